Background: an optimization exercise with open tools, aiming at small area. Do not read the settings as production practice. At most, simulation tests tie the RTL to the original design; equivalence was not proved. Order is by start time. A run may have started before the one above it ended, and the first run may already hold edits. The series may have gaps, and a smaller design here may also do less where the tests do not look. No functional check of the RTL was part of run 3. The flow treats the clock pin as an ideal source, which a real chip does not have.

--- design/flow/run.sh ---
#!/bin/bash
# synth_recipe.tcl (not shown) runs the flow's synth.tcl, then flattens the netlist and writes it again
# the make line also repeats each setting of config.mk as NAME=value (left out here)
make -C /OpenROAD-flow-scripts/flow DESIGN_CONFIG=/design/flow/config.mk WORK_HOME=/design/flow/orfs CLKGATE_MAP_FILE= SYNTH_SCRIPT=/design/flow/synth_recipe.tcl finish
--- design/flow/config.mk ---
export PLATFORM = sky130hd
export DESIGN_NAME = prbs_link_tester
export DESIGN_NICKNAME = prbs_link_tester
export VERILOG_FILES = /design/flow/design.v
export SDC_FILE = /design/flow/constraint.sdc
export NUM_CORES = 4
export LEC_CHECK = 0
export CAP_MARGIN = 20
export CORE_MARGIN = 2
export CORE_UTILIZATION = 40
export SLEW_MARGIN = 20
--- design/flow/constraint.sdc ---
create_clock -name core_clock -period 4.0 [get_ports {clock_async}]
set_input_delay 0.8000 -clock core_clock [delete_from_list [all_inputs] [get_ports {clock_async}]]
set_output_delay 0.8000 -clock core_clock [all_outputs]
set_load 0.01 [all_outputs]
--- design/flow/design.v ---
package link_test_pkg;
   localparam int frame_bits   = 64;
   localparam int payload_bits = 48;
   localparam int k_bits       = 8;  
   localparam logic [15:0]           comma_word   = 16'h50bc;
   localparam logic [frame_bits-1:0] start_word   = {8{8'hfc}};
   localparam logic [frame_bits-1:0] bonding_word = {8'hdc, 8'hfb, 8'hfe, 8'h1c, 32'h9999_9999};
   localparam logic [k_bits-1:0]     start_k      = 8'hff;
   localparam logic [k_bits-1:0]     bonding_k    = 8'hf0;  
   localparam logic [k_bits-1:0]     payload_k    = 8'h01;  
   localparam int restart_period = 100;  
   localparam int period_bits    = $clog2(restart_period + 1);
   localparam logic [period_bits-1:0] last_index    = period_bits'(restart_period);
   localparam logic [period_bits-1:0] bonding_index = period_bits'(1);
   localparam logic [payload_bits-1:0] prbs_seed = payload_bits'(1);
   localparam int err_count_bits  = 32;
   localparam int good_count_bits = 42;
   typedef struct packed {
      logic [payload_bits-1:0] payload;
      logic [15:0]             comma;
   } payload_view_t;
   typedef union packed {
      logic [frame_bits-1:0] raw;
      payload_view_t         pl;
   } frame_word_u;
   typedef struct packed {
      frame_word_u       word;
      logic [k_bits-1:0] charisk;
   } frame_t;
   typedef struct packed {
      logic                       ready;
      logic [err_count_bits-1:0]  error_count;
      logic [good_count_bits-1:0] good_count;
   } lane_status_t;
endpackage
`timescale 1ns/100ps
module prbs_gen (
   input  logic                                 clock_async,
   input  logic                                 reset,
   input  logic                                 restart,
   input  logic                                 err_pulse,
   output logic [link_test_pkg::payload_bits-1:0] word,
   output logic                                 start
);
   logic [link_test_pkg::payload_bits-1:0] state;
   logic                                   in_restart;  
   logic                                   feedback;
   assign feedback = state[47] ^ state[46] ^ state[20] ^ state[19];
   always_ff @(posedge clock_async) begin
      if (reset || restart) begin
         state      <= link_test_pkg::prbs_seed;
         in_restart <= 1'b1;
      end else begin
         state      <= {state[46:0], feedback};  
         in_restart <= 1'b0;
      end
   end
   assign start = in_restart & ~restart;
   assign word = state ^ {{(link_test_pkg::payload_bits - 1){1'b0}}, err_pulse};
endmodule
`timescale 1ns/100ps
module tx_framer (
   input  logic                  clock_async,
   input  logic                  reset,
   input  logic                  err_pulse,
   output link_test_pkg::frame_t frame
);
   logic [link_test_pkg::period_bits-1:0]  frame_index;
   logic                                   wrap;
   logic                                   prbs_restart;
   logic [link_test_pkg::payload_bits-1:0] prbs_word;
   logic                                   prbs_start;
   assign wrap = (frame_index == link_test_pkg::last_index);
   always_ff @(posedge clock_async) begin
      if (reset || wrap)
         frame_index <= '0;
      else
         frame_index <= frame_index + 1'b1;
   end
   assign prbs_restart = reset | wrap;
   prbs_gen i_prbs (
      .clock_async (clock_async),
      .reset       (reset),
      .restart     (prbs_restart),
      .err_pulse   (err_pulse),
      .word        (prbs_word),
      .start       (prbs_start)
   );
   always_ff @(posedge clock_async) begin
      if (prbs_start) begin
         frame.word.raw <= link_test_pkg::start_word;
         frame.charisk  <= link_test_pkg::start_k;
      end else if (frame_index == link_test_pkg::bonding_index) begin
         frame.word.raw <= link_test_pkg::bonding_word;
         frame.charisk  <= link_test_pkg::bonding_k;
      end else begin
         frame.word.pl.payload <= prbs_word;
         frame.word.pl.comma   <= link_test_pkg::comma_word;
         frame.charisk         <= link_test_pkg::payload_k;
      end
   end
endmodule
`timescale 1ns/100ps
module lane_checker (
   input  logic                        clock_async,
   input  logic                        reset,
   input  logic                        clear_counts,
   input  link_test_pkg::frame_t       rx_frame,
   output link_test_pkg::lane_status_t status
);
   logic start_detect;
   logic bonding_detect;
   logic waiting_for_start;
   logic waiting_for_bonding;
   logic ready;
   link_test_pkg::frame_t                  rx_d;
   logic                                   restart_sequence;  
   logic                                   bonding_d;         
   logic                                   prbs_restart;
   logic [link_test_pkg::payload_bits-1:0] prbs_word;
   logic [link_test_pkg::frame_bits-1:0]   expected;
   logic                                   link_error;
   logic [link_test_pkg::err_count_bits-1:0]  error_count;
   logic [link_test_pkg::good_count_bits-1:0] good_count;
   logic                                      cnt_maxed;
   assign start_detect = (rx_frame.word.raw == link_test_pkg::start_word) &&
                         (rx_frame.charisk == link_test_pkg::start_k);
   assign bonding_detect = (rx_frame.word.raw == link_test_pkg::bonding_word) &&
                           (rx_frame.charisk == link_test_pkg::bonding_k);
   assign prbs_restart = waiting_for_start | start_detect;
   prbs_gen i_prbs (
      .clock_async (clock_async),
      .reset       (reset),
      .restart     (prbs_restart),
      .err_pulse   (1'b0),
      .word        (prbs_word),
      .start       ()
   );
   assign expected = {prbs_word, link_test_pkg::comma_word};
   always_ff @(posedge clock_async) begin
      rx_d <= rx_frame;
   end
   always_ff @(posedge clock_async) begin
      if (reset) begin
         waiting_for_start   <= 1'b1;
         waiting_for_bonding <= 1'b1;
         ready               <= 1'b0;
         restart_sequence    <= 1'b0;
         bonding_d           <= 1'b0;
         link_error          <= 1'b0;
      end else begin
         if (start_detect)
            waiting_for_start <= 1'b0;
         if (bonding_detect && !waiting_for_start)
            waiting_for_bonding <= 1'b0;
         if (bonding_detect)
            ready <= ~(waiting_for_start | waiting_for_bonding);
         restart_sequence <= start_detect;
         bonding_d        <= bonding_detect;
         link_error       <= ready && !restart_sequence && !bonding_d &&
                             (rx_d.word.raw != expected);
      end
   end
   assign cnt_maxed = (&error_count) | (&good_count);
   always_ff @(posedge clock_async) begin
      if (reset || clear_counts || !ready) begin
         error_count <= '0;
         good_count  <= '0;
      end else if (!cnt_maxed) begin
         if (link_error)
            error_count <= error_count + 1'b1;
         else
            good_count <= good_count + 1'b1;
      end
   end
   assign status.ready       = ready;
   assign status.error_count = error_count;
   assign status.good_count  = good_count;
endmodule
`timescale 1ns/100ps
module tester_controls (
   input  logic clock_async,
   input  logic reset,
   input  logic inj_err,
   input  logic cnt_clear,
   output logic err_pulse,
   output logic clear_counts
);
   logic [1:0] inj_sr;  
   always_ff @(posedge clock_async) begin
      if (reset) begin
         inj_sr       <= 2'b00;
         err_pulse    <= 1'b0;
         clear_counts <= 1'b0;
      end else begin
         inj_sr       <= {inj_sr[0], inj_err};
         err_pulse    <= (inj_sr == 2'b01);  
         clear_counts <= cnt_clear;
      end
   end
endmodule
`timescale 1ns/100ps
module prbs_link_tester (
   input  logic                        clock_async,
   input  logic                        reset,
   input  logic                        inj_err,
   input  logic                        cnt_clear,
   output logic [71:0]                 tx_frame0,
   output logic [71:0]                 tx_frame1,
   input  logic [71:0]                 rx_frame0,
   input  logic [71:0]                 rx_frame1,
   output logic [74:0]                 status0,
   output logic [74:0]                 status1
);
   link_test_pkg::frame_t       rx_lane0;
   link_test_pkg::frame_t       rx_lane1;
   link_test_pkg::lane_status_t status_lane0;
   link_test_pkg::lane_status_t status_lane1;
   assign rx_lane0 = rx_frame0;
   assign rx_lane1 = rx_frame1;
   assign status0  = status_lane0;
   assign status1  = status_lane1;
   logic                  err_pulse;
   logic                  clear_counts;
   link_test_pkg::frame_t tx_frame;
   tester_controls i_controls (
      .clock_async  (clock_async),
      .reset        (reset),
      .inj_err      (inj_err),
      .cnt_clear    (cnt_clear),
      .err_pulse    (err_pulse),
      .clear_counts (clear_counts)
   );
   tx_framer i_framer (
      .clock_async (clock_async),
      .reset       (reset),
      .err_pulse   (err_pulse),
      .frame       (tx_frame)
   );
   assign tx_frame0 = tx_frame;
   assign tx_frame1 = tx_frame;
   lane_checker i_lane0 (
      .clock_async  (clock_async),
      .reset        (reset),
      .clear_counts (clear_counts),
      .rx_frame     (rx_lane0),
      .status       (status_lane0)
   );
   lane_checker i_lane1 (
      .clock_async  (clock_async),
      .reset        (reset),
      .clear_counts (clear_counts),
      .rx_frame     (rx_lane1),
      .status       (status_lane1)
   );
endmodule
==> results of run 1 <==
==> flip-flops by register name (all words and copies together) (netlist names), 2 cells and up <==
name                   flops
i_lane1.error_count       32
i_lane0.rx_d              64
i_framer.frame_index       7
i_framer.frame            52
i_framer.i_prbs.state     48
i_lane1.i_prbs.state      48
i_lane1.good_count        42
i_lane0.error_count       32
i_lane0.i_prbs.state      48
i_lane0.good_count        42
i_controls.inj_sr          2
i_lane1.rx_d              64
==> worst max-delay path, stage by stage, from the launching register on <==
cell and delay (ns):
dfxtp_1 0.39, ha_1 0.26, nand3_1 0.17, nor4_2 0.72
a41oi_2 0.64, nand2_1 0.46, or4_1 0.16, o21ai_0 0.07
==> logic make-up after synthesis <==
| group | synth area share |
|---|---|
| AO/OA/AOI/OAI | 0.0333 |
| XOR/XNOR | 0.0957 |
| adder cells (fa/ha/maj) | 0.00471 |
| buffers and inverters | 0.0551 |
| flip-flops | 0.534 |
| multiplexers | 0.00269 |
| other | 0.000404 |
| AND/OR/NAND/NOR | 0.274 |
==> per-layer routing <==
metal / vias up / wire [um]
li1: 7131 / -
met2: 443 / 23600
met5: - / 0
met4: 0 / 1050
met3: 65 / 2710
met1: 6914 / 22800
==> cell type report <==
| class | instances | area, sq um | share of cell area |
|---|---|---|---|
| clock inverter | 18 | 224 | 0.00911 |
| inverter | 14 | 52.6 | 0.00214 |
| sequential | 496 | 9930 | 0.404 |
| clock buffer | 73 | 1500 | 0.0610 |
| timing repair buffer | 448 | 4440 | 0.181 |
| multi-input combinational | 1213 | 7680 | 0.313 |
| tap | 600 | 751 | 0.0305 |
==> worst max path at each step <==
stage | start | endpoint | slack [ns]
after global routing | i_lane1.good_count[18] | i_lane1.error_count[7] | 0.76
final | i_lane1.good_count[0] | i_lane1.error_count[7] | 1.01
after detailed placement | rx_frame0[19] | i_lane0.i_prbs.state[26] | 0.43
after CTS | i_lane1.good_count[18] | i_lane1.error_count[7] | 1.05
after floorplan | rx_frame0[16] | i_lane0.i_prbs.state[18] | 1.49
after global placement | rx_frame0[17] | i_lane0.ready | 0.56
==> metrics by stage <==
stage,setup slack (ns),utilization,cell area (sq um)
floorplan,1.49,-,18600
global placement,0.555,0.501,22900
detailed placement,0.433,0.501,22900
CTS,1.05,0.539,24600
global route,0.756,0.539,24600
finish,1.01,0.539,24600
==> cells in the final DEF, fill, tap and decap left out, types with 35 or more instances in the layout <==
cell type / Yosys / final
xnor2_1: 51 / 51
and2_1: 150 / 150
clkdlybuf4s50_1: 0 / 429
nor4_1: 57 / 57
dfxtp_1: 496 / 496
or4_1: 36 / 36
and3_1: 35 / 35
nand2_1: 120 / 120
or3_1: 48 / 48
xor2_1: 152 / 152
nor2_1: 142 / 142
nand3_1: 80 / 80
clkbuf_16: 0 / 51
nand4_1: 95 / 95
==> impl_metrics.yaml, run 1 <==
run_status:
  status: "finished clean"
placement:
  dp.cells: 2771
  gp_congestion: 0.853
  portBuffers: 429
  dpl.hpwl_um: 37400
sta:
  rsz0062_at_grt: "false"
  fin_skew_ns: 0.0193
  finalHoldViolations: 0
  tns_ns: 0
  worst_pin_slew_ns: 0.988
  slew_viol_final: 0
  finalSetupViolCount: 0
  slew_headroom: 0.339
  period_share: 0.748
  holdWs_ns: 0.382
  max_freq_mhz: 334
  finalCriticalPeriod_ns: 2.99
grt:
  use_met3: 0.0360
  grt_max_degree: 51
  globalRouteOverflowTotal: 0
  top_usage_layer: "met2"
  grt_util_met1: 0.266
  grt_usage: 0.202
  grt_pass1_vias: 13900
  antenna_found_initial: 1
  grt_util_met2: 0.339
  grt_pass1_wl_um: 77000
clock_network:
  numCtsBuffers: 51
  cts.sinks: 496
  postCtsHoldBufs: 0
  cts_buffer_depth: 3
  cts_tree: "built"
  cts_resized: 0
  clk_pin_slew_ns: 0.06
  post_cts_buffers: 0
  clkLatencyLatePin_ns: 0.60
  root_buffer: "clkbuf_16"
  htree_levels: 2
logic_synthesis:
  synth_area_leaders: "dfxtp_1 (53%), xor2_1 (7.2%), and2_1 (5.1%)"
  syn_area_per_cell_sq_um: 9.93
  yosysTopAreaCellShare: 0.534
  async_flop_share: 0
  ys.flop_type: "dfxtp_1"
  yosysMostFrequentCell: "dfxtp_1"
  synth_commonest_cells: "dfxtp_1 (496), xor2_1 (152), and2_1 (150)"
  synth_edf_count: 0
  yosys.cell_types.count: 58
  netlist_area_sq_um: 18600
  yosys_warnings: 4
  ys_seq_area_frac: 0.534
  postSynthCellCount: 1872
  ys_ff_latch: 496
  synth_top_area_cell: "dfxtp_1"
floorplanning:
  row_count: 78
  core_area_sq_um: 45600
  die_area_sq_um: 48200
  die_w_um: 220
  start_util: 0.408
  fp.dieH_um: 220
  io_pins: 442
min_path:
  hold_path.class: "flop to flop"
  hold_end: "i_controls.err_pulse"
  min_from: "i_controls.inj_sr[1]"
  whs_path_depth: 1
drt:
  ant_nets: 0
  via_per_inst: 5.08
  drt_iter0_markers: 835
  drtPass1Iterations: 6
  num_vias: 14600
  wl_per_cell_um: 17.5
  drc: 0
  finalWirelength_um: 50100
layout:
  area_delta_synth_final_pct: 32.3
  finalNetCount: 2379
  fillCellCount: 4031
  drive_gt1_frac: 0.0570
  antennaDiodeCount: 0
  fin_cells: 2862
setup_path:
  r2r_end: "i_lane1.error_count[7]"
  crit_path_end_kind: "flop"
  crit_fanout: 17
  required_ns: 4.48
  critPathKind: "flop to flop"
  reg2regPathDepth: 7
  critPathLaunchType: "flop"
  reg2reg_slack_ns: 1.01
  rr_startpoint: "i_lane1.good_count[0]"
  arrival_ns: 3.47
job:
  maxCapViolations: 0
Power of run 1 is not shown: the default activity estimate is doubtful for this run.
==> run 2, diff against run 1 <==
==> design/flow/design.v (replaced) <==
package link_test_pkg;
   localparam int frame_bits   = 64;
   localparam int payload_bits = 48;
   localparam int k_bits       = 8;  
   localparam logic [15:0]           comma_word   = 16'h50bc;
   localparam logic [frame_bits-1:0] start_word   = {8{8'hfc}};
   localparam logic [frame_bits-1:0] bonding_word = {8'hdc, 8'hfb, 8'hfe, 8'h1c, 32'h9999_9999};
   localparam logic [k_bits-1:0]     start_k      = 8'hff;
   localparam logic [k_bits-1:0]     bonding_k    = 8'hf0;  
   localparam logic [k_bits-1:0]     payload_k    = 8'h01;  
   localparam logic [71:0] start_frame   = {start_word, start_k};
   localparam logic [71:0] bonding_frame = {bonding_word, bonding_k};
   localparam int restart_period = 100;  
   localparam int period_bits    = $clog2(restart_period + 1);
   localparam logic [payload_bits-1:0] prbs_seed = payload_bits'(1);
   localparam logic [payload_bits-1:0] prbs_p2   = payload_bits'(4);  
   localparam int err_count_bits  = 32;
   localparam int good_count_bits = 42;
   function automatic logic [payload_bits-1:0] prbs_step(input logic [payload_bits-1:0] s);
      prbs_step = {s[46:0], s[47] ^ s[46] ^ s[20] ^ s[19]};
   endfunction
endpackage
`timescale 1ns/100ps
module prbs_gen (
   input  logic                                   clock_async,
   input  logic                                   restart,
   output logic [link_test_pkg::payload_bits-1:0] state,
   output logic [link_test_pkg::payload_bits-1:0] next
);
   assign next = link_test_pkg::prbs_step(state);
   always_ff @(posedge clock_async) begin
      if (restart)
         state <= link_test_pkg::prbs_seed;
      else
         state <= next;
   end
endmodule
`timescale 1ns/100ps
module tx_framer (
   input  logic         clock_async,
   input  logic         reset,
   input  logic         err_pulse,
   output logic [71:0]  frame
);
   localparam logic [47:0] mk_pl = link_test_pkg::start_frame[71:24];
   localparam logic [47:0] bd_pl = link_test_pkg::bonding_frame[71:24];
   logic [6:0]  index;    
   logic [47:0] payload;
   logic        err;
   logic        at_last, at_mk, at_bd;
   assign at_last = (index == 7'd100);
   assign at_mk   = (index == 7'd0);
   assign at_bd   = (index == 7'd1);
   always_ff @(posedge clock_async) begin
      if (reset || at_last)
         index <= reset ? 7'd100 : 7'd0;
      else
         index <= index + 1'b1;
   end
   always_ff @(posedge clock_async) begin
      if (at_last)
         payload <= mk_pl;
      else if (at_mk)
         payload <= bd_pl;
      else if (at_bd)
         payload <= link_test_pkg::prbs_p2;
      else
         payload <= link_test_pkg::prbs_step(payload);
      err <= err_pulse & ~at_last & ~at_mk;
   end
   always_comb begin
      if (at_mk) begin
         frame[23:0] = link_test_pkg::start_frame[23:0];
      end else if (at_bd) begin
         frame[23:0] = link_test_pkg::bonding_frame[23:0];
      end else begin
         frame[23:8] = link_test_pkg::comma_word;
         frame[7:0]  = link_test_pkg::payload_k;
      end
      frame[71:24] = payload ^ {47'd0, err};
   end
endmodule
`timescale 1ns/100ps
module lane_checker (
   input  logic         clock_async,
   input  logic         reset,
   input  logic         clear_counts,
   input  logic [71:0]  rx_frame,
   output logic [74:0]  status
);
   localparam int eb = link_test_pkg::err_count_bits;
   localparam int gb = link_test_pkg::good_count_bits;
   logic        start_detect;
   logic        bonding_detect;
   logic        waiting_for_start;
   logic        waiting_for_bonding;
   logic        ready;
   logic [47:0] prbs_state;
   logic [47:0] prbs_next;
   logic        differs;      
   logic        cmp_error;    
   logic        link_error;
   logic [eb-1:0] error_count;
   logic [gb-1:0] good_count;
   logic          cnt_maxed;
   assign start_detect   = (rx_frame == link_test_pkg::start_frame);
   assign bonding_detect = (rx_frame == link_test_pkg::bonding_frame);
   prbs_gen i_prbs (
      .clock_async (clock_async),
      .restart     (start_detect),
      .state       (prbs_state),
      .next        (prbs_next)
   );
   assign differs = (rx_frame[71:8] != {prbs_next, link_test_pkg::comma_word});
   always_ff @(posedge clock_async) begin
      if (reset) begin
         waiting_for_start   <= 1'b1;
         waiting_for_bonding <= 1'b1;
         ready               <= 1'b0;
      end else begin
         if (start_detect)
            waiting_for_start <= 1'b0;
         if (bonding_detect && !waiting_for_start)
            waiting_for_bonding <= 1'b0;
         if (bonding_detect && !waiting_for_bonding)
            ready <= 1'b1;
      end
   end
   always_ff @(posedge clock_async) begin
      cmp_error  <= ready & differs & ~start_detect & ~bonding_detect;
      link_error <= cmp_error;
   end
   assign cnt_maxed = (&error_count) | (&good_count);
   always_ff @(posedge clock_async) begin
      if (clear_counts || !ready) begin
         error_count <= '0;
         good_count  <= '0;
      end else if (!cnt_maxed) begin
         if (link_error)
            error_count <= error_count + 1'b1;
         else
            good_count <= good_count + 1'b1;
      end
   end
   assign status = {ready, error_count, good_count};
endmodule
`timescale 1ns/100ps
module tester_controls (
   input  logic clock_async,
   input  logic reset,
   input  logic inj_err,
   input  logic cnt_clear,
   output logic err_pulse,
   output logic clear_counts
);
   logic [1:0] inj_sr;  
   always_ff @(posedge clock_async) begin
      inj_sr       <= {inj_sr[0], inj_err & ~reset};
      err_pulse    <= inj_sr[0] & ~inj_sr[1];  
      clear_counts <= cnt_clear;               
   end
endmodule
`timescale 1ns/100ps
module prbs_link_tester (
   input  logic                        clock_async,
   input  logic                        reset,
   input  logic                        inj_err,
   input  logic                        cnt_clear,
   output logic [71:0]                 tx_frame0,
   output logic [71:0]                 tx_frame1,
   input  logic [71:0]                 rx_frame0,
   input  logic [71:0]                 rx_frame1,
   output logic [74:0]                 status0,
   output logic [74:0]                 status1
);
   logic        err_pulse;
   logic        clear_counts;
   logic [71:0] tx_frame;
   tester_controls i_controls (
      .clock_async  (clock_async),
      .reset        (reset),
      .inj_err      (inj_err),
      .cnt_clear    (cnt_clear),
      .err_pulse    (err_pulse),
      .clear_counts (clear_counts)
   );
   tx_framer i_framer (
      .clock_async (clock_async),
      .reset       (reset),
      .err_pulse   (err_pulse),
      .frame       (tx_frame)
   );
   assign tx_frame0 = tx_frame;
   assign tx_frame1 = tx_frame;
   lane_checker i_lane0 (
      .clock_async  (clock_async),
      .reset        (reset),
      .clear_counts (clear_counts),
      .rx_frame     (rx_frame0),
      .status       (status0)
   );
   lane_checker i_lane1 (
      .clock_async  (clock_async),
      .reset        (reset),
      .clear_counts (clear_counts),
      .rx_frame     (rx_frame1),
      .status       (status1)
   );
endmodule
==> run 2 against run 1 <==
  * Critical path type is now flop to output port
  * Synthesized cell count shrank 10%
  * Still clean on timing, DRC and antenna
  * Hold slack lost 0.055 ns
  * Highest routed layer is now met5
  * First-iteration DRC count shrank 1.9%
==> impl_metrics.yaml, run 2 <==
clock_network:
  clkLatencyLatePin_ns: 0.50
  clk_pin_slew_ns: 0.06
  numCtsBuffers: 35
  root_buffer: "clkbuf_16"
  postCtsHoldBufs: 0
  cts.sinks: 314
  cts_buffer_depth: 3
  cts_tree: "built"
  htree_levels: 2
  post_cts_buffers: 0
job:
  maxCapViolations: 0
floorplanning:
  row_count: 70
  core_area_sq_um: 36700
  io_pins: 442
  die_area_sq_um: 39000
  die_w_um: 197
  fp.dieH_um: 197
  start_util: 0.408
logic_synthesis:
  ys_ff_latch: 314
  yosys_warnings: 4
  netlist_area_sq_um: 15000
  yosysTopAreaCellShare: 0.420
  async_flop_share: 0
  synth_top_area_cell: "dfxtp_1"
  synth_commonest_cells: "dfxtp_1 (314), buf_4 (142), nor2_1 (128)"
  postSynthCellCount: 1683
  syn_area_per_cell_sq_um: 8.90
  synth_area_leaders: "dfxtp_1 (42%), buf_4 (7.1%), xor2_1 (6.0%)"
  yosys.cell_types.count: 56
  synth_edf_count: 0
  ys.flop_type: "dfxtp_1"
  yosysMostFrequentCell: "dfxtp_1"
  ys_seq_area_frac: 0.420
sta:
  tns_ns: 0
  worst_pin_slew_ns: 1.03
  holdWs_ns: 0.327
  finalSetupViolCount: 0
  max_freq_mhz: 259
  period_share: 0.966
  slew_viol_final: 0
  slew_headroom: 0.310
  fin_skew_ns: 0.00933
  finalCriticalPeriod_ns: 3.86
  finalHoldViolations: 0
grt:
  grt_max_degree: 50
  grt_pass1_wl_um: 69300
  grt_pass1_vias: 12800
  globalRouteOverflowTotal: 0
  antenna_found_initial: 1
  grt_usage: 0.222
setup_path:
  crit_fanout: 12
  crit_path_end_kind: "output port"
  critPathLaunchType: "flop"
  arrival_ns: 3.06
  worstSetupStartpoint: "i_framer.index[2]"
  critPathKind: "flop to output port"
  rr_startpoint: "i_lane0.good_count[1]"
  required_ns: 3.20
layout:
  most-common-layout-cells: "clkdlybuf4s50_1 (429), dfxtp_1 (314), nor2_1 (125), xor2_1 (102), xnor2_1 (101)"
  reg_top3: "i_framer.payload (48), i_lane0.i_prbs.state (48), i_lane1.i_prbs.state (48)"
  finalNetCount: 2127
  drive_gt1_frac: 0.0501
  area_delta_synth_final_pct: 33.2
  fillCellCount: 3429
  final_common_cell: "clkdlybuf4s50_1"
placement:
  portBuffers: 429
  gp_congestion: 0.885
  dpl.hpwl_um: 34500
drt:
  drtPass1Iterations: 5
  num_vias: 13100
  drc: 0
  wl_per_cell_um: 18.1
  via_per_inst: 5.30
  ant_nets: 0
  finalWirelength_um: 44700
  drt_iter0_markers: 819
run_status:
  status: "finished clean"
min_path:
  hold_path.class: "flop to flop"
  min_from: "i_lane0.cmp_error"
==> run 2: kinds of logic after synthesis <==
kind of cell / count (synthesis) / synth area share
AO/OA/AOI/OAI: 149 / 0.0669
XOR/XNOR: 203 / 0.119
multiplexers: 3 / 0.00201
AND/OR/NAND/NOR: 772 / 0.290
adder cells (fa/ha/maj): 7 / 0.00585
other: 2 / 0.000502
flip-flops: 314 / 0.420
buffers and inverters: 233 / 0.0958
==> run 2: repair_timing <==
action                                  CTS  global route
gates cloned                              0             1
endpoints found under the setup margin   14            12
resized for setup                         2             2
pin swaps                                 0             0
==> run 2: path summary, 6_finish.rpt <==
path                                                 to  slack, ns  cells past startpoint
worst min register to register       i_lane0.link_error       0.33                      0
worst max-delay path                       tx_frame1[5]       0.14                      5
worst min-delay path                 i_lane0.link_error       0.33                      0
worst max register to register  i_lane0.error_count[29]       0.88                      7
==> run 2: critical path: stages (launching register included) <==
cell	delay, ns
dfxtp_1	0.34
or4_1	0.62
or3b_1	0.51
nor2b_2	0.29
clkinvlp_2	0.24
clkdlybuf4s50_1	0.58
==> run 2: final cells by class <==
class,instances,area [sq um],area share
Antenna cell,1,2.50,0.000125
Clock buffer,43,998,0.0501
Clock inverter,17,221,0.0111
Inverter,28,105,0.00527
Multi-Input combinational cell,1146,7320,0.367
Sequential cell,314,6290,0.315
Tap cell,468,586,0.0294
Timing Repair Buffer,446,4420,0.222
Timing Repair inverter,1,5.00,0.000251
==> run 2: per-layer routing <==
metal / wire, um / share of wire / vias up / GRT usage
li1: - / - / 6351 / -
met1: 18500 / 0.41 / 6145 / 0.267
met2: 22100 / 0.50 / 481 / 0.401
met3: 2780 / 0.062 / 83 / 0.0381
met4: 1250 / 0.028 / 2 / 0.0699
met5: 13 / 0.00029 / - / 0
==> run 2: through the flow <==
step | cells | area (sq um) | worst slack (ns) | utilization
after floorplan | 1693 | 15000 | 0.869 | -
after global placement | 2402 | 18700 | 0.577 | 0.510
after detailed placement | 2402 | 18700 | 0.506 | 0.510
after CTS | 2462 | 19900 | 0.0762 | 0.543
after global routing | 2463 | 19900 | -0.00288 | 0.543
final | 2464 | 19900 | 0.135 | 0.543
Power of run 2 is not shown: the default activity estimate is doubtful for this run.
==> run 3, diff against run 2 <==
--- a/design/flow/design.v
+++ b/design/flow/design.v
@@ -131,15 +131,22 @@
       link_error <= cmp_error;
    end
-   assign cnt_maxed = (&error_count) | (&good_count);
-   always_ff @(posedge clock_async) begin
-      if (clear_counts || !ready) begin
-         error_count <= '0;
-         good_count  <= '0;
-      end else if (!cnt_maxed) begin
-         if (link_error)
-            error_count <= error_count + 1'b1;
-         else
-            good_count <= good_count + 1'b1;
-      end
+   logic [eb:0] ep;
+   logic [gb:0] gp;
+   logic        clr, inc_e, inc_g;
+   always_comb begin
+      ep[0] = 1'b1;
+      for (int i = 0; i < eb; i++) ep[i+1] = ep[i] & error_count[i];
+      gp[0] = 1'b1;
+      for (int i = 0; i < gb; i++) gp[i+1] = gp[i] & good_count[i];
+   end
+   assign cnt_maxed = ep[eb] | gp[gb];
+   assign clr       = clear_counts | ~ready;
+   assign inc_e     = ~cnt_maxed & link_error;
+   assign inc_g     = ~cnt_maxed & ~link_error;
+   always_ff @(posedge clock_async) begin
+      for (int i = 0; i < eb; i++)
+         error_count[i] <= ~clr & (error_count[i] ^ (inc_e & ep[i]));
+      for (int i = 0; i < gb; i++)
+         good_count[i]  <= ~clr & (good_count[i] ^ (inc_g & gp[i]));
    end
    assign status = {ready, error_count, good_count};
==> design/flow/flow/run.sh (new file) <==
#!/bin/bash
# Standard ORFS layout with two changes: ports are buffered with the
# smallest buffer, and CTS uses small clock buffers without dummy loads.
set -euo pipefail
CTS="-sink_clustering_enable -repair_clock_nets -buf_list sky130_fd_sc_hd__clkbuf_4 -root_buf sky130_fd_sc_hd__clkbuf_8 -dont_use_dummy_load"
bash standard.sh \
  "BUFFER_PORTS_ARGS=-buffer_cell sky130_fd_sc_hd__buf_1" \
  "CTS_ARGS=$CTS" \
  finish > orfs_make.log 2>&1
==> design/flow/standard.sh (new file) <==
#!/bin/bash
# synth_recipe.tcl (not shown) runs the flow's synth.tcl, then flattens the netlist and writes it again
# the make line also repeats each setting of config.mk as NAME=value (left out here)
make -C /OpenROAD-flow-scripts/flow DESIGN_CONFIG=/design/flow/config.mk WORK_HOME=/design/flow/orfs CLKGATE_MAP_FILE= SYNTH_SCRIPT=/design/flow/synth_recipe.tcl "${@:-finish}"
removed: design/flow/run.sh
==> run 3 against run 2 <==
  * Critical path depth unchanged
  * Utilization decreased by 8.9 points
  * Hold slack got worse by 0.0013 ns
  * First-iteration DRC count shrank 26%
  * Flip-flop and latch count did not move
  * Via count is 0.22% higher
  * Synthesized cell count down 0.30%
  * Register-to-register slack improved by 0.20 ns
  * Worst setup slack improved by 0.30 ns
  * Routed wire length decreased by 7.7%
  * Sequential share of layout area increased by 6.3 points
  * Critical path type unchanged
  * Critical endpoint is now tx_frame1[19]
  * Highest routed layer unchanged
==> impl_metrics.yaml, run 3 <==
logic_synthesis:
  synth_area_leaders: "dfxtp_1 (42%), buf_4 (7.2%), xnor2_1 (6.9%)"
  yosysTopAreaCellShare: 0.424
  netlist_area_sq_um: 14800
  yosysMostFrequentCell: "dfxtp_1"
  synth_commonest_cells: "dfxtp_1 (314), nand2_1 (147), buf_4 (143)"
  ys_ff_latch: 314
  yosys.cell_types.count: 56
  async_flop_share: 0
  postSynthCellCount: 1678
  synth_top_area_cell: "dfxtp_1"
  ys_seq_area_frac: 0.424
  yosys_warnings: 4
  syn_area_per_cell_sq_um: 8.83
  synth_edf_count: 0
  ys.flop_type: "dfxtp_1"
job:
  maxCapViolations: 0
sta:
  slew_headroom: 0.334
  finalSetupViolCount: 0
  finalCriticalPeriod_ns: 3.56
  fin_skew_ns: 0.0389
  rsz0062_at_grt: "false"
  tns_ns: 0
  max_freq_mhz: 281
  finalHoldViolations: 0
  slew_viol_final: 0
  period_share: 0.891
  worst_pin_slew_ns: 0.999
clock_network:
  post_cts_buffers: 0
  numCtsBuffers: 89
  cts.sinks: 314
  clk_pin_slew_ns: 0.06
  cts_buffer_depth: 3
  root_buffer: "clkbuf_8"
  postCtsHoldBufs: 0
  cts_tree: "built"
  clkLatencyLatePin_ns: 0.58
  htree_levels: 3
  cts_resized: 0
grt:
  antenna_found_initial: 1
  grt_max_degree: 48
  grt_pass1_wl_um: 64000
  grt_pass1_vias: 12200
  grt_usage: 0.208
  globalRouteOverflowTotal: 0
floorplanning:
  row_count: 70
  io_pins: 442
  fp.dieH_um: 196
  core_area_sq_um: 36500
  start_util: 0.405
  die_area_sq_um: 38600
  die_w_um: 196
setup_path:
  r2r_end: "i_lane1.good_count[26]"
  worst-path-buf-inv: 2
  reg2regPathDepth: 7
  slowest_stage: "nand3b_1"
  worst_path_largest_cell_delay_ns: 0.49
  reg2reg_slack_ns: 1.08
  rr_startpoint: "i_lane1.good_count[5]"
  crit_chain: "nor4_1, nand3b_1, and2_1, inv_1, buf_1"
  crit_fanout: 17
  arrival_ns: 2.76
  critPathKind: "flop to output port"
  crit_path_end_kind: "output port"
  worstSetupStartpoint: "i_framer.index[2]"
  critPathLaunchType: "flop"
  path_depth: 5
  crit_family: "simple AND/OR/NAND/NOR gates"
  endpoint: "tx_frame1[19]"
  required_ns: 3.20
drt:
  drt_iter0_markers: 603
  finalWirelength_um: 41200
  drtPass1Iterations: 5
  drc: 0
  wl_per_cell_um: 16.6
  ant_nets: 0
  via_per_inst: 5.27
  num_vias: 13100
placement:
  portBuffers: 429
  dpl.hpwl_um: 31300
  gp_congestion: 0.944
layout:
  drive_gt1_frac: 0.0694
  final_common_cell: "buf_1"
  area_delta_synth_final_pct: 12.1
  reg_top3: "i_framer.payload (48), i_lane0.i_prbs.state (48), i_lane1.i_prbs.state (48)"
  finalNetCount: 2173
  antennaDiodeCount: 0
  most-common-layout-cells: "buf_1 (429), dfxtp_1 (314), nand2_1 (147), xnor2_1 (116), nor2_1 (101)"
run_status:
  status: "finished clean"
min_path:
  min_from: "i_lane0.cmp_error"
  hold_path.class: "flop to flop"
run 3: worst min path at each step:
stage / end / cells past startpoint / slack (ns)
2_1_floorplan: i_lane0.link_error / 0 / 0.31
3_3_place_gp: i_lane0.link_error / 0 / 0.32
3_5_place_dp: i_lane0.link_error / 0 / 0.32
4_1_cts: i_controls.clear_counts / 1 / 0.28
5_1_grt: i_controls.clear_counts / 1 / 0.30
6_report: i_lane0.link_error / 0 / 0.33
run 3: kinds of logic after synthesis:
group	Yosys count	synth area share
xor+xnor	169	0.0999
fa+ha+maj	7	0.00591
buf+inv	241	0.0979
mux	3	0.00203
flops	314	0.424
simple gates	773	0.296
other cells	2	0.000507
compound gates	169	0.0732
run 3: per-layer routing:
| metal | wire (um) | GRT usage | vias to the layer above |
|---|---|---|---|
| li1 | - | - | 6425 |
| met1 | 17300 | 0.254 | 6056 |
| met2 | 18900 | 0.333 | 510 |
| met3 | 3640 | 0.0659 | 98 |
| met4 | 1470 | 0.0985 | 2 |
| met5 | 11 | 0 | - |
run 3: area by class of cell:
cell class                 count  area (sq um)
clock buffer                  89           724
fill                        3724         19900
inverter                      34           128
multi-input combinational   1133          7140
sequential                   314          6290
tap                          468           586
timing repair buffer         446          1740
run 3: per-stage QoR:
step | setup WS, ns | instances | instance area [sq um] | utilization | hold slack, ns
after global routing | 0.141 | 2484 | 16600 | 0.455 | 0.304
after floorplan | 1.37 | 1688 | 14800 | - | 0.310
after detailed placement | 0.992 | 2395 | 15900 | 0.435 | 0.317
after global placement | 1.06 | 2395 | 15900 | 0.435 | 0.316
after CTS | 0.349 | 2484 | 16600 | 0.455 | 0.278
final | 0.435 | 2484 | 16600 | 0.455 | 0.326
Power of run 3 is not shown: the default activity estimate is doubtful for this run.
==> run 4, diff against run 3 <==
--- a/design/flow/design.v
+++ b/design/flow/design.v
@@ -25,13 +25,11 @@
    input  logic                                   clock_async,
    input  logic                                   restart,
-   output logic [link_test_pkg::payload_bits-1:0] state,
-   output logic [link_test_pkg::payload_bits-1:0] next
-);
-   assign next = link_test_pkg::prbs_step(state);
+   output logic [link_test_pkg::payload_bits-1:0] state
+);
    always_ff @(posedge clock_async) begin
       if (restart)
          state <= link_test_pkg::prbs_seed;
       else
-         state <= next;
+         state <= link_test_pkg::prbs_step(state);
    end
 endmodule
@@ -45,18 +43,13 @@
    localparam logic [47:0] mk_pl = link_test_pkg::start_frame[71:24];
    localparam logic [47:0] bd_pl = link_test_pkg::bonding_frame[71:24];
-   logic [6:0]  index;    
    logic [47:0] payload;
+   logic        after_reset;  
    logic        err;
    logic        at_last, at_mk, at_bd;
-   assign at_last = (index == 7'd100);
-   assign at_mk   = (index == 7'd0);
-   assign at_bd   = (index == 7'd1);
-   always_ff @(posedge clock_async) begin
-      if (reset || at_last)
-         index <= reset ? 7'd100 : 7'd0;
-      else
-         index <= index + 1'b1;
-   end
-   always_ff @(posedge clock_async) begin
+   assign at_last = after_reset | (payload[40] & payload[6]);
+   assign at_mk   = payload[13] & payload[2];
+   assign at_bd   = payload[19] & payload[8];
+   always_ff @(posedge clock_async) begin
+      after_reset <= reset;
       if (at_last)
          payload <= mk_pl;
@@ -89,6 +82,4 @@
    output logic [74:0]  status
 );
-   localparam int eb = link_test_pkg::err_count_bits;
-   localparam int gb = link_test_pkg::good_count_bits;
    logic        start_detect;
    logic        bonding_detect;
@@ -101,16 +92,17 @@
    logic        cmp_error;    
    logic        link_error;
-   logic [eb-1:0] error_count;
-   logic [gb-1:0] good_count;
-   logic          cnt_maxed;
    assign start_detect   = (rx_frame == link_test_pkg::start_frame);
    assign bonding_detect = (rx_frame == link_test_pkg::bonding_frame);
-   prbs_gen i_prbs (
-      .clock_async (clock_async),
-      .restart     (start_detect),
-      .state       (prbs_state),
-      .next        (prbs_next)
-   );
-   assign differs = (rx_frame[71:8] != {prbs_next, link_test_pkg::comma_word});
+   localparam logic [47:0] prbs_pol = {24{2'b10}};
+   logic [47:0] prbs_q;
+   always_ff @(posedge clock_async) begin
+      if (start_detect)
+         prbs_q <= link_test_pkg::prbs_seed ^ prbs_pol;
+      else
+         prbs_q <= link_test_pkg::prbs_step(prbs_state) ^ prbs_pol;
+   end
+   assign prbs_state = prbs_q ^ prbs_pol;
+   assign prbs_next = link_test_pkg::prbs_step(prbs_state);
+   assign differs   = (rx_frame[71:8] != {prbs_next, link_test_pkg::comma_word});
    always_ff @(posedge clock_async) begin
       if (reset) begin
@@ -131,24 +123,77 @@
       link_error <= cmp_error;
    end
-   logic [eb:0] ep;
-   logic [gb:0] gp;
-   logic        clr, inc_e, inc_g;
-   always_comb begin
-      ep[0] = 1'b1;
-      for (int i = 0; i < eb; i++) ep[i+1] = ep[i] & error_count[i];
-      gp[0] = 1'b1;
-      for (int i = 0; i < gb; i++) gp[i+1] = gp[i] & good_count[i];
-   end
-   assign cnt_maxed = ep[eb] | gp[gb];
-   assign clr       = clear_counts | ~ready;
-   assign inc_e     = ~cnt_maxed & link_error;
-   assign inc_g     = ~cnt_maxed & ~link_error;
-   always_ff @(posedge clock_async) begin
-      for (int i = 0; i < eb; i++)
-         error_count[i] <= ~clr & (error_count[i] ^ (inc_e & ep[i]));
-      for (int i = 0; i < gb; i++)
-         good_count[i]  <= ~clr & (good_count[i] ^ (inc_g & gp[i]));
-   end
-   assign status = {ready, error_count, good_count};
+   lane_counters i_counters (
+      .clock_async (clock_async),
+      .clr         (clear_counts | ~ready),
+      .link_error  (link_error),
+      .error_count (status[73:42]),
+      .good_count  (status[41:0])
+   );
+   assign status[74] = ready;
+endmodule
+module lane_counters (
+   input  logic        clock_async,
+   input  logic        clr,
+   input  logic        link_error,
+   output logic [31:0] error_count,
+   output logic [41:0] good_count
+);
+   logic [31:0] e_d;
+   logic [41:0] g_d;
+   logic [7:0]  e_all;    
+   logic [10:0] g_all;
+   logic [8:0]  e_c;      
+   logic [11:0] g_c;
+   logic        cnt_maxed;
+   for (genvar b = 0; b < 8; b++) begin : g_eall
+      cnt_and #(.N(4)) u (.a(error_count[4*b +: 4]), .y(e_all[b]));
+   end
+   for (genvar b = 0; b < 10; b++) begin : g_gall
+      cnt_and #(.N(4)) u (.a(good_count[4*b +: 4]), .y(g_all[b]));
+   end
+   cnt_and #(.N(2)) u_gall_top (.a(good_count[41:40]), .y(g_all[10]));
+   assign cnt_maxed = (&e_all) | (&g_all);
+   assign e_c[0]    = ~cnt_maxed & link_error;
+   assign g_c[0]    = ~cnt_maxed & ~link_error;
+   for (genvar b = 0; b < 8; b++) begin : g_eblk
+      cnt_blk #(.W(4)) u (.q(error_count[4*b +: 4]), .cin(e_c[b]), .clr(clr), .d(e_d[4*b +: 4]));
+      cnt_and #(.N(2)) u_c (.a({e_c[b], e_all[b]}), .y(e_c[b+1]));
+   end
+   for (genvar b = 0; b < 10; b++) begin : g_gblk
+      cnt_blk #(.W(4)) u (.q(good_count[4*b +: 4]), .cin(g_c[b]), .clr(clr), .d(g_d[4*b +: 4]));
+      cnt_and #(.N(2)) u_c (.a({g_c[b], g_all[b]}), .y(g_c[b+1]));
+   end
+   cnt_blk #(.W(2)) u_gblk_top (.q(good_count[41:40]), .cin(g_c[10]), .clr(clr), .d(g_d[41:40]));
+   assign g_c[11] = 1'b0;  
+   always_ff @(posedge clock_async) begin
+      error_count <= e_d;
+      good_count  <= g_d;
+   end
+endmodule
+module cnt_blk #(parameter int W = 4) (
+   input  logic [W-1:0] q,
+   input  logic         cin,
+   input  logic         clr,
+   output logic [W-1:0] d
+);
+   logic [W-1:0] cn;  
+   cnt_bit u_b0 (.q(q[0]), .c(cin), .clr(clr), .d(d[0]));
+   for (genvar i = 1; i < W; i++) begin : g_bit
+      cnt_nand #(.N(i+1)) u_n (.a({cin, q[i-1:0]}), .y(cn[i]));
+      cnt_bitn u_b (.q(q[i]), .cn(cn[i]), .clr(clr), .d(d[i]));
+   end
+   assign cn[0] = ~cin;
+endmodule
+module cnt_bit (input logic q, input logic c, input logic clr, output logic d);
+   assign d = ~clr & (q ^ c);
+endmodule
+module cnt_bitn (input logic q, input logic cn, input logic clr, output logic d);
+   assign d = ~clr & ~(q ^ cn);
+endmodule
+module cnt_and #(parameter int N = 2) (input logic [N-1:0] a, output logic y);
+   assign y = &a;
+endmodule
+module cnt_nand #(parameter int N = 2) (input logic [N-1:0] a, output logic y);
+   assign y = ~&a;
 endmodule
 `timescale 1ns/100ps
==> design/flow/flow/run.sh (replaced) <==
#!/bin/bash
# Standard ORFS layout with two changes: ports are buffered with the
# smallest buffer, and CTS uses small clock buffers in larger clusters,
# without dummy loads.
set -euo pipefail
CTS="-sink_clustering_enable -repair_clock_nets -buf_list sky130_fd_sc_hd__clkbuf_8 -root_buf sky130_fd_sc_hd__clkbuf_8 -dont_use_dummy_load ${CTS_EXTRA:--sink_clustering_size 20 -sink_clustering_max_diameter 50}"
bash standard.sh \
  "BUFFER_PORTS_ARGS=-buffer_cell sky130_fd_sc_hd__buf_1" \
  "CTS_ARGS=$CTS" \
  finish > orfs_make.log 2>&1
--- a/design/flow/config.mk
+++ b/design/flow/config.mk
@@ -10,2 +10,3 @@
 export CORE_UTILIZATION = 40
 export SLEW_MARGIN = 20
+export SYNTH_HIERARCHICAL = 1
==> run 4 against run 3 <==
  * Highest routed layer is now met4
  * Design area is 11% lower
  * Register-to-register slack lost 0.71 ns
  * Global-route usage shrank 1.3 points
  * Routed wire length fell by 17%
  * Clock skew up 0.014 ns
  * Count of clock-buffer cells in the layout fell by 54
  * First-iteration DRC count is 35% lower
  * Via count fell by 21%
  * Flip-flop and latch count decreased by 6
  * Final cell count fell by 14%
  * Utilization barely moved
==> impl_metrics.yaml, run 4 <==
run_status:
  status: "finished clean"
clock_network:
  root_buffer: "clkbuf_8"
  cts_tree: "built"
  cts.sinks: 308
  postCtsHoldBufs: 0
  cts_resized: 1
  post_cts_buffers: 0
  clk_pin_slew_ns: 0.09
  numCtsBuffers: 35
  htree_levels: 2
  cts_buffer_depth: 3
  clkLatencyLatePin_ns: 0.54
sta:
  worst_pin_slew_ns: 0.979
  finalHoldViolations: 0
  slew_headroom: 0.345
  period_share: 0.907
  fin_skew_ns: 0.0532
  tns_ns: 0
  finalCriticalPeriod_ns: 3.63
  slew_viol_final: 0
  finalSetupViolCount: 0
  max_freq_mhz: 276
logic_synthesis:
  ys_ff_latch: 308
  syn_area_per_cell_sq_um: 9.47
  synth_top_area_cell: "dfxtp_1"
  ys_seq_area_frac: 0.472
  synth_edf_count: 0
  netlist_area_sq_um: 13100
  async_flop_share: 0
  ys.flop_type: "dfxtp_1"
  synth_commonest_cells: "dfxtp_1 (308), nor2_1 (202), xor2_1 (159)"
  yosys.cell_types.count: 42
  yosysMostFrequentCell: "dfxtp_1"
  synth_area_leaders: "dfxtp_1 (47%), xor2_1 (11%), buf_4 (8.2%)"
  yosys_warnings: 10
  postSynthCellCount: 1381
  yosysTopAreaCellShare: 0.472
grt:
  globalRouteOverflowTotal: 0
  grt_pass1_vias: 9943
  grt_usage: 0.195
  grt_max_degree: 46
  antenna_found_initial: 0
  grt_pass1_wl_um: 52800
drt:
  finalWirelength_um: 34400
  via_per_inst: 4.84
  wl_per_cell_um: 16.1
  drtPass1Iterations: 5
  num_vias: 10400
  drc: 0
  drt_iter0_markers: 389
  ant_nets: 0
setup_path:
  crit_path_end_kind: "flop"
  critPathLaunchType: "flop"
  worst_path_largest_cell_delay_ns: 0.44
  crit_chain: "and4_1, nand4_1, nor3_2, nor3_2, and2_1, and2_2, and2_1, and2_2, and2_2, and2_2, and2_1, and2_1, and2_1, and2_1, nand2_1, xor2_1, nor2_1"
  critPathKind: "flop to flop"
  worst-path-buf-inv: 0
  slowest_stage: "dfxtp_1"
  required_ns: 4.38
  crit_path_frequent_cell: "and2_1"
  arrival_ns: 4.01
  crit_fanout: 6
  crit_family: "simple AND/OR/NAND/NOR gates"
placement:
  dp.cells: 2110
  gp_congestion: 0.945
  portBuffers: 429
  dpl.hpwl_um: 26900
floorplanning:
  die_area_sq_um: 34100
  row_count: 66
  core_area_sq_um: 32400
  start_util: 0.404
  die_w_um: 185
  fp.dieH_um: 185
  io_pins: 442
layout:
  final_common_cell: "buf_1"
  multi_input_area_sq_um: 5800
  most-common-layout-cells: "buf_1 (429), dfxtp_1 (308), nor2_1 (202), xor2_1 (159), nand2_1 (127)"
  fillCellCount: 3305
  drive_gt1_frac: 0.0458
  finalNetCount: 1853
  fin_cells: 2145
  area_delta_synth_final_pct: 12.6
  register_area_sq_um: 6170
  antennaDiodeCount: 0
  reg_top3: "i_framer.payload (48), i_lane0.prbs_q (48), i_lane1.prbs_q (48)"
min_path:
  hold_path.class: "flop to flop"
job:
  maxCapViolations: 0
-- run 4: cell count changes after synthesis, moves of 32 or more --
cell / before / now
nor2_1: 102 / 202
o21ai_0: 35 / 1
xor2_1: 53 / 159
or4_1: 41 / 0
a21oi_1: 57 / 10
nor4_1: 62 / 30
clkbuf_1: 54 / 14
nor2b_1: 100 / 0
-- run 4: stage by stage --
step | utilization | setup slack, ns | cell area [sq um] | hold slack (ns)
2_1_floorplan | - | 0.339 | 13100 | 0.310
3_3_place_gp | 0.439 | 0.148 | 14200 | 0.313
3_5_place_dp | 0.439 | 0.000986 | 14200 | 0.314
4_1_cts | 0.454 | 0.129 | 14700 | 0.333
5_1_grt | 0.455 | -0.0332 | 14700 | 0.342
6_report | 0.455 | 0.371 | 14700 | 0.331
-- run 4: worst paths after layout --
path	slack, ns	from	cells past startpoint	endpoint
worst max-delay path	0.37	i_lane1.i_counters.good_count[28]	17	i_lane1.i_counters.good_count[41]
worst min-delay path	0.33	i_lane0.cmp_error	0	i_lane0.link_error
worst max register to register	0.37	i_lane1.i_counters.good_count[28]	17	i_lane1.i_counters.good_count[41]
worst min register to register	0.33	i_lane0.cmp_error	0	i_lane0.link_error
-- run 4: worst reg2reg max path: cells and delay by family, from the launching register on --
kind	cells	cell delay [ns]
simple gates	16	2.93
flops	1	0.44
xor+xnor	1	0.13
-- run 4: area by class of cell --
class / count / share of cell area
Timing Repair Buffer: 442 / 0.116
Multi-Input combinational cell: 913 / 0.394
Tap cell: 442 / 0.0376
Sequential cell: 308 / 0.419
Clock buffer: 35 / 0.0327
Inverter: 5 / 0.00127
-- run 4: cell families after synthesis --
group,share of synthesized area
simple gates,0.245
flops,0.472
xor+xnor,0.170
buf+inv,0.0882
compound gates,0.0237
other cells,0.000574
mux,0.00115
-- run 4: per-module statistics from Yosys, one instance, submodules excluded, a selection --
module / cell area, sq um / times used / cells / flops+latches
tx_framer: 2020 / 1 / 205 / 50
prbs_link_tester: 541 / 1 / 72 / 0
cnt_bitn: 12.5 / 110 / 2 / 0
lane_counters: 1540 / 2 / 83 / 74
tester_controls: 108 / 1 / 6 / 4
cnt_bit: 12.5 / 38 / 2 / 0
lane_checker: 2190 / 2 / 227 / 53
-- run 4: metal layers --
layer | wire length [um] | up-vias | global-route usage
li1 | - | 5108 | -
met1 | 14300 | 4854 | 0.233
met2 | 17000 | 355 | 0.348
met3 | 2300 | 60 | 0.0431
met4 | 867 | 0 | 0.0587
met5 | 0 | - | 0
Power of run 4 is not shown: the default activity estimate is doubtful for this run.
==> run 5, diff against run 4 <==
==> design/flow/flow/run.sh (replaced) <==
#!/bin/bash
# Standard ORFS layout with two changes: ports are buffered with the
# smallest buffer, and CTS uses small clock buffers in larger clusters,
# without dummy loads.
set -euo pipefail
CTS="-sink_clustering_enable -repair_clock_nets -buf_list sky130_fd_sc_hd__clkbuf_4 -root_buf sky130_fd_sc_hd__clkbuf_8 -dont_use_dummy_load ${CTS_EXTRA:--sink_clustering_size 10 -sink_clustering_max_diameter 40}"
bash standard.sh \
  "BUFFER_PORTS_ARGS=-buffer_cell sky130_fd_sc_hd__buf_1" \
  "CTS_ARGS=$CTS" \
  finish > orfs_make.log 2>&1
==> run 5 against run 4 <==
  * Clock skew increased by 0.0080 ns
  * Flip-flop and latch count unchanged
  * Hold slack gained 0.0053 ns
  * Fmax is 0.37% lower
  * Global-route usage increased by 0.19 points
  * Utilization down 0.30 points
  * Via count grew 0.86%
  * Sequential share of layout area grew 0.28 points
  * Critical path depth unchanged
  * Still clean
  * Area after synthesis unchanged
  * Count of clock-buffer cells in the layout is 12 higher
  * Synthesized cell count stayed put
==> impl_metrics.yaml, run 5 <==
run_status:
  status: "finished clean"
setup_path:
  crit_path_frequent_cell: "and2_1"
  reg2reg_slack_ns: 0.36
  critPathKind: "flop to flop"
  rr_startpoint: "i_lane0.i_counters.good_count[16]"
  crit_fanout: 6
  arrival_ns: 4.08
  crit_chain: "and4_1, nand4_1, nor3_2, nor3_4, and2_1, and2_1, and2_1, and2_1, and2_1, and2_2, and2_1, and2_2, and2_1, and2_1, nand2_1, xor2_1, nor2_1"
  worst-path-buf-inv: 0
  crit_path_end_kind: "flop"
  slowest_stage: "dfxtp_1"
  r2r_end: "i_lane0.i_counters.good_count[41]"
  reg2regPathDepth: 17
  path_depth: 17
  crit_family: "simple AND/OR/NAND/NOR gates"
  worstSetupStartpoint: "i_lane0.i_counters.good_count[16]"
  critPathLaunchType: "flop"
  required_ns: 4.44
  endpoint: "i_lane0.i_counters.good_count[41]"
  worst_path_largest_cell_delay_ns: 0.37
clock_network:
  cts_buffer_depth: 3
  numCtsBuffers: 47
  cts.sinks: 308
  clkLatencyLatePin_ns: 0.56
  cts_tree: "built"
  htree_levels: 2
  root_buffer: "clkbuf_8"
  clk_pin_slew_ns: 0.10
  post_cts_buffers: 0
  postCtsHoldBufs: 0
drt:
  wl_per_cell_um: 16.0
  finalWirelength_um: 34600
  num_vias: 10500
  drt_iter0_markers: 389
  ant_nets: 0
  via_per_inst: 4.85
  drc: 0
  drtPass1Iterations: 5
sta:
  tns_ns: 0
  slew_headroom: 0.330
  finalCriticalPeriod_ns: 3.64
  max_freq_mhz: 275
  finalHoldViolations: 0
  finalSetupViolCount: 0
  slew_viol_final: 0
  period_share: 0.911
  fin_skew_ns: 0.0612
  worst_pin_slew_ns: 1.00
  setup_slack_ns: 0.357
logic_synthesis:
  postSynthCellCount: 1381
  async_flop_share: 0
  synth_top_area_cell: "dfxtp_1"
  synth_simple_gate_area_share: 0.245
  yosys_warnings: 10
  yosysTopAreaCellShare: 0.472
  synth-xor-area-share: 0.170
  synth_area_leaders: "dfxtp_1 (47%), xor2_1 (11%), buf_4 (8.2%)"
  synth_comb_area_leader: "simple AND/OR/NAND/NOR gates"
  yosys.cell_types.count: 42
  synth_commonest_cells: "dfxtp_1 (308), nor2_1 (202), xor2_1 (159)"
  synthAdderAreaFrac: 0
  ys_ff_latch: 308
  synth-compound-area-share: 0.0237
  syn_area_per_cell_sq_um: 9.47
  yosysMostFrequentCell: "dfxtp_1"
  muxShareOfSynthArea: 0.00115
  ys.flop_type: "dfxtp_1"
  ys_seq_area_frac: 0.472
  netlist_area_sq_um: 13100
  synth_edf_count: 0
floorplanning:
  core_area_sq_um: 32400
  die_w_um: 185
  fp.dieH_um: 185
  row_count: 66
  start_util: 0.404
  io_pins: 442
  die_area_sq_um: 34100
layout:
  fillCellCount: 3328
  area_delta_synth_final_pct: 11.9
  reg_top3: "i_framer.payload (48), i_lane0.prbs_q (48), i_lane1.prbs_q (48)"
  antennaDiodeCount: 0
  drive_gt1_frac: 0.0525
  most-common-layout-cells: "buf_1 (429), dfxtp_1 (308), nor2_1 (202), xor2_1 (159), nand2_1 (127)"
  multi_input_area_sq_um: 5800
  final_common_cell: "buf_1"
  register_area_sq_um: 6170
  finalNetCount: 1865
grt:
  grt_pass1_wl_um: 53200
  grt_pass1_vias: 10100
  grt_usage: 0.196
  antenna_found_initial: 0
  grt_max_degree: 46
  globalRouteOverflowTotal: 0
placement:
  portBuffers: 429
  gp_congestion: 0.945
  dp_worst_setup_slack_ns: 0.000986
  dpl.hpwl_um: 26900
min_path:
  hold_path.class: "flop to flop"
  min_from: "i_lane0.cmp_error"
job:
  maxCapViolations: 0
run 5: cell counts after synthesis:
Identical to the previous run, type by type.
run 5: worst min path at each step:
stage	depth (start not counted)	slack [ns]	endpoint
after floorplan	0	0.31	i_lane0.link_error
after global placement	0	0.31	i_lane0.link_error
after detailed placement	0	0.31	i_lane0.link_error
after CTS	1	0.33	i_controls.clear_counts
after global routing	0	0.35	i_lane0.link_error
final	0	0.34	i_lane0.link_error
run 5: metal layers:
layer,vias to the layer above,global-route usage,routed length [um]
li1,5150,-,-
met1,4890,0.232,14500
met2,367,0.348,17000
met3,59,0.0482,2310
met4,0,0.0641,851
met5,-,0,0
run 5: worst register-to-register path, delay by kind of cell, from the launching register on:
kind,cells,cell delay (ns)
and+or+nand+nor,16,3.02
xor gates and xnor gates,1,0.14
DFF,1,0.37
run 5: area by class of cell:
type,instances,area share
well taps,442,0.0378
repair buffers,442,0.117
flip-flops and latches,308,0.422
multi-input cells,913,0.396
clock buffers,47,0.0263
inverters,5,0.00128
run 5: cell families after synthesis:
family,count (synthesis)
compound gates,44
xor+xnor,252
other cells,2
flops,308
mux,1
simple gates,610
buf+inv,164
run 5: what timing repair did:
action | CTS | global route
gates resized for setup | 1 | 8
pin swaps | 0 | 0
setup endpoints to repair | 2 | 11
run 5: Yosys stat by module, one instance, submodules excluded, excerpt:
| module | copies in the design | area [sq um] | flops+latches | cells |
|---|---|---|---|---|
| cnt_bit | 38 | 12.5 | 0 | 2 |
| cnt_bitn | 110 | 12.5 | 0 | 2 |
| lane_checker | 2 | 2190 | 53 | 227 |
| lane_counters | 2 | 1540 | 74 | 83 |
| prbs_link_tester | 1 | 541 | 0 | 72 |
| tester_controls | 1 | 108 | 4 | 6 |
| tx_framer | 1 | 2020 | 50 | 205 |
run 5: stage by stage:
step                      hold WS [ns]  cell area, sq um  cells  utilization
after floorplan                  0.310             13100   1385            -
after global placement           0.313             14200   2110        0.439
after detailed placement         0.314             14200   2110        0.439
after CTS                        0.333             14600   2157        0.451
after global routing             0.348             14600   2157        0.452
final                            0.337             14600   2157        0.452
Power of run 5 is not shown: the default activity estimate is doubtful for this run.
==> run 6, diff against run 5 <==
--- a/design/flow/flow/run.sh
+++ b/design/flow/flow/run.sh
@@ -8,3 +8,4 @@
   "BUFFER_PORTS_ARGS=-buffer_cell sky130_fd_sc_hd__buf_1" \
   "CTS_ARGS=$CTS" \
+  RECOVER_POWER=100 \
   finish > orfs_make.log 2>&1
==> run 6 against run 5 <==
  * Now fails the layout checks on capacitance limit, slew limit
  * Die area stayed put
  * Sequential share of layout area is 0.17 points higher
  * Via count is 0.28% lower
  * Design area is 0.41% lower
  * Critical path depth stayed put
  * Hold slack stayed put
  * Clock skew hardly changed
  * Count of clock-buffer cells in the layout stayed put
  * Utilization is 0.19 points lower
  * Area after synthesis stayed put
  * Final cell count stayed put
  * Routed wire length hardly changed
==> impl_metrics.yaml, run 6 <==
run_status:
  status: "failed layout checks"
  so.violations: "capacitance limit, slew limit"
sta:
  slew_viol_final: 100
  slew_headroom: -0.171
  max_freq_mhz: 275
  finalCriticalPeriod_ns: 3.64
  period_share: 0.911
  fin_skew_ns: 0.0617
  worst_pin_slew_ns: 1.76
  finalHoldViolations: 0
  finalSetupViolCount: 0
  holdWs_ns: 0.337
setup_path:
  arrival_ns: 4.08
  worstSetupStartpoint: "i_lane0.i_counters.good_count[16]"
  slowest_stage: "dfxtp_1"
  crit_chain: "and4_1, nand4_1, nor3_2, nor3_4, and2_1, and2_1, and2_1, and2_1, and2_1, and2_2, and2_1, and2_2, and2_1, and2_1, nand2_1, xor2_1, nor2_1"
  worst-path-buf-inv: 0
  rr_startpoint: "i_lane0.i_counters.good_count[16]"
  crit_fanout: 6
  crit_path_end_kind: "flop"
  critPathKind: "flop to flop"
  critPathLaunchType: "flop"
  crit_path_frequent_cell: "and2_1"
  worst_path_largest_cell_delay_ns: 0.37
  crit_family: "simple AND/OR/NAND/NOR gates"
  required_ns: 4.44
floorplanning:
  die_area_sq_um: 34100
  row_count: 66
  start_util: 0.404
  io_pins: 442
  core_area_sq_um: 32400
  fp.dieH_um: 185
  die_w_um: 185
logic_synthesis:
  synth-compound-area-share: 0.0237
  synth_top_area_cell: "dfxtp_1"
  synth_commonest_cells: "dfxtp_1 (308), nor2_1 (202), xor2_1 (159)"
  yosys_warnings: 10
  synth-xor-area-share: 0.170
  postSynthCellCount: 1381
  synth_area_leaders: "dfxtp_1 (47%), xor2_1 (11%), buf_4 (8.2%)"
  syn_area_per_cell_sq_um: 9.47
  ys_ff_latch: 308
  yosys.cell_types.count: 42
  muxShareOfSynthArea: 0.00115
  netlist_area_sq_um: 13100
  synth_comb_area_leader: "simple AND/OR/NAND/NOR gates"
  synth_simple_gate_area_share: 0.245
  ys.flop_type: "dfxtp_1"
  ys_seq_area_frac: 0.472
  yosysTopAreaCellShare: 0.472
  async_flop_share: 0
  yosysMostFrequentCell: "dfxtp_1"
  synthAdderAreaFrac: 0
  synth_edf_count: 0
grt:
  grt_max_degree: 46
  grt_pass1_wl_um: 53200
  antenna_found_initial: 0
  grt_usage: 0.196
  grt_pass1_vias: 10100
  globalRouteOverflowTotal: 0
drt:
  ant_nets: 0
  drt_iter0_markers: 426
  finalWirelength_um: 34500
  via_per_inst: 4.84
  wl_per_cell_um: 16.0
  drtPass1Iterations: 5
  num_vias: 10400
  drc: 0
layout:
  final_common_cell: "buf_1"
  drive_gt1_frac: 0.0437
  reg_top3: "i_framer.payload (48), i_lane0.prbs_q (48), i_lane1.prbs_q (48)"
  most-common-layout-cells: "buf_1 (423), dfxtp_1 (308), nor2_1 (202), xor2_1 (159), nand2_1 (127)"
  fillCellCount: 3345
  antennaDiodeCount: 0
  area_delta_synth_final_pct: 11.4
  finalNetCount: 1865
  finalInstanceArea_sq_um: 14600
clock_network:
  clk_pin_slew_ns: 0.10
  postCtsHoldBufs: 0
  numCtsBuffers: 47
  root_buffer: "clkbuf_8"
  cts_buffer_depth: 3
  htree_levels: 2
  clkLatencyLatePin_ns: 0.56
  cts.sinks: 308
  post_cts_buffers: 0
  cts_tree: "built"
min_path:
  min_from: "i_lane0.cmp_error"
  hold_path.class: "flop to flop"
placement:
  gp_congestion: 0.945
  portBuffers: 429
  dpl.hpwl_um: 26900
  place_area_sq_um: 14200
job:
  maxCapViolations: 3
==> run 6: cell counts after synthesis <==
Identical to the previous run, type by type.
==> run 6: cells by family after synthesis <==
group	after synthesis
simple gates	610
flops	308
xor+xnor	252
buf+inv	164
compound gates	44
other cells	2
mux	1
==> run 6: final timing paths <==
check | end | slack [ns] | cells past startpoint
worst max-delay path | i_lane0.i_counters.good_count[41] | 0.36 | 17
worst min-delay path | i_lane0.link_error | 0.34 | 0
worst max register to register | i_lane0.i_counters.good_count[41] | 0.36 | 17
worst min register to register | i_lane0.link_error | 0.34 | 0
==> run 6: final cells by class <==
type	instances	area [sq um]	area share
multi-input combinational	913	5770	0.396
timing repair buffer	442	1680	0.115
sequential	308	6170	0.423
tap	442	553	0.0380
inverter	5	18.8	0.00129
clock buffer	47	384	0.0264
==> run 6: layer usage <==
metal	track usage	vias to the layer above	share of wire
li1	-	5147	-
met1	0.232	4867	0.42
met2	0.348	364	0.49
met3	0.0482	59	0.069
met4	0.0641	0	0.025
met5	0	-	0
==> run 6: Yosys stat by module (local to each module, per instance), a selection <==
module / area [sq um] / times used / cells inside
cnt_bitn: 12.5 / 110 / 2
cnt_bit: 12.5 / 38 / 2
lane_checker: 2190 / 2 / 227
prbs_link_tester: 541 / 1 / 72
lane_counters: 1540 / 2 / 83
tx_framer: 2020 / 1 / 205
tester_controls: 108 / 1 / 6
==> run 6: timing repair <==
item	in CTS	in global routing
gates resized for setup	1	8
pin swaps	0	0
setup endpoints to repair	2	11
endpoints found under the hold margin	0	0
==> run 6: through the flow <==
stage                     setup TNS [ns]  utilization  cells  setup WS [ns]
final                                  0        0.450   2157          0.358
after global routing             -0.0177        0.450   2157        -0.0177
after CTS                              0        0.451   2157          0.139
after detailed placement               0        0.439   2110       0.000986
after global placement                 0        0.439   2110          0.148
after floorplan                        0            -   1385          0.339
Power of run 6 is not shown: the default activity estimate is doubtful for this run.
==> run 7, diff against run 6 <==
==> design/flow/flow/run.sh (replaced) <==
#!/bin/bash
# Standard ORFS layout with three changes: combinational cells come out of
# synthesis at drive strength 1 (placement repair sizes up what needs it),
# ports are buffered with the smallest buffer, and CTS uses small clock
# buffers in clusters of at most 10 sinks, without dummy loads.
set -euo pipefail
CTS="-sink_clustering_enable -repair_clock_nets -buf_list sky130_fd_sc_hd__clkbuf_4 -root_buf sky130_fd_sc_hd__clkbuf_8 -dont_use_dummy_load -sink_clustering_size 10 -sink_clustering_max_diameter 40"
ARGS=("BUFFER_PORTS_ARGS=-buffer_cell sky130_fd_sc_hd__buf_1" "CTS_ARGS=$CTS")
bash standard.sh "${ARGS[@]}" synth > orfs_synth.log 2>&1
RES=orfs/results/sky130hd/prbs_link_tester/base
PLATFORM_DIR=$FLOW_HOME/platforms/sky130hd ODB=$RES/1_synth.odb \
  openroad -no_init -exit flow/downsize.tcl > downsize.log 2>&1
bash standard.sh "${ARGS[@]}" finish > orfs_make.log 2>&1
==> design/flow/flow/downsize.tcl (new file) <==
# Swap every combinational cell that synthesis gave a drive strength above 1
# for the same cell at strength 1; the placement repair sizes up again
# whatever then needs it.
read_lef $::env(PLATFORM_DIR)/lef/sky130_fd_sc_hd.tlef
read_lef $::env(PLATFORM_DIR)/lef/sky130_fd_sc_hd_merged.lef
read_db $::env(ODB)
set db [ord::get_db]
set n 0
foreach inst [[ord::get_db_block] getInsts] {
  set m [[$inst getMaster] getName]
  if {[regexp {^(sky130_fd_sc_hd__[a-z0-9]+)_([0-9]+)$} $m -> base drive]} {
    if {$drive > 1 && ![string match "*df*" $base] && ![string match "*buf*" $base] && ![string match "*conb*" $base]} {
      set small [$db findMaster ${base}_1]
      if {$small != "NULL"} {
        $inst swapMaster $small
        incr n
      }
    }
  }
}
puts "downsized $n instances"
write_db $::env(ODB)
==> run 7 against run 6 <==
  * Now clean on timing, DRC and antenna
  * Synthesized cell count unchanged
  * Non-clock buffer count increased by 2
  * Design area decreased by 0.53%
  * Global-route usage increased by 0.64 points
  * Sequential share of layout area increased by 0.23 points
  * Worst setup slack got worse by 0.060 ns
  * Fmax decreased by 1.6%
  * Register-to-register slack got worse by 0.06 ns
  * Count of clock-buffer cells in the layout increased by 3
  * Die area decreased by 0.98%
  * Flip-flop and latch count unchanged
  * Critical path type unchanged
  * Critical endpoint is now i_lane1.i_counters.good_count[41]
  * Largest cell class unchanged
  * Highest routed layer unchanged
==> impl_metrics.yaml, run 7 <==
setup_path:
  crit_path_end_kind: "flop"
  crit_family: "simple AND/OR/NAND/NOR gates"
  reg2reg_slack_ns: 0.30
  worst-path-buf-inv: 0
  slowest_stage: "dfxtp_1"
  path_depth: 17
  worst_path_largest_cell_delay_ns: 0.42
  crit_fanout: 5
  critPathLaunchType: "flop"
  reg2regPathDepth: 17
  critPathKind: "flop to flop"
  required_ns: 4.40
  crit_chain: "and4_1, nand4_1, nor3_1, nor3_1, and2_2, and2_1, and2_2, and2_1, and2_2, and2_2, and2_2, and2_2, and2_1, and2_1, nand2_1, xor2_1, nor2_1"
  crit_path_frequent_cell: "and2_2"
  rr_startpoint: "i_lane1.i_counters.good_count[13]"
  arrival_ns: 4.10
  r2r_end: "i_lane1.i_counters.good_count[41]"
clock_network:
  clk_pin_slew_ns: 0.10
  clkLatencyLatePin_ns: 0.56
  cts_tree: "built"
  cts_buffer_depth: 3
  htree_levels: 2
  postCtsHoldBufs: 0
  cts.sinks: 308
  root_buffer: "clkbuf_8"
  numCtsBuffers: 50
placement:
  portBuffers: 429
  dp.cells: 2070
  gp_congestion: 0.945
  dpl.hpwl_um: 27800
  place_area_sq_um: 14000
min_path:
  hold_path.class: "flop to flop"
  min_from: "i_lane1.cmp_error"
  hold_end: "i_lane1.link_error"
  whs_path_depth: 0
drt:
  drc: 0
  via_per_inst: 4.98
  drtPass1Iterations: 5
  num_vias: 10600
  finalWirelength_um: 35800
  wl_per_cell_um: 16.8
  drt_iter0_markers: 398
  ant_nets: 0
layout:
  fin_cells: 2123
  area_delta_synth_final_pct: 12.0
  finalInstanceArea_sq_um: 14500
  reg_top3: "i_framer.payload (48), i_lane0.prbs_q (48), i_lane1.prbs_q (48)"
  finalNetCount: 1870
  final_common_cell: "buf_1"
  most-common-layout-cells: "buf_1 (429), dfxtp_1 (308), nor2_1 (204), xor2_1 (159), nand2_1 (127)"
  drive_gt1_frac: 0.0465
  fillCellCount: 3186
floorplanning:
  die_area_sq_um: 33800
  fp.dieH_um: 184
  die_w_um: 184
  io_pins: 442
  row_count: 65
  core_area_sq_um: 31700
  start_util: 0.408
grt:
  antenna_found_initial: 1
  use_met3: 0.0567
  grt_max_degree: 47
  top_usage_layer: "met2"
  globalRouteOverflowTotal: 0
  grt_pass1_vias: 10100
  grt_pass1_wl_um: 54200
  grt_util_met1: 0.226
  grt_usage: 0.203
  grt_util_met2: 0.366
sta:
  max_freq_mhz: 270
  tns_ns: 0
  finalSetupViolCount: 0
  fin_skew_ns: 0.0802
  worst_pin_slew_ns: 1.02
  finalHoldViolations: 0
  rsz0062_at_grt: "false"
  slew_headroom: 0.317
  slew_viol_final: 0
  finalCriticalPeriod_ns: 3.70
  period_share: 0.926
logic_synthesis:
  netlist_area_sq_um: 12900
  syn_area_per_cell_sq_um: 9.37
  yosys_warnings: 10
  postSynthCellCount: 1381
job:
  maxCapViolations: 0
run_status:
  status: "finished clean"
==> run 7: routing by layer <==
metal  vias to the layer above  wire length, um
met4                         0             1170
li1                       5154                -
met2                       424            17800
met5                         -                0
met3                        87             2910
met1                      4911            13900
==> run 7: worst reg2reg max path: cells and delay by family, from the launching register on <==
family | cells | cell delay [ns]
simple gates | 16 | 3.01
xor+xnor | 1 | 0.13
flops | 1 | 0.42
==> run 7: worst max path at each step <==
stage	start	end
after global placement	i_lane0.i_counters.good_count[28]	i_lane0.i_counters.good_count[41]
after floorplan	i_lane0.i_counters.good_count[12]	i_lane0.i_counters.good_count[41]
after global routing	i_lane1.i_counters.good_count[8]	i_lane1.i_counters.good_count[41]
after detailed placement	i_lane0.i_counters.good_count[28]	i_lane0.i_counters.good_count[41]
after CTS	i_lane1.i_counters.good_count[15]	i_lane1.i_counters.good_count[41]
final	i_lane1.i_counters.good_count[13]	i_lane1.i_counters.good_count[41]
==> run 7: timing repair <==
item / 4_1_cts / 5_1_grt
setup buffers: 0 / 2
endpoints found under the setup margin: 1 / 14
pin swaps: 0 / 1
gates resized for setup: 1 / 12
==> run 7: area by class of cell <==
| cell class | count | area [sq um] | area share |
|---|---|---|---|
| sequential | 308 | 6170 | 0.426 |
| multi-input combinational | 913 | 5670 | 0.391 |
| timing repair buffer | 444 | 1720 | 0.119 |
| tap | 402 | 503 | 0.0347 |
| clock buffer | 50 | 407 | 0.0281 |
| inverter | 5 | 18.8 | 0.00130 |
| antenna | 1 | 2.50 | 0.000173 |
==> run 7: through the flow <==
stage               worst slack (ns)  utilization  hold WS [ns]
global placement              0.0814        0.443         0.312
CTS                           0.0515        0.456         0.313
finish                         0.298        0.457         0.330
floorplan                      0.347            -         0.310
global route                 0.00669        0.457         0.337
detailed placement          0.000678        0.443         0.336
Power of run 7 is not shown: the default activity estimate is doubtful for this run.
==> run 8, diff against run 7 <==
--- a/design/flow/config.mk
+++ b/design/flow/config.mk
@@ -8,5 +8,6 @@
 export CAP_MARGIN = 20
 export CORE_MARGIN = 2
-export CORE_UTILIZATION = 40
+export CORE_UTILIZATION = 80
+export PLACE_DENSITY = 0.88
 export SLEW_MARGIN = 20
 export SYNTH_HIERARCHICAL = 1
==> run 8 against run 7 <==
  * Still clean
  * Sequential share of layout area up 0.95 points
  * Register-to-register slack worse by 0.08 ns
  * Final cell count down 9.2%
  * Critical endpoint unchanged
==> impl_metrics.yaml, run 8 <==
min_path:
  min_from: "i_lane1.cmp_error"
  hold_path.class: "flop to flop"
  whs_path_depth: 0
layout:
  fillCellCount: 832
  drive_gt1_frac: 0.0380
  finalNetCount: 1860
  most-common-layout-cells: "buf_1 (429), dfxtp_1 (308), nor2_1 (204), xor2_1 (159), nand2_1 (127)"
  postLayoutCoreUtil: 0.895
  area_delta_synth_final_pct: 9.51
  reg_top3: "i_framer.payload (48), i_lane0.prbs_q (48), i_lane1.prbs_q (48)"
  final_common_cell: "buf_1"
placement:
  gp_congestion: 1.02
  portBuffers: 429
  dpl.hpwl_um: 27800
drt:
  drt_iter0_markers: 785
  drtPass1Iterations: 5
  num_vias: 11300
  finalWirelength_um: 36900
  drc: 0
  ant_nets: 0
  via_per_inst: 5.86
  wl_per_cell_um: 19.1
grt:
  globalRouteOverflowTotal: 0
  grt_max_degree: 75
  grt_usage: 0.410
  grt_pass1_wl_um: 56200
  antenna_found_initial: 0
  grt_pass1_vias: 11000
sta:
  rsz0062_at_grt: "false"
  finalCriticalPeriod_ns: 3.79
  fin_skew_ns: 0.0473
  tns_ns: 0
  finalHoldViolations: 0
  max_freq_mhz: 264
  worst_pin_slew_ns: 0.953
  slew_headroom: 0.363
  holdWs_ns: 0.338
  period_share: 0.947
  slew_viol_final: 0
  finalSetupViolCount: 0
setup_path:
  worstSetupStartpoint: "i_lane1.i_counters.good_count[36]"
  crit_path_end_kind: "flop"
  r2r_end: "i_lane1.i_counters.good_count[41]"
  reg2regPathDepth: 17
  rr_startpoint: "i_lane1.i_counters.good_count[36]"
  endpoint: "i_lane1.i_counters.good_count[41]"
  required_ns: 4.39
  critPathKind: "flop to flop"
  arrival_ns: 4.18
  crit_fanout: 6
  critPathLaunchType: "flop"
  reg2reg_slack_ns: 0.21
clock_network:
  clk_pin_slew_ns: 0.11
  cts_buffer_depth: 3
  numCtsBuffers: 41
  cts_tree: "built"
  htree_levels: 2
  cts.sinks: 308
  root_buffer: "clkbuf_8"
  clkLatencyLatePin_ns: 0.54
logic_synthesis:
  netlist_area_sq_um: 12900
  yosys_warnings: 10
  syn_area_per_cell_sq_um: 9.37
  postSynthCellCount: 1381
floorplanning:
  core_area_sq_um: 15800
  fp.dieH_um: 131
  start_util: 0.818
  die_area_sq_um: 17200
  die_w_um: 131
  io_pins: 442
  row_count: 46
job:
  maxCapViolations: 0
run_status:
  status: "finished clean"
[run 8: final cells by class]
cell class,instances,area (sq um),share of cell area
timing repair buffer,443,1720,0.121
clock buffer,41,339,0.0239
antenna,1,2.50,0.000177
sequential,308,6170,0.435
multi-input combinational,913,5660,0.399
tap,216,270,0.0191
inverter,5,18.8,0.00132
[run 8: timing repair]
item	in CTS	in global routing
setup buffers	0	1
gates resized for setup	1	7
pin swaps	0	1
hold buffers	0	0
gates cloned	0	0
setup endpoints to repair	1	8
[run 8: how the worst min path moves through the flow]
stage	slack, ns	endpoint
floorplan	0.31	i_lane0.link_error
global placement	0.31	i_lane1.link_error
detailed placement	0.32	i_lane1.link_error
CTS	0.34	i_lane1.link_error
global route	0.35	i_lane0.link_error
finish	0.34	i_lane1.link_error
[run 8: critical path, cell delays in order (launching register included)]
cell	delay [ns]
dfxtp_1	0.39
and4_1	0.23
nand3_1	0.12
nor3_1	0.08
nor3_1	0.26
and2_2	0.26
and2_1	0.23
and2_2	0.23
and2_1	0.24
and2_1	0.27
and2_1	0.27
and2_1	0.17
and2_1	0.16
and2_1	0.25
and2_1	0.21
nand2_1	0.08
xor2_1	0.16
nor2_1	0.05
[run 8: metrics by stage]
| stage | worst slack, ns | instance area [sq um] | cells |
|---|---|---|---|
| global route | 0.00397 | 14200 | 1926 |
| CTS | 0.167 | 14100 | 1925 |
| floorplan | 0.347 | 13000 | 1385 |
| finish | 0.213 | 14200 | 1927 |
| detailed placement | 0.0681 | 13800 | 1884 |
| global placement | 0.268 | 13800 | 1884 |
[run 8: routing by layer]
layer,share of wire,track usage
met4,0.077,0.289
met2,0.48,0.698
met5,0,0
met3,0.089,0.0802
met1,0.36,0.464
Power of run 8 is not shown: the default activity estimate is doubtful for this run.
==> run 9, diff against run 8 <==
--- a/design/flow/config.mk
+++ b/design/flow/config.mk
@@ -8,6 +8,6 @@
 export CAP_MARGIN = 20
 export CORE_MARGIN = 2
-export CORE_UTILIZATION = 80
-export PLACE_DENSITY = 0.88
+export CORE_UTILIZATION = 72
+export PLACE_DENSITY = 0.82
 export SLEW_MARGIN = 20
 export SYNTH_HIERARCHICAL = 1
==> run 9 against run 8 <==
  * Still clean on timing, DRC and antenna
  * Synthesized cell count is the same
  * First-iteration DRC count shrank 40%
  * Die area grew 11%
  * Register-to-register slack gained 0.09 ns
  * Final cell count grew 0.52%
  * Critical path type unchanged
  * Largest cell class unchanged
==> impl_metrics.yaml, run 9 <==
min_path:
  hold_path.class: "flop to flop"
  min_from: "i_lane1.cmp_error"
  whs_path_depth: 0
  hold_end: "i_lane1.link_error"
setup_path:
  arrival_ns: 4.12
  crit_fanout: 6
  reg2regPathDepth: 17
  r2r_end: "i_lane0.i_counters.good_count[41]"
  critPathKind: "flop to flop"
  required_ns: 4.43
  reg2reg_slack_ns: 0.31
  crit_path_end_kind: "flop"
  rr_startpoint: "i_lane0.i_counters.good_count[28]"
  critPathLaunchType: "flop"
sta:
  rsz0062_at_grt: "false"
  period_share: 0.923
  worst_pin_slew_ns: 0.955
  fin_skew_ns: 0.0421
  tns_ns: 0
  holdWs_ns: 0.356
  finalSetupViolCount: 0
  finalHoldViolations: 0
  max_freq_mhz: 271
  slew_viol_final: 0
  finalCriticalPeriod_ns: 3.69
  slew_headroom: 0.362
clock_network:
  cts_tree: "built"
  htree_levels: 2
  root_buffer: "clkbuf_8"
  clk_pin_slew_ns: 0.11
  numCtsBuffers: 41
  cts_buffer_depth: 3
  postCtsHoldBufs: 0
  cts.sinks: 308
  clkLatencyLatePin_ns: 0.54
  post_cts_buffers: 0
floorplanning:
  io_pins: 442
  die_area_sq_um: 19100
  die_w_um: 138
  core_area_sq_um: 17800
  fp.dieH_um: 138
  start_util: 0.728
  row_count: 49
placement:
  dpl.hpwl_um: 25700
  gp_congestion: 0.919
  portBuffers: 429
layout:
  reg_top3: "i_framer.payload (48), i_lane0.prbs_q (48), i_lane1.prbs_q (48)"
  finalNetCount: 1858
  final_common_cell: "buf_1"
  fillCellCount: 1314
  multi_input_area_sq_um: 5650
  area_delta_synth_final_pct: 9.44
  drive_gt1_frac: 0.0345
  antennaDiodeCount: 0
  register_area_sq_um: 6170
  most-common-layout-cells: "buf_1 (429), dfxtp_1 (308), nor2_1 (204), xor2_1 (159), nand2_1 (127)"
grt:
  grt_usage: 0.338
  grt_pass1_wl_um: 52200
  grt_max_degree: 44
  grt_pass1_vias: 10300
  antenna_found_initial: 0
  globalRouteOverflowTotal: 0
drt:
  drc: 0
  ant_nets: 0
  finalWirelength_um: 33200
  via_per_inst: 5.55
  num_vias: 10800
  wl_per_cell_um: 17.2
  drt_iter0_markers: 472
  drtPass1Iterations: 5
job:
  maxCapViolations: 0
logic_synthesis:
  netlist_area_sq_um: 12900
  syn_area_per_cell_sq_um: 9.37
  postSynthCellCount: 1381
  yosys_warnings: 10
run_status:
  status: "finished clean"
-- run 9: worst max-delay path by stage --
stage / slack [ns] / endpoint / cells past startpoint / from
2_1_floorplan: 0.35 / i_lane0.i_counters.good_count[41] / 17 / i_lane0.i_counters.good_count[12]
3_3_place_gp: 0.32 / i_lane0.i_counters.good_count[41] / 17 / i_lane0.i_counters.good_count[28]
3_5_place_dp: 0.20 / i_lane0.i_counters.good_count[41] / 17 / i_lane0.i_counters.good_count[16]
4_1_cts: 0.18 / i_lane0.i_counters.good_count[41] / 17 / i_lane0.i_counters.good_count[20]
5_1_grt: 0.007 / i_lane0.i_counters.good_count[41] / 17 / i_lane0.i_counters.good_count[28]
6_report: 0.31 / i_lane0.i_counters.good_count[41] / 17 / i_lane0.i_counters.good_count[28]
-- run 9: timing repair --
action                                  in CTS  in global routing
endpoints found under the hold margin        0                  0
endpoints found under the setup margin       0                 10
gates resized for setup                      0                  4
-- run 9: metrics by stage --
step | utilization | instance area [sq um] | setup WS (ns) | cells
final | 0.797 | 14200 | 0.306 | 1937
after floorplan | - | 13000 | 0.347 | 1385
after global placement | 0.777 | 13800 | 0.319 | 1896
after CTS | 0.796 | 14200 | 0.175 | 1937
after detailed placement | 0.777 | 13800 | 0.201 | 1896
after global routing | 0.797 | 14200 | 0.00746 | 1937
-- run 9: per-layer routing --
metal	track usage	share of wire
met1	0.391	0.37
met2	0.569	0.48
met3	0.0603	0.071
met4	0.235	0.074
met5	0	0
-- run 9: layout make-up --
| type | count | area share |
|---|---|---|
| Tap cell | 229 | 0.0202 |
| Inverter | 5 | 0.00133 |
| Clock buffer | 41 | 0.0239 |
| Timing Repair Buffer | 441 | 0.120 |
| Multi-Input combinational cell | 913 | 0.399 |
| Sequential cell | 308 | 0.435 |
-- run 9: worst max-delay path, stage by stage, from the launching register on --
cell,delay (ns)
dfxtp_1,0.37
and4_1,0.22
nand4_1,0.10
nor3_1,0.08
nor3_2,0.30
and2_1,0.27
and2_1,0.24
and2_1,0.25
and2_1,0.25
and2_1,0.28
and2_1,0.25
and2_1,0.16
and2_1,0.13
and2_1,0.22
and2_1,0.19
nand2_1,0.07
xor2_1,0.15
nor2_1,0.05
Power of run 9 is not shown: the default activity estimate is doubtful for this run.
==> run 10, diff against run 9 <==
--- a/design/flow/config.mk
+++ b/design/flow/config.mk
@@ -8,6 +8,6 @@
 export CAP_MARGIN = 20
 export CORE_MARGIN = 2
-export CORE_UTILIZATION = 72
-export PLACE_DENSITY = 0.82
+export CORE_UTILIZATION = 65
+export PLACE_DENSITY = 0.75
 export SLEW_MARGIN = 20
 export SYNTH_HIERARCHICAL = 1
==> run 10 against run 9 <==
  * Fmax grew 0.71%
  * Final cell count grew 1.8%
  * Worst setup slack gained 0.026 ns
  * Count of clock-buffer cells in the layout shrank 2
  * Non-clock buffer count grew 1
  * Register-to-register slack gained 0.03 ns
  * Critical endpoint is now i_lane1.i_counters.good_count[41]
  * Via count shrank 1.8%
==> impl_metrics.yaml, run 10 <==
layout:
  area_delta_synth_final_pct: 9.75
  most-common-layout-cells: "buf_1 (429), dfxtp_1 (308), nor2_1 (204), xor2_1 (159), nand2_1 (127)"
  final_common_cell: "buf_1"
  finalNetCount: 1857
  reg_top3: "i_framer.payload (48), i_lane0.prbs_q (48), i_lane1.prbs_q (48)"
  fillCellCount: 1573
  antennaDiodeCount: 0
  drive_gt1_frac: 0.0351
clock_network:
  clkLatencyLatePin_ns: 0.52
  cts_buffer_depth: 3
  clk_pin_slew_ns: 0.11
  numCtsBuffers: 39
  cts_tree: "built"
  post_cts_buffers: 0
  cts.sinks: 308
  root_buffer: "clkbuf_8"
  htree_levels: 2
setup_path:
  reg2regPathDepth: 17
  crit_fanout: 6
  critPathLaunchType: "flop"
  slowest_stage: "dfxtp_1"
  path_depth: 17
  worst_path_largest_cell_delay_ns: 0.37
  crit_family: "simple AND/OR/NAND/NOR gates"
  arrival_ns: 4.05
  required_ns: 4.38
  critPathKind: "flop to flop"
  reg2reg_slack_ns: 0.33
  r2r_end: "i_lane1.i_counters.good_count[41]"
  worstSetupStartpoint: "i_lane1.i_counters.good_count[12]"
  crit_chain: "and4_1, nand4_1, nor3_1, nor3_1, and2_2, and2_1, and2_2, and2_1, and2_2, and2_2, and2_1, and2_2, and2_1, and2_1, nand2_1, xor2_1, nor2_1"
  rr_startpoint: "i_lane1.i_counters.good_count[12]"
  endpoint: "i_lane1.i_counters.good_count[41]"
  worst-path-buf-inv: 0
  crit_path_end_kind: "flop"
logic_synthesis:
  netlist_area_sq_um: 12900
  syn_area_per_cell_sq_um: 9.37
  postSynthCellCount: 1381
  yosys_warnings: 10
drt:
  drt_iter0_markers: 487
  finalWirelength_um: 33400
  ant_nets: 0
  drc: 0
  wl_per_cell_um: 16.9
  drtPass1Iterations: 5
  num_vias: 10600
  via_per_inst: 5.36
floorplanning:
  core_area_sq_um: 19500
  die_w_um: 145
  die_area_sq_um: 21100
  start_util: 0.663
  io_pins: 442
  row_count: 51
  fp.dieH_um: 145
sta:
  finalSetupViolCount: 0
  finalCriticalPeriod_ns: 3.67
  tns_ns: 0
  max_freq_mhz: 273
  worst_pin_slew_ns: 0.935
  finalHoldViolations: 0
  fin_skew_ns: 0.0305
  slew_viol_final: 0
  rsz0062_at_grt: "false"
  slew_headroom: 0.377
  period_share: 0.917
placement:
  dpl.hpwl_um: 26200
  gp_congestion: 0.961
  portBuffers: 429
run_status:
  status: "finished clean"
min_path:
  hold_path.class: "flop to flop"
  min_from: "i_controls.inj_sr[0]"
job:
  maxCapViolations: 0
grt:
  grt_usage: 0.306
  grt_pass1_wl_um: 52000
  grt_max_degree: 40
  grt_pass1_vias: 10000
  globalRouteOverflowTotal: 0
  antenna_found_initial: 0
[run 10: cell count changes in the layout (fill, tap and decap cells not counted), sizes merged]
| cell | delta |
|---|---|
| clkbuf | -2 |
| buf | +1 |
[run 10: worst min path at each step]
stage | slack [ns] | depth (start not counted) | to
3_3_place_gp | 0.32 | 0 | i_lane0.link_error
3_5_place_dp | 0.32 | 0 | i_lane0.link_error
4_1_cts | 0.33 | 0 | i_controls.inj_sr[1]
2_1_floorplan | 0.31 | 0 | i_lane0.link_error
6_report | 0.33 | 0 | i_controls.inj_sr[1]
5_1_grt | 0.33 | 0 | i_controls.inj_sr[1]
[run 10: what timing repair did]
action                     in CTS  in global routing
gates resized for setup         0                  6
setup endpoints to repair       0                  8
hold buffers                    0                  0
[run 10: cell type report]
type	count	area (sq um)	area share
multi-input combinational	913	5650	0.398
clock buffer	39	324	0.0228
tap	265	332	0.0233
sequential	308	6170	0.434
inverter	5	18.8	0.00132
timing repair buffer	442	1710	0.120
[run 10: layer usage]
layer | wire [um] | share of wire | track usage | vias to the layer above
li1 | - | - | - | 5132
met2 | 16900 | 0.50 | 0.555 | 415
met1 | 13000 | 0.39 | 0.348 | 4928
met3 | 2150 | 0.064 | 0.0582 | 90
met5 | 0 | 0 | 0 | -
met4 | 1440 | 0.043 | 0.137 | 0
[run 10: worst register-to-register path, delay by kind of cell (launching register included)]
family / cells / cell delay (ns)
xor gates and xnor gates: 1 / 0.15
DFF: 1 / 0.37
and+or+nand+nor: 16 / 3.02
[run 10: metrics by stage]
stage                     area, sq um  setup WS, ns  std cells  hold slack [ns]   util
after global placement          13900         0.327       1933            0.324  0.710
after CTS                       14200         0.146       1972            0.332  0.727
after floorplan                 13000         0.347       1385            0.310      -
final                           14200         0.333       1972            0.334  0.727
after detailed placement        13900         0.193       1933            0.322  0.710
after global routing            14200        0.0556       1972            0.326  0.727
Power of run 10 is not shown: the default activity estimate is doubtful for this run.
==> run 11, diff against run 10 <==
==> design/flow/flow/run.sh (replaced) <==
#!/bin/bash
# Standard ORFS layout with these changes: combinational cells come out of
# synthesis at drive strength 1 and the steps after synthesis may not use
# cells of drive strength 4 or more (other than clock buffers), ports are
# buffered with the smallest buffer, and CTS uses small clock buffers in
# clusters of at most 10 sinks, without dummy loads. Synthesis itself is the
# standard one.
set -euo pipefail
CTS="-sink_clustering_enable -repair_clock_nets -buf_list sky130_fd_sc_hd__clkbuf_4 -root_buf sky130_fd_sc_hd__clkbuf_8 -dont_use_dummy_load -sink_clustering_size 10 -sink_clustering_max_diameter 40"
PLATFORM_DONT_USE=" sky130_fd_sc_hd__probe_p_8 sky130_fd_sc_hd__probec_p_8 sky130_fd_sc_hd__lpflow_bleeder_1 sky130_fd_sc_hd__lpflow_clkbufkapwr_1 sky130_fd_sc_hd__lpflow_clkbufkapwr_16 sky130_fd_sc_hd__lpflow_clkbufkapwr_2 sky130_fd_sc_hd__lpflow_clkbufkapwr_4 sky130_fd_sc_hd__lpflow_clkbufkapwr_8 sky130_fd_sc_hd__lpflow_clkinvkapwr_1 sky130_fd_sc_hd__lpflow_clkinvkapwr_16 sky130_fd_sc_hd__lpflow_clkinvkapwr_2 sky130_fd_sc_hd__lpflow_clkinvkapwr_4 sky130_fd_sc_hd__lpflow_clkinvkapwr_8 sky130_fd_sc_hd__lpflow_decapkapwr_12 sky130_fd_sc_hd__lpflow_decapkapwr_3 sky130_fd_sc_hd__lpflow_decapkapwr_4 sky130_fd_sc_hd__lpflow_decapkapwr_6 sky130_fd_sc_hd__lpflow_decapkapwr_8 sky130_fd_sc_hd__lpflow_inputiso0n_1 sky130_fd_sc_hd__lpflow_inputiso0p_1 sky130_fd_sc_hd__lpflow_inputiso1n_1 sky130_fd_sc_hd__lpflow_inputiso1p_1 sky130_fd_sc_hd__lpflow_inputisolatch_1 sky130_fd_sc_hd__lpflow_isobufsrc_1 sky130_fd_sc_hd__lpflow_isobufsrc_16 sky130_fd_sc_hd__lpflow_isobufsrc_2 sky130_fd_sc_hd__lpflow_isobufsrc_4 sky130_fd_sc_hd__lpflow_isobufsrc_8 sky130_fd_sc_hd__lpflow_isobufsrckapwr_16 sky130_fd_sc_hd__lpflow_lsbuf_lh_hl_isowell_tap_1 sky130_fd_sc_hd__lpflow_lsbuf_lh_hl_isowell_tap_2 sky130_fd_sc_hd__lpflow_lsbuf_lh_hl_isowell_tap_4 sky130_fd_sc_hd__lpflow_lsbuf_lh_isowell_4 sky130_fd_sc_hd__lpflow_lsbuf_lh_isowell_tap_1 sky130_fd_sc_hd__lpflow_lsbuf_lh_isowell_tap_2 sky130_fd_sc_hd__lpflow_lsbuf_lh_isowell_tap_4 "
BIG_CELLS="sky130_fd_sc_hd__a2111o_4 sky130_fd_sc_hd__a2111oi_4 sky130_fd_sc_hd__a211o_4 sky130_fd_sc_hd__a211oi_4 sky130_fd_sc_hd__a21bo_4 sky130_fd_sc_hd__a21boi_4 sky130_fd_sc_hd__a21o_4 sky130_fd_sc_hd__a21oi_4 sky130_fd_sc_hd__a221o_4 sky130_fd_sc_hd__a221oi_4 sky130_fd_sc_hd__a22o_4 sky130_fd_sc_hd__a22oi_4 sky130_fd_sc_hd__a2bb2o_4 sky130_fd_sc_hd__a2bb2oi_4 sky130_fd_sc_hd__a311o_4 sky130_fd_sc_hd__a311oi_4 sky130_fd_sc_hd__a31o_4 sky130_fd_sc_hd__a31oi_4 sky130_fd_sc_hd__a32o_4 sky130_fd_sc_hd__a32oi_4 sky130_fd_sc_hd__a41o_4 sky130_fd_sc_hd__a41oi_4 sky130_fd_sc_hd__and2_4 sky130_fd_sc_hd__and2b_4 sky130_fd_sc_hd__and3_4 sky130_fd_sc_hd__and3b_4 sky130_fd_sc_hd__and4_4 sky130_fd_sc_hd__and4b_4 sky130_fd_sc_hd__and4bb_4 sky130_fd_sc_hd__buf_12 sky130_fd_sc_hd__buf_16 sky130_fd_sc_hd__buf_4 sky130_fd_sc_hd__buf_6 sky130_fd_sc_hd__buf_8 sky130_fd_sc_hd__bufbuf_16 sky130_fd_sc_hd__bufbuf_8 sky130_fd_sc_hd__bufinv_16 sky130_fd_sc_hd__bufinv_8 sky130_fd_sc_hd__ebufn_4 sky130_fd_sc_hd__ebufn_8 sky130_fd_sc_hd__einvn_4 sky130_fd_sc_hd__einvn_8 sky130_fd_sc_hd__einvp_4 sky130_fd_sc_hd__einvp_8 sky130_fd_sc_hd__fa_4 sky130_fd_sc_hd__ha_4 sky130_fd_sc_hd__inv_12 sky130_fd_sc_hd__inv_16 sky130_fd_sc_hd__inv_4 sky130_fd_sc_hd__inv_6 sky130_fd_sc_hd__inv_8 sky130_fd_sc_hd__maj3_4 sky130_fd_sc_hd__mux2_4 sky130_fd_sc_hd__mux2_8 sky130_fd_sc_hd__mux2i_4 sky130_fd_sc_hd__mux4_4 sky130_fd_sc_hd__nand2_4 sky130_fd_sc_hd__nand2_8 sky130_fd_sc_hd__nand2b_4 sky130_fd_sc_hd__nand3_4 sky130_fd_sc_hd__nand3b_4 sky130_fd_sc_hd__nand4_4 sky130_fd_sc_hd__nand4b_4 sky130_fd_sc_hd__nand4bb_4 sky130_fd_sc_hd__nor2_4 sky130_fd_sc_hd__nor2_8 sky130_fd_sc_hd__nor2b_4 sky130_fd_sc_hd__nor3_4 sky130_fd_sc_hd__nor3b_4 sky130_fd_sc_hd__nor4_4 sky130_fd_sc_hd__nor4b_4 sky130_fd_sc_hd__nor4bb_4 sky130_fd_sc_hd__o2111a_4 sky130_fd_sc_hd__o2111ai_4 sky130_fd_sc_hd__o211a_4 sky130_fd_sc_hd__o211ai_4 sky130_fd_sc_hd__o21a_4 sky130_fd_sc_hd__o21ai_4 sky130_fd_sc_hd__o21ba_4 sky130_fd_sc_hd__o21bai_4 sky130_fd_sc_hd__o221a_4 sky130_fd_sc_hd__o221ai_4 sky130_fd_sc_hd__o22a_4 sky130_fd_sc_hd__o22ai_4 sky130_fd_sc_hd__o2bb2a_4 sky130_fd_sc_hd__o2bb2ai_4 sky130_fd_sc_hd__o311a_4 sky130_fd_sc_hd__o311ai_4 sky130_fd_sc_hd__o31a_4 sky130_fd_sc_hd__o31ai_4 sky130_fd_sc_hd__o32a_4 sky130_fd_sc_hd__o32ai_4 sky130_fd_sc_hd__o41a_4 sky130_fd_sc_hd__o41ai_4 sky130_fd_sc_hd__or2_4 sky130_fd_sc_hd__or2b_4 sky130_fd_sc_hd__or3_4 sky130_fd_sc_hd__or3b_4 sky130_fd_sc_hd__or4_4 sky130_fd_sc_hd__or4b_4 sky130_fd_sc_hd__or4bb_4 sky130_fd_sc_hd__xnor2_4 sky130_fd_sc_hd__xnor3_4 sky130_fd_sc_hd__xor2_4 sky130_fd_sc_hd__xor3_4 "
ARGS=("BUFFER_PORTS_ARGS=-buffer_cell sky130_fd_sc_hd__buf_1" "CTS_ARGS=$CTS")
bash standard.sh "${ARGS[@]}" synth > orfs_synth.log 2>&1
RES=orfs/results/sky130hd/prbs_link_tester/base
PLATFORM_DIR=$FLOW_HOME/platforms/sky130hd ODB=$RES/1_synth.odb \
  openroad -no_init -exit flow/downsize.tcl > downsize.log 2>&1
bash standard.sh "${ARGS[@]}" "DONT_USE_CELLS=$PLATFORM_DONT_USE $BIG_CELLS" finish > orfs_make.log 2>&1
==> run 11 against run 10 <==
  * Sequential share of layout area is essentially flat
  * Critical path depth is the same
  * Via count rose by 0.17%
  * Flip-flop and latch count unchanged
  * Clock skew is 0.021 ns higher
  * Synthesized cell count is the same
==> impl_metrics.yaml, run 11 <==
run_status:
  status: "finished clean"
clock_network:
  cts_buffer_depth: 3
  clk_pin_slew_ns: 0.10
  postCtsHoldBufs: 0
  root_buffer: "clkbuf_8"
  cts_tree: "built"
  clkLatencyLatePin_ns: 0.54
  htree_levels: 2
  numCtsBuffers: 40
  cts.sinks: 308
setup_path:
  crit_path_frequent_cell: "and2_1"
  worst-path-buf-inv: 0
  arrival_ns: 4.12
  required_ns: 4.38
  crit_chain: "and4_1, nand4_1, nor3_1, nor3_2, and2_2, and2_2, and2_1, and2_2, and2_1, and2_1, and2_1, and2_1, and2_2, and2_1, nand2_1, xor2_1, nor2_1"
  critPathLaunchType: "flop"
  critPathKind: "flop to flop"
  crit_path_end_kind: "flop"
  slowest_stage: "dfxtp_1"
  worst_path_largest_cell_delay_ns: 0.43
  crit_family: "simple AND/OR/NAND/NOR gates"
  crit_fanout: 6
layout:
  reg_top3: "i_framer.payload (48), i_lane0.prbs_q (48), i_lane1.prbs_q (48)"
  area_delta_synth_final_pct: 9.67
  finalNetCount: 1864
  antennaDiodeCount: 0
  drive_gt1_frac: 0.0321
  final_common_cell: "buf_1"
  most-common-layout-cells: "buf_1 (445), dfxtp_1 (308), nor2_1 (204), xor2_1 (159), nand2_1 (127)"
logic_synthesis:
  netlist_area_sq_um: 12900
  yosys_warnings: 10
  syn_area_per_cell_sq_um: 9.37
  postSynthCellCount: 1381
grt:
  grt_pass1_vias: 9946
  grt_usage: 0.305
  antenna_found_initial: 0
  globalRouteOverflowTotal: 0
  grt_pass1_wl_um: 52100
  grt_max_degree: 49
sta:
  tns_ns: 0
  finalCriticalPeriod_ns: 3.74
  worst_pin_slew_ns: 0.990
  period_share: 0.934
  slew_viol_final: 0
  rsz0062_at_grt: "false"
  finalHoldViolations: 0
  finalSetupViolCount: 0
  fin_skew_ns: 0.0517
  slew_headroom: 0.340
  holdWs_ns: 0.331
  max_freq_mhz: 268
floorplanning:
  die_w_um: 145
  die_area_sq_um: 21100
  row_count: 51
  fp.dieH_um: 145
  io_pins: 442
  start_util: 0.663
  core_area_sq_um: 19500
placement:
  dpl.hpwl_um: 26000
  gp_congestion: 0.943
  portBuffers: 429
drt:
  ant_nets: 0
  num_vias: 10600
  via_per_inst: 5.35
  finalWirelength_um: 33100
  drc: 0
  wl_per_cell_um: 16.7
  drt_iter0_markers: 567
  drtPass1Iterations: 5
job:
  maxCapViolations: 0
min_path:
  hold_path.class: "flop to flop"
run 11: layout make-up:
type | count | area, sq um
fillers | 1613 | 5330
flip-flops and latches | 308 | 6170
repair buffers | 448 | 1690
clock buffers | 40 | 332
multi-input cells | 913 | 5660
well taps | 265 | 332
inverters | 5 | 18.8
run 11: what timing repair did:
| action | CTS | global route |
|---|---|---|
| gates resized for setup | 0 | 10 |
| endpoints found under the hold margin | 0 | 0 |
| setup buffers | 0 | 1 |
| endpoints found under the setup margin | 0 | 11 |
run 11: path summary, 6_finish.rpt:
check | start | end | slack [ns] | cells past startpoint
worst min register to register | i_lane0.cmp_error | i_lane0.link_error | 0.33 | 0
worst max register to register | i_lane0.i_counters.good_count[28] | i_lane0.i_counters.good_count[41] | 0.26 | 17
worst max-delay path | i_lane0.i_counters.good_count[28] | i_lane0.i_counters.good_count[41] | 0.26 | 17
worst min-delay path | i_lane0.cmp_error | i_lane0.link_error | 0.33 | 0
run 11: stage by stage:
stage | worst slack, ns | cells | util | cell area, sq um
after global routing | 0.0114 | 1979 | 0.727 | 14200
after floorplan | 0.347 | 1385 | - | 13000
final | 0.265 | 1979 | 0.727 | 14200
after CTS | 0.0266 | 1978 | 0.726 | 14200
after detailed placement | 0.0518 | 1938 | 0.709 | 13800
after global placement | 0.244 | 1938 | 0.709 | 13800
run 11: per-layer routing:
layer / share of wire / global-route usage
met5: 0 / 0
met4: 0.043 / 0.127
met3: 0.062 / 0.0566
met2: 0.50 / 0.549
met1: 0.39 / 0.357
Power of run 11 is not shown: the default activity estimate is doubtful for this run.
==> run 12, diff against run 11 <==
==> design/flow/flow/run.sh (replaced) <==
#!/bin/bash
# Standard ORFS layout with these changes: combinational cells come out of
# synthesis at drive strength 1 and the steps after synthesis may not use
# cells of drive strength 4 or more (other than clock buffers), ports are
# buffered with the smallest buffer, and CTS uses small clock buffers
# without dummy loads, with the cluster size and diameter picked from a few
# candidates as the ones giving the least clock buffer area while the
# estimated flip-flop clock-pin slew stays at most 110 ps. Synthesis itself
# is the standard one.
set -euo pipefail
PLATFORM_DONT_USE=" sky130_fd_sc_hd__probe_p_8 sky130_fd_sc_hd__probec_p_8 sky130_fd_sc_hd__lpflow_bleeder_1 sky130_fd_sc_hd__lpflow_clkbufkapwr_1 sky130_fd_sc_hd__lpflow_clkbufkapwr_16 sky130_fd_sc_hd__lpflow_clkbufkapwr_2 sky130_fd_sc_hd__lpflow_clkbufkapwr_4 sky130_fd_sc_hd__lpflow_clkbufkapwr_8 sky130_fd_sc_hd__lpflow_clkinvkapwr_1 sky130_fd_sc_hd__lpflow_clkinvkapwr_16 sky130_fd_sc_hd__lpflow_clkinvkapwr_2 sky130_fd_sc_hd__lpflow_clkinvkapwr_4 sky130_fd_sc_hd__lpflow_clkinvkapwr_8 sky130_fd_sc_hd__lpflow_decapkapwr_12 sky130_fd_sc_hd__lpflow_decapkapwr_3 sky130_fd_sc_hd__lpflow_decapkapwr_4 sky130_fd_sc_hd__lpflow_decapkapwr_6 sky130_fd_sc_hd__lpflow_decapkapwr_8 sky130_fd_sc_hd__lpflow_inputiso0n_1 sky130_fd_sc_hd__lpflow_inputiso0p_1 sky130_fd_sc_hd__lpflow_inputiso1n_1 sky130_fd_sc_hd__lpflow_inputiso1p_1 sky130_fd_sc_hd__lpflow_inputisolatch_1 sky130_fd_sc_hd__lpflow_isobufsrc_1 sky130_fd_sc_hd__lpflow_isobufsrc_16 sky130_fd_sc_hd__lpflow_isobufsrc_2 sky130_fd_sc_hd__lpflow_isobufsrc_4 sky130_fd_sc_hd__lpflow_isobufsrc_8 sky130_fd_sc_hd__lpflow_isobufsrckapwr_16 sky130_fd_sc_hd__lpflow_lsbuf_lh_hl_isowell_tap_1 sky130_fd_sc_hd__lpflow_lsbuf_lh_hl_isowell_tap_2 sky130_fd_sc_hd__lpflow_lsbuf_lh_hl_isowell_tap_4 sky130_fd_sc_hd__lpflow_lsbuf_lh_isowell_4 sky130_fd_sc_hd__lpflow_lsbuf_lh_isowell_tap_1 sky130_fd_sc_hd__lpflow_lsbuf_lh_isowell_tap_2 sky130_fd_sc_hd__lpflow_lsbuf_lh_isowell_tap_4 "
BIG_CELLS="sky130_fd_sc_hd__a2111o_4 sky130_fd_sc_hd__a2111oi_4 sky130_fd_sc_hd__a211o_4 sky130_fd_sc_hd__a211oi_4 sky130_fd_sc_hd__a21bo_4 sky130_fd_sc_hd__a21boi_4 sky130_fd_sc_hd__a21o_4 sky130_fd_sc_hd__a21oi_4 sky130_fd_sc_hd__a221o_4 sky130_fd_sc_hd__a221oi_4 sky130_fd_sc_hd__a22o_4 sky130_fd_sc_hd__a22oi_4 sky130_fd_sc_hd__a2bb2o_4 sky130_fd_sc_hd__a2bb2oi_4 sky130_fd_sc_hd__a311o_4 sky130_fd_sc_hd__a311oi_4 sky130_fd_sc_hd__a31o_4 sky130_fd_sc_hd__a31oi_4 sky130_fd_sc_hd__a32o_4 sky130_fd_sc_hd__a32oi_4 sky130_fd_sc_hd__a41o_4 sky130_fd_sc_hd__a41oi_4 sky130_fd_sc_hd__and2_4 sky130_fd_sc_hd__and2b_4 sky130_fd_sc_hd__and3_4 sky130_fd_sc_hd__and3b_4 sky130_fd_sc_hd__and4_4 sky130_fd_sc_hd__and4b_4 sky130_fd_sc_hd__and4bb_4 sky130_fd_sc_hd__buf_12 sky130_fd_sc_hd__buf_16 sky130_fd_sc_hd__buf_4 sky130_fd_sc_hd__buf_6 sky130_fd_sc_hd__buf_8 sky130_fd_sc_hd__bufbuf_16 sky130_fd_sc_hd__bufbuf_8 sky130_fd_sc_hd__bufinv_16 sky130_fd_sc_hd__bufinv_8 sky130_fd_sc_hd__ebufn_4 sky130_fd_sc_hd__ebufn_8 sky130_fd_sc_hd__einvn_4 sky130_fd_sc_hd__einvn_8 sky130_fd_sc_hd__einvp_4 sky130_fd_sc_hd__einvp_8 sky130_fd_sc_hd__fa_4 sky130_fd_sc_hd__ha_4 sky130_fd_sc_hd__inv_12 sky130_fd_sc_hd__inv_16 sky130_fd_sc_hd__inv_4 sky130_fd_sc_hd__inv_6 sky130_fd_sc_hd__inv_8 sky130_fd_sc_hd__maj3_4 sky130_fd_sc_hd__mux2_4 sky130_fd_sc_hd__mux2_8 sky130_fd_sc_hd__mux2i_4 sky130_fd_sc_hd__mux4_4 sky130_fd_sc_hd__nand2_4 sky130_fd_sc_hd__nand2_8 sky130_fd_sc_hd__nand2b_4 sky130_fd_sc_hd__nand3_4 sky130_fd_sc_hd__nand3b_4 sky130_fd_sc_hd__nand4_4 sky130_fd_sc_hd__nand4b_4 sky130_fd_sc_hd__nand4bb_4 sky130_fd_sc_hd__nor2_4 sky130_fd_sc_hd__nor2_8 sky130_fd_sc_hd__nor2b_4 sky130_fd_sc_hd__nor3_4 sky130_fd_sc_hd__nor3b_4 sky130_fd_sc_hd__nor4_4 sky130_fd_sc_hd__nor4b_4 sky130_fd_sc_hd__nor4bb_4 sky130_fd_sc_hd__o2111a_4 sky130_fd_sc_hd__o2111ai_4 sky130_fd_sc_hd__o211a_4 sky130_fd_sc_hd__o211ai_4 sky130_fd_sc_hd__o21a_4 sky130_fd_sc_hd__o21ai_4 sky130_fd_sc_hd__o21ba_4 sky130_fd_sc_hd__o21bai_4 sky130_fd_sc_hd__o221a_4 sky130_fd_sc_hd__o221ai_4 sky130_fd_sc_hd__o22a_4 sky130_fd_sc_hd__o22ai_4 sky130_fd_sc_hd__o2bb2a_4 sky130_fd_sc_hd__o2bb2ai_4 sky130_fd_sc_hd__o311a_4 sky130_fd_sc_hd__o311ai_4 sky130_fd_sc_hd__o31a_4 sky130_fd_sc_hd__o31ai_4 sky130_fd_sc_hd__o32a_4 sky130_fd_sc_hd__o32ai_4 sky130_fd_sc_hd__o41a_4 sky130_fd_sc_hd__o41ai_4 sky130_fd_sc_hd__or2_4 sky130_fd_sc_hd__or2b_4 sky130_fd_sc_hd__or3_4 sky130_fd_sc_hd__or3b_4 sky130_fd_sc_hd__or4_4 sky130_fd_sc_hd__or4b_4 sky130_fd_sc_hd__or4bb_4 sky130_fd_sc_hd__xnor2_4 sky130_fd_sc_hd__xnor3_4 sky130_fd_sc_hd__xor2_4 sky130_fd_sc_hd__xor3_4 "
BASE="-sink_clustering_enable -repair_clock_nets -buf_list sky130_fd_sc_hd__clkbuf_4 -dont_use_dummy_load"
CTS="$BASE -root_buf sky130_fd_sc_hd__clkbuf_8 -sink_clustering_size 10 -sink_clustering_max_diameter 40"
ARGS=("BUFFER_PORTS_ARGS=-buffer_cell sky130_fd_sc_hd__buf_1" "DONT_USE_CELLS=$PLATFORM_DONT_USE $BIG_CELLS")
export PLATFORM_DIR=$FLOW_HOME/platforms/sky130hd
RES=orfs/results/sky130hd/prbs_link_tester/base

bash standard.sh "BUFFER_PORTS_ARGS=-buffer_cell sky130_fd_sc_hd__buf_1" synth > orfs_synth.log 2>&1
ODB=$RES/1_synth.odb openroad -no_init -exit flow/downsize.tcl > downsize.log 2>&1
bash standard.sh "${ARGS[@]}" "CTS_ARGS=$CTS" place > orfs_place.log 2>&1

# pick the CTS arguments
best_area=1e9
: > cts_try.log
for sd in "10 40" "10 45" "10 50" "10 55" "11 45" "11 50" "11 55" "12 50" "12 55" "12 60"; do
  set -- $sd
  try="$BASE -root_buf sky130_fd_sc_hd__clkbuf_4 -sink_clustering_size $1 -sink_clustering_max_diameter $2"
  out=$(TRY_ARGS="$try" ODB=$RES/3_place.odb SDC=$RES/3_place.sdc \
    openroad -no_init -exit flow/cts_try.tcl 2>&1 | tee -a cts_try.log | grep '^CTS_TRY' || true)
  echo "$sd: $out" >> cts_try.log
  set -- $out
  if [[ $# -eq 3 ]] && awk -v a="$2" -v s="$3" -v b="$best_area" 'BEGIN { exit !(s <= 110 && a < b) }'; then
    best_area=$2
    CTS="$try"
  fi
done
echo "chosen: $CTS" >> cts_try.log

bash standard.sh "${ARGS[@]}" "CTS_ARGS=$CTS" finish > orfs_make.log 2>&1
==> design/flow/flow/cts_try.tcl (new file) <==
# Try one set of CTS arguments on the placed design; print the clock buffer
# area and the worst flip-flop clock-pin slew (placement parasitics).
read_lef $::env(PLATFORM_DIR)/lef/sky130_fd_sc_hd.tlef
read_lef $::env(PLATFORM_DIR)/lef/sky130_fd_sc_hd_merged.lef
read_liberty $::env(PLATFORM_DIR)/lib/sky130_fd_sc_hd__tt_025C_1v80.lib
read_db $::env(ODB)
read_sdc $::env(SDC)
source $::env(PLATFORM_DIR)/setRC.tcl
eval clock_tree_synthesis $::env(TRY_ARGS)
set_propagated_clock [all_clocks]
estimate_parasitics -placement
set area 0
foreach inst [[ord::get_db_block] getInsts] {
  set m [$inst getMaster]
  if {[string match "*clkbuf*" [$m getName]]} {
    set area [expr {$area + [$m getWidth] * [$m getHeight] / 1e6}]
  }
}
set worst 0
foreach pin [all_registers -clock_pins -edge_triggered] {
  foreach edge {rise fall} {
    foreach an {min max} {
      set s [expr {[sta::time_ui_sta [get_property $pin slew_${an}_$edge]] * 1e12}]
      if {$s > $worst} { set worst $s }
    }
  }
}
puts "CTS_TRY $area $worst"
==> run 12 against run 11 <==
  * Die area unchanged
  * Worst setup slack improved by 0.0099 ns
  * Non-clock buffer count unchanged
  * Clock skew decreased by 0.0015 ns
  * Critical endpoint unchanged
  * Sequential share of layout area increased by 0.13 points
  * Routed wire length decreased by 0.19%
  * Critical path depth unchanged
  * Hold slack improved by 0.0075 ns
  * Flip-flop and latch count unchanged
  * Highest routed layer unchanged
==> impl_metrics.yaml, run 12 <==
layout:
  reg_top3: "i_framer.payload (48), i_lane0.prbs_q (48), i_lane1.prbs_q (48)"
  finalNetCount: 1862
  most-common-layout-cells: "buf_1 (445), dfxtp_1 (308), nor2_1 (204), xor2_1 (159), nand2_1 (127)"
  final_common_cell: "buf_1"
  drive_gt1_frac: 0.0310
  area_delta_synth_final_pct: 9.33
logic_synthesis:
  yosys_warnings: 10
  netlist_area_sq_um: 12900
  syn_area_per_cell_sq_um: 9.37
  postSynthCellCount: 1381
clock_network:
  clkLatencyLatePin_ns: 0.64
  cts_tree: "built"
  cts.sinks: 308
  postCtsHoldBufs: 0
  numCtsBuffers: 38
  clk_pin_slew_ns: 0.10
setup_path:
  crit_chain: "and4_1, nand4_1, nor3_1, nor3_2, and2_2, and2_2, and2_1, and2_2, and2_1, and2_1, and2_1, and2_1, and2_2, and2_1, nand2_1, xor2_1, nor2_1"
  worst-path-buf-inv: 0
  worst_path_largest_cell_delay_ns: 0.43
  critPathKind: "flop to flop"
  crit_family: "simple AND/OR/NAND/NOR gates"
  crit_path_end_kind: "flop"
  required_ns: 4.47
  crit_fanout: 6
  crit_path_frequent_cell: "and2_1"
  critPathLaunchType: "flop"
  slowest_stage: "dfxtp_1"
  arrival_ns: 4.20
drt:
  finalWirelength_um: 33000
  drc: 0
  drtPass1Iterations: 5
  ant_nets: 0
  wl_per_cell_um: 16.7
  num_vias: 10600
  via_per_inst: 5.34
  drt_iter0_markers: 520
sta:
  tns_ns: 0
  worst_pin_slew_ns: 0.981
  finalSetupViolCount: 0
  slew_viol_final: 0
  period_share: 0.931
  fin_skew_ns: 0.0502
  finalCriticalPeriod_ns: 3.73
  slew_headroom: 0.346
  max_freq_mhz: 268
  finalHoldViolations: 0
  rsz0062_at_grt: "false"
placement:
  portBuffers: 429
  dpl.hpwl_um: 26000
  gp_congestion: 0.943
floorplanning:
  start_util: 0.663
  die_area_sq_um: 21100
  row_count: 51
  fp.dieH_um: 145
  die_w_um: 145
  core_area_sq_um: 19500
  io_pins: 442
grt:
  grt_pass1_wl_um: 52000
  globalRouteOverflowTotal: 0
  grt_max_degree: 49
  grt_usage: 0.304
  antenna_found_initial: 1
  grt_pass1_vias: 9941
run_status:
  status: "finished clean"
min_path:
  hold_path.class: "flop to flop"
job:
  maxCapViolations: 0
==> run 12: final cells by class <==
type	count	area, sq um
well taps	265	332
inverters	5	18.8
repair buffers	448	1690
fillers	1609	5380
clock buffers	38	285
multi-input cells	913	5660
flip-flops and latches	308	6170
diodes	1	2.50
==> run 12: final timing paths <==
path              slack, ns                                 to                         startpoint  cells past startpoint
setup / recovery       0.27  i_lane0.i_counters.good_count[41]  i_lane0.i_counters.good_count[28]                     17
hold / removal         0.34                 i_lane1.link_error                  i_lane1.cmp_error                      0
hold reg to reg        0.34                 i_lane1.link_error                  i_lane1.cmp_error                      0
setup reg to reg       0.27  i_lane0.i_counters.good_count[41]  i_lane0.i_counters.good_count[28]                     17
==> run 12: timing repair <==
item	in CTS	in global routing
setup endpoints to repair	0	11
setup buffers	0	1
gates resized for setup	0	10
==> run 12: stage by stage <==
step / setup slack, ns / cells / hold WS (ns) / area, sq um / util
after floorplan: 0.347 / 1385 / 0.310 / 13000 / -
after global placement: 0.244 / 1938 / 0.329 / 13800 / 0.709
after detailed placement: 0.0518 / 1938 / 0.332 / 13800 / 0.709
after CTS: 0.0210 / 1976 / 0.332 / 14100 / 0.723
after global routing: 0.00244 / 1978 / 0.327 / 14100 / 0.725
final: 0.275 / 1978 / 0.338 / 14100 / 0.725
==> run 12: worst reg2reg max path: cells and delay by family, from the launching register on <==
kind	cells	cell delay [ns]
and+or+nand+nor	16	3.01
DFF	1	0.43
xor gates and xnor gates	1	0.14
==> run 12: metal layers <==
metal,global-route usage,part of all wire,up-vias
li1,-,-,5148
met1,0.354,0.39,4898
met2,0.547,0.50,411
met3,0.0557,0.064,101
met4,0.134,0.046,0
met5,0,0,-
Power of run 12 is not shown: the default activity estimate is doubtful for this run.
==> run 13, diff against run 12 <==
--- a/design/flow/config.mk
+++ b/design/flow/config.mk
@@ -8,6 +8,6 @@
 export CAP_MARGIN = 20
 export CORE_MARGIN = 2
-export CORE_UTILIZATION = 65
-export PLACE_DENSITY = 0.75
+export CORE_UTILIZATION = 55
+export PLACE_DENSITY = 0.65
 export SLEW_MARGIN = 20
 export SYNTH_HIERARCHICAL = 1
==> run 13 against run 12 <==
  * Area after synthesis is the same
  * Non-clock buffer count unchanged
  * Final cell count up 2.7%
  * Hold slack got worse by 0.037 ns
  * Largest cell class unchanged
  * Still clean
  * Highest routed layer unchanged
  * Count of clock-buffer cells in the layout unchanged
  * Critical path depth stayed put
  * Design area increased by 0.41%
  * Flip-flop and latch count is the same
  * Register-to-register slack gained 0.14 ns
  * Clock skew rose by 0.0048 ns
==> impl_metrics.yaml, run 13 <==
run_status:
  status: "finished clean"
layout:
  multi_input_area_sq_um: 5650
  final_common_cell: "buf_1"
  most-common-layout-cells: "buf_1 (445), dfxtp_1 (308), nor2_1 (204), xor2_1 (159), nand2_1 (127)"
  reg_top3: "i_framer.payload (48), i_lane0.prbs_q (48), i_lane1.prbs_q (48)"
  fillCellCount: 2200
  finalNetCount: 1862
  area_delta_synth_final_pct: 9.77
  register_area_sq_um: 6170
  drive_gt1_frac: 0.0263
logic_synthesis:
  syn_area_per_cell_sq_um: 9.37
  yosys_warnings: 10
  netlist_area_sq_um: 12900
  postSynthCellCount: 1381
clock_network:
  cts_tree: "built"
  numCtsBuffers: 38
  clkLatencyLatePin_ns: 0.64
  clk_pin_slew_ns: 0.11
  cts.sinks: 308
  postCtsHoldBufs: 0
floorplanning:
  core_area_sq_um: 23300
  die_w_um: 157
  io_pins: 442
  die_area_sq_um: 24800
  start_util: 0.556
  fp.dieH_um: 157
  row_count: 56
min_path:
  whs_path_depth: 1
  hold_path.class: "primary input to flop"
drt:
  drc: 0
  num_vias: 10400
  finalWirelength_um: 33900
  wl_per_cell_um: 16.7
  ant_nets: 0
  via_per_inst: 5.12
  drtPass1Iterations: 5
  drt_iter0_markers: 574
job:
  maxCapViolations: 0
setup_path:
  worst_path_largest_cell_delay_ns: 0.37
  critPathKind: "flop to flop"
  crit_chain: "and4_1, nand4_1, nor2_1, nor3_1, and2_1, and2_1, and2_1, and2_1, and2_1, and2_2, and2_1, and2_1, and2_1, and2_1, nand2_1, xor2_1, nor2_1"
  required_ns: 4.49
  crit_path_frequent_cell: "and2_1"
  slowest_stage: "dfxtp_1"
  crit_path_end_kind: "flop"
  crit_fanout: 6
  arrival_ns: 4.07
  reg2reg_slack_ns: 0.41
  critPathLaunchType: "flop"
  reg2regPathDepth: 17
sta:
  slew_headroom: 0.343
  finalSetupViolCount: 0
  worst_pin_slew_ns: 0.986
  max_freq_mhz: 279
  finalCriticalPeriod_ns: 3.59
  rsz0062_at_grt: "false"
  slew_viol_final: 0
  tns_ns: 0
  fin_skew_ns: 0.0550
  period_share: 0.897
  finalHoldViolations: 0
grt:
  antenna_found_initial: 1
  grt_usage: 0.262
  grt_max_degree: 50
  globalRouteOverflowTotal: 0
  grt_pass1_wl_um: 50900
  grt_pass1_vias: 9723
placement:
  gp_congestion: 0.931
  portBuffers: 429
  dpl.hpwl_um: 26400
==> run 13: area by class of cell <==
| cell class | count | share of cell area |
|---|---|---|
| inverters | 5 | 0.00132 |
| well taps | 319 | 0.0281 |
| clock buffers | 38 | 0.0201 |
| multi-input cells | 913 | 0.398 |
| repair buffers | 448 | 0.119 |
| flip-flops and latches | 308 | 0.434 |
| diodes | 1 | 0.000176 |
==> run 13: repair_timing <==
| item | in CTS | in global routing |
|---|---|---|
| setup endpoints to repair | 0 | 10 |
| setup buffers | 0 | 1 |
| resized for setup | 0 | 2 |
==> run 13: path summary, 6_finish.rpt <==
check | to | startpoint
max | i_lane1.i_counters.good_count[41] | i_lane1.i_counters.error_count[0]
max reg2reg | i_lane1.i_counters.good_count[41] | i_lane1.i_counters.error_count[0]
min | i_controls.clear_counts | cnt_clear
min reg2reg | i_controls.inj_sr[1] | i_controls.inj_sr[0]
==> run 13: worst max-delay path, delay by kind of cell, from the launching register on <==
family	cells	cell delay [ns]
xor gates and xnor gates	1	0.14
DFF	1	0.37
and+or+nand+nor	16	2.94
==> run 13: routing by layer <==
layer / part of all wire / GRT usage / up-vias
met2: 0.50 / 0.470 / 382
met5: 0 / 0 / -
met3: 0.069 / 0.0559 / 68
met4: 0.032 / 0.0978 / 0
met1: 0.40 / 0.307 / 4824
li1: - / - / 5132
==> run 13: through the flow <==
stage,instance area (sq um),instances,hold WS [ns],setup slack [ns],util
5_1_grt,14200,2032,0.231,0.0171,0.611
2_1_floorplan,13000,1385,0.310,0.347,-
6_report,14200,2032,0.301,0.412,0.611
4_1_cts,14200,2030,0.245,0.230,0.610
3_5_place_dp,13900,1992,0.332,0.288,0.598
3_3_place_gp,13900,1992,0.332,0.393,0.598
Power of run 13 is not shown: the default activity estimate is doubtful for this run.
==> run 14, diff against run 13 <==
--- a/design/flow/config.mk
+++ b/design/flow/config.mk
@@ -8,6 +8,6 @@
 export CAP_MARGIN = 20
 export CORE_MARGIN = 2
-export CORE_UTILIZATION = 55
-export PLACE_DENSITY = 0.65
+export CORE_UTILIZATION = 75
+export PLACE_DENSITY = 0.85
 export SLEW_MARGIN = 20
 export SYNTH_HIERARCHICAL = 1
==> run 14 against run 13 <==
  * Non-clock buffer count fell by 3
  * Via count rose by 5.0%
  * Critical path depth did not move
  * Register-to-register slack worse by 0.12 ns
  * Highest routed layer unchanged
==> impl_metrics.yaml, run 14 <==
clock_network:
  clk_pin_slew_ns: 0.11
  numCtsBuffers: 36
  clkLatencyLatePin_ns: 0.64
  cts_tree: "built"
  cts.sinks: 308
  postCtsHoldBufs: 0
sta:
  max_freq_mhz: 270
  finalHoldViolations: 0
  slew_headroom: 0.358
  holdWs_ns: 0.339
  finalCriticalPeriod_ns: 3.71
  finalSetupViolCount: 0
  worst_pin_slew_ns: 0.963
  tns_ns: 0
  rsz0062_at_grt: "false"
  period_share: 0.927
  fin_skew_ns: 0.0369
  slew_viol_final: 0
  setup_slack_ns: 0.292
floorplanning:
  die_area_sq_um: 18300
  die_w_um: 135
  start_util: 0.759
  row_count: 48
  fp.dieH_um: 135
  core_area_sq_um: 17100
  io_pins: 442
placement:
  gp_congestion: 0.992
  dpl.hpwl_um: 26500
  dp_worst_setup_slack_ns: 0.104
  portBuffers: 429
grt:
  globalRouteOverflowTotal: 0
  grt_pass1_vias: 10200
  grt_pass1_wl_um: 51800
  antenna_found_initial: 1
  grt_usage: 0.361
  grt_max_degree: 47
drt:
  finalWirelength_um: 34200
  drt_iter0_markers: 732
  drtPass1Iterations: 7
  via_per_inst: 5.65
  wl_per_cell_um: 17.7
  num_vias: 10900
  drc: 0
  ant_nets: 0
setup_path:
  reg2regPathDepth: 17
  critPathKind: "flop to flop"
  endpoint: "i_lane0.i_counters.good_count[41]"
  worstSetupStartpoint: "i_lane0.i_counters.good_count[16]"
  crit_fanout: 6
  crit_path_end_kind: "flop"
  reg2reg_slack_ns: 0.29
  rr_startpoint: "i_lane0.i_counters.good_count[16]"
  required_ns: 4.51
  critPathLaunchType: "flop"
  r2r_end: "i_lane0.i_counters.good_count[41]"
  arrival_ns: 4.22
layout:
  final_common_cell: "buf_1"
  reg_top3: "i_framer.payload (48), i_lane0.prbs_q (48), i_lane1.prbs_q (48)"
  finalNetCount: 1857
  drive_gt1_frac: 0.0275
  most-common-layout-cells: "buf_1 (442), dfxtp_1 (308), nor2_1 (204), xor2_1 (159), nand2_1 (127)"
  postLayoutCoreUtil: 0.825
  area_delta_synth_final_pct: 8.70
job:
  maxCapViolations: 0
run_status:
  status: "finished clean"
logic_synthesis:
  postSynthCellCount: 1381
  netlist_area_sq_um: 12900
  yosys_warnings: 10
  syn_area_per_cell_sq_um: 9.37
min_path:
  hold_path.class: "flop to flop"
-- run 14: cell types whose count changed in the layout (fill, tap and decap cells not counted), sizes merged --
cell / previous run / this run
clkbuf: 38 / 36
buf: 448 / 445
-- run 14: worst min path at each step --
stage	depth (start not counted)	to	slack (ns)	startpoint
floorplan	0	i_lane0.link_error	0.31	i_lane0.cmp_error
global placement	0	i_lane1.link_error	0.31	i_lane1.cmp_error
detailed placement	0	i_lane1.link_error	0.31	i_lane1.cmp_error
CTS	2	i_controls.inj_sr[0]	0.32	inj_err
global route	2	i_controls.inj_sr[0]	0.32	inj_err
finish	0	i_lane0.link_error	0.34	i_lane0.cmp_error
-- run 14: final cells by class --
cell class / instances / area (sq um)
clock buffer: 36 / 270
timing repair buffer: 445 / 1670
multi-input combinational: 913 / 5650
inverter: 5 / 18.8
sequential: 308 / 6170
tap: 225 / 282
antenna: 1 / 2.50
fill: 1147 / 2990
-- run 14: critical path: stages (launching register included) --
cell	delay, ns
dfxtp_1	0.46
and4_1	0.26
nand4_1	0.09
nor3_1	0.37
nor3_2	0.12
and2_2	0.23
and2_1	0.20
and2_1	0.22
and2_2	0.23
and2_1	0.20
and2_1	0.22
and2_1	0.17
and2_1	0.14
and2_1	0.18
and2_1	0.17
nand2_1	0.09
xor2_1	0.17
nor2_1	0.06
-- run 14: what timing repair did --
| item | in CTS | in global routing |
|---|---|---|
| setup buffers | 0 | 1 |
| resized for setup | 0 | 6 |
| endpoints found under the setup margin | 0 | 14 |
-- run 14: per-stage QoR --
stage	cells	cell area (sq um)
after global routing	1933	14100
after detailed placement	1895	13800
after global placement	1895	13800
final	1933	14100
after floorplan	1385	13000
after CTS	1931	14000
-- run 14: layer usage --
layer | part of all wire | global-route usage
met1 | 0.37 | 0.423
met2 | 0.49 | 0.629
met3 | 0.074 | 0.0662
met4 | 0.059 | 0.193
met5 | 0 | 0
Power of run 14 is not shown: the default activity estimate is doubtful for this run.

## port drivers added, routing unchanged
The results above use ideal ports. As a check the final layouts listed here were re-extracted and re-timed, cells and wires unchanged.
Step 1 assumes that a clkbuf_16 drives the clock port and a buf_2 every other input.
Step 2 also shifts input and output timing later by t, the mid clock arrival at the registers, as if the neighbouring blocks saw the same clock.
Three values: ideal ports, drivers, drivers and shift; two values: the first two.
| run | shift t [ns] | setup WS [ns] | clock arrival spread, ns | slew at the worst register clock pin (ns) | worst data-port slew with drivers (ns) |
|---|---|---|---|---|---|
| run 1 | 0.648 | 1.008 / 1.008 / 0.418 | 0.021 / 0.022 | 0.06 / 0.06 | 0.08 |
| run 2 | 0.551 | 0.135 / 0.084 / 0.635 | 0.012 / 0.012 | 0.06 / 0.06 | 0.11 |
| run 3 | 0.612 | 0.435 / 0.384 / 0.996 | 0.042 / 0.042 | 0.06 / 0.06 | 0.08 |
| run 4 | 0.553 | 0.371 / 0.371 / 0.371 | 0.053 / 0.054 | 0.10 / 0.10 | 0.06 |
| run 5 | 0.578 | 0.357 / 0.357 / 0.357 | 0.061 / 0.061 | 0.11 / 0.11 | 0.06 |
| run 6 | 0.579 | 0.358 / 0.358 / 0.358 | 0.062 / 0.061 | 0.11 / 0.11 | 0.06 |
| run 7 | 0.570 | 0.298 / 0.298 / 0.298 | 0.084 / 0.084 | 0.10 / 0.10 | 0.09 |
| run 8 | 0.560 | 0.213 / 0.213 / 0.213 | 0.057 / 0.057 | 0.11 / 0.11 | 0.10 |
| run 9 | 0.560 | 0.306 / 0.306 / 0.306 | 0.045 / 0.045 | 0.11 / 0.11 | 0.06 |
| run 10 | 0.546 | 0.333 / 0.333 / 0.333 | 0.034 / 0.035 | 0.11 / 0.11 | 0.07 |
| run 11 | 0.559 | 0.265 / 0.265 / 0.265 | 0.056 / 0.055 | 0.11 / 0.11 | 0.06 |
| run 12 | 0.656 | 0.275 / 0.275 / 0.275 | 0.051 / 0.050 | 0.11 / 0.11 | 0.06 |
| run 13 | 0.654 | 0.412 / 0.412 / 0.412 | 0.056 / 0.056 | 0.11 / 0.11 | 0.09 |
| run 14 | 0.668 | 0.292 / 0.292 / 0.292 | 0.041 / 0.041 | 0.12 / 0.12 | 0.06 |
For run 1, which loses most, drivers alone change the setup slack by 0.000 ns; drivers and shift together by -0.590 ns.
